Source: an optimization exercise on an open RTL-to-GDS flow (aim: a short achievable clock period and few clock cycles per item). Production flows keep margins and buffers that such runs may drop. Where RTL was checked, it was by simulation tests only, not by an equivalence proof against the original. Runs are listed by start time; runs that overlapped did not see each other's results, and the first one shown may already differ from the original design. The series may have gaps, and a smaller design here may also do less where the tests do not look. Function not checked in runs 1 and 2: the RTL went through the layout flow alone. Power is estimated from default activity; no workload was simulated.

[flow/design.v]
`timescale 1ns/10ps
package rv32_pkg;
   typedef union packed {
      struct packed {
         logic [6:0] funct7;
         logic [4:0] rs2;
         logic [4:0] rs1;
         logic [2:0] funct3;
         logic [4:0] rd;
         logic [6:0] opcode;
      } r_fmt;
      struct packed {
         logic [11:0] imm_11_0;
         logic [4:0]  rs1;
         logic [2:0]  funct3;
         logic [4:0]  rd;
         logic [6:0]  opcode;
      } i_fmt;
      struct packed {
         logic [6:0] imm_11_5;
         logic [4:0] rs2;
         logic [4:0] rs1;
         logic [2:0] funct3;
         logic [4:0] imm_4_0;
         logic [6:0] opcode;
      } s_fmt;
      struct packed {
         logic       imm_12;
         logic [5:0] imm_10_5;
         logic [4:0] rs2;
         logic [4:0] rs1;
         logic [2:0] funct3;
         logic [3:0] imm_4_1;
         logic       imm_11;
         logic [6:0] opcode;
      } b_fmt;
      struct packed {
         logic [19:0] imm_31_12;
         logic [4:0]  rd;
         logic [6:0]  opcode;
      } u_fmt;
      struct packed {
         logic       imm_20;
         logic [9:0] imm_10_1;
         logic       imm_11;
         logic [7:0] imm_19_12;
         logic [4:0] rd;
         logic [6:0] opcode;
      } j_fmt;
   } rv32_instr_u;
endpackage
`timescale 1ns/10ps
module rv32_regfile (
   input  logic                     CLK,
   input  logic                     RST_N,
   input  logic                     we,
   input  logic [4:0]               rd_num,
   input  logic [32-1:0]    rd_data,
   input  logic [4:0]               rs1_num,
   input  logic [4:0]               rs2_num,
   output logic [32-1:0]    rs1_data,
   output logic [32-1:0]    rs2_data
);
   logic [32-1:0] regs [1:31];
   always_ff @(posedge CLK) begin
      if (!RST_N) begin
         for (int i = 1; i < 32; i++) regs[i] <= '0;
      end else if (we && (rd_num != 5'd0)) begin
         regs[rd_num] <= rd_data;
      end
   end
   assign rs1_data = (rs1_num == 5'd0) ? '0 : regs[rs1_num];
   assign rs2_data = (rs2_num == 5'd0) ? '0 : regs[rs2_num];
endmodule
`timescale 1ns/10ps
module rv32_core (
   input  logic                  CLK,
   input  logic                  RST_N,
   input  logic                  I_MEM_WAIT,
   output logic                  I_MEM_ENA,
   output logic [32-1:0] I_MEM_ADDR,
   input  logic [32-1:0] I_MEM_RDATA,
   input  logic                  D_MEM_WAIT,
   output logic                  D_MEM_ENA,
   output logic [3:0]            D_MEM_WSTB,
   output logic [32-1:0] D_MEM_ADDR,
   output logic [32-1:0] D_MEM_WDATA,
   input  logic [32-1:0] D_MEM_RDATA
);
   logic gstall;
   assign gstall = D_MEM_WAIT;
   logic [31:0] fpc;
   logic        ena_q;
   logic        f2_v;
   logic [31:0] f2_pc;
   logic [1:0]  sk_n;
   logic [31:0] sk0_i, sk1_i, sk0_pc, sk1_pc;
   assign I_MEM_ENA  = ena_q;
   assign I_MEM_ADDR = fpc;
   logic f_acc;
   assign f_acc = ena_q & ~I_MEM_WAIT;
   logic        ex_redir;
   logic [31:0] ex_tgt;
   logic        id_redir;
   logic [31:0] id_tgt;
   logic        id_adv;       
   logic        take;         
   logic        flush_f;
   assign flush_f = ex_redir | id_redir;
   assign take    = id_adv & ((sk_n != 2'd0) | f2_v);
   logic [31:0] nxt_ir, nxt_pc;
   assign nxt_ir = (sk_n != 2'd0) ? sk0_i  : I_MEM_RDATA;
   assign nxt_pc = (sk_n != 2'd0) ? sk0_pc : f2_pc;
   logic [1:0] sk_n_nx;
   logic       f2_v_nx;
   always_comb begin
      sk_n_nx = sk_n;
      if (flush_f) begin
         sk_n_nx = 2'd0;
      end else begin
         case (sk_n)
            2'd0: sk_n_nx = (f2_v & ~take) ? 2'd1 : 2'd0;
            2'd1: sk_n_nx = take ? {1'b0, f2_v} : (f2_v ? 2'd2 : 2'd1);
            default: sk_n_nx = take ? (f2_v ? 2'd2 : 2'd1) : 2'd2;
         endcase
      end
   end
   assign f2_v_nx = f_acc & ~flush_f;
   always_ff @(posedge CLK) begin
      if (!RST_N) begin
         fpc   <= 32'h0000_0000;
         ena_q <= 1'b1;
         f2_v  <= 1'b0;
         sk_n  <= 2'd0;
      end else begin
         if (ex_redir)      fpc <= ex_tgt;
         else if (id_redir) fpc <= id_tgt;
         else if (f_acc)    fpc <= fpc + 32'd4;
         f2_v  <= f2_v_nx;
         sk_n  <= sk_n_nx;
         ena_q <= ({1'b0, sk_n_nx} + {2'b0, f2_v_nx}) <= 3'd1;
      end
   end
   always_ff @(posedge CLK) begin
      if (f_acc) f2_pc <= fpc;
      case (sk_n)
         2'd0: begin
            sk0_i <= I_MEM_RDATA; sk0_pc <= f2_pc;
         end
         2'd1: begin
            if (take) begin
               sk0_i <= I_MEM_RDATA; sk0_pc <= f2_pc;
            end else begin
               sk1_i <= I_MEM_RDATA; sk1_pc <= f2_pc;
            end
         end
         default: begin
            if (take) begin
               sk0_i <= sk1_i; sk0_pc <= sk1_pc;
               sk1_i <= I_MEM_RDATA; sk1_pc <= f2_pc;
            end
         end
      endcase
   end
   logic        id_v;
   logic [31:0] ir;
   logic [31:0] id_pc;
   always_ff @(posedge CLK) begin
      if (!RST_N) begin
         id_v <= 1'b0;
      end else if (ex_redir | id_redir) begin
         id_v <= 1'b0;
      end else if (id_adv) begin
         id_v <= take;
      end
   end
   always_ff @(posedge CLK) begin
      if (take) begin
         ir    <= nxt_ir;
         id_pc <= nxt_pc;
      end
   end
   logic [6:0] op;
   logic [4:0] rs1, rs2, rd;
   logic [2:0] f3;
   assign op  = ir[6:0];
   assign rd  = ir[11:7];
   assign f3  = ir[14:12];
   assign rs1 = ir[19:15];
   assign rs2 = ir[24:20];
   logic d_lui, d_auipc, d_jal, d_jalr, d_br, d_ld, d_st, d_opi, d_op;
   assign d_lui   = (op == 7'b0110111);
   assign d_auipc = (op == 7'b0010111);
   assign d_jal   = (op == 7'b1101111);
   assign d_jalr  = (op == 7'b1100111);
   assign d_br    = (op == 7'b1100011);
   assign d_ld    = (op == 7'b0000011);
   assign d_st    = (op == 7'b0100011);
   assign d_opi   = (op == 7'b0010011);
   assign d_op    = (op == 7'b0110011);
   logic d_wr, d_use1, d_use2;
   assign d_wr   = d_lui | d_auipc | d_jal | d_jalr | d_ld | d_opi | d_op;
   assign d_use1 = d_jalr | d_br | d_ld | d_st | d_opi | d_op;
   assign d_use2 = d_br | d_st | d_op;
   logic [4:0] rd_eff;
   assign rd_eff = d_wr ? rd : 5'd0;
   logic [31:0] imm_i, imm_s, imm_b, imm_u, imm_j, d_imm;
   assign imm_i = {{20{ir[31]}}, ir[31:20]};
   assign imm_s = {{20{ir[31]}}, ir[31:25], ir[11:7]};
   assign imm_b = {{19{ir[31]}}, ir[31], ir[7], ir[30:25], ir[11:8], 1'b0};
   assign imm_u = {ir[31:12], 12'b0};
   assign imm_j = {{11{ir[31]}}, ir[31], ir[19:12], ir[20], ir[30:21], 1'b0};
   always_comb begin
      if (d_lui | d_auipc) d_imm = imm_u;
      else if (d_st)       d_imm = imm_s;
      else                 d_imm = imm_i;
   end
   logic alt;
   assign alt = ir[30];
   logic s_add, s_sub, s_slt, s_sltu, s_xor, s_or, s_and, s_sll, s_srl, s_sra, s_link;
   always_comb begin
      s_add = 1'b0; s_sub = 1'b0; s_slt = 1'b0; s_sltu = 1'b0; s_xor = 1'b0;
      s_or = 1'b0; s_and = 1'b0; s_sll = 1'b0; s_srl = 1'b0; s_sra = 1'b0;
      s_link = d_jal | d_jalr;
      if (d_op | d_opi) begin
         case (f3)
            3'b000: begin
               s_sub = d_op & alt;
               s_add = ~(d_op & alt);
            end
            3'b001:  s_sll  = 1'b1;
            3'b010:  s_slt  = 1'b1;
            3'b011: s_sltu = 1'b1;
            3'b100:  s_xor  = 1'b1;
            3'b101:   begin s_sra = alt; s_srl = ~alt; end
            3'b110:   s_or   = 1'b1;
            default:       s_and  = 1'b1;
         endcase
      end else if (d_lui | d_auipc | d_ld | d_st) begin
         s_add = 1'b1;
      end
   end
   logic        pred_t;
   assign pred_t = d_jal | (d_br & ir[31]);
   assign id_tgt = id_pc + (d_jal ? imm_j : imm_b);
   logic        wb2_we;
   logic [4:0]  wb2_rd;
   logic [31:0] wb2_d;
   logic [31:0] rf1, rf2;
   rv32_regfile u_regfile (
      .CLK      (CLK),
      .RST_N    (RST_N),
      .we       (wb2_we),
      .rd_num   (wb2_rd),
      .rd_data  (wb2_d),
      .rs1_num  (rs1),
      .rs2_num  (rs2),
      .rs1_data (rf1),
      .rs2_data (rf2)
   );
   logic        ex_v;
   logic [4:0]  ex_rd;
   logic        ex_ld;
   logic [4:0]  m_rd;
   logic        m_ld;
   logic [31:0] m_res;
   logic [4:0]  w_rd;
   logic        w_ld;
   logic [31:0] w_res;
   logic rs1_nz, rs2_nz;
   assign rs1_nz = (rs1 != 5'd0);
   assign rs2_nz = (rs2 != 5'd0);
   logic h1_ex, h1_m, h1_w, h1_w2, h2_ex, h2_m, h2_w, h2_w2;
   assign h1_ex = rs1_nz & (ex_rd == rs1);
   assign h1_m  = rs1_nz & (m_rd  == rs1);
   assign h1_w  = rs1_nz & (w_rd  == rs1);
   assign h1_w2 = rs1_nz & (wb2_rd == rs1);
   assign h2_ex = rs2_nz & (ex_rd == rs2);
   assign h2_m  = rs2_nz & (m_rd  == rs2);
   assign h2_w  = rs2_nz & (w_rd  == rs2);
   assign h2_w2 = rs2_nz & (wb2_rd == rs2);
   logic id_stall;
   assign id_stall = id_v & ((d_use1 & ((h1_ex & ex_ld) | (h1_m & m_ld))) |
                             (d_use2 & ((h2_ex & ex_ld) | (h2_m & m_ld))));
   assign id_adv = ~gstall & ~id_stall;
   logic [31:0] v1, v2;
   always_comb begin
      if (h1_m)       v1 = m_res;
      else if (h1_w)  v1 = w_res;
      else if (h1_w2) v1 = wb2_d;
      else            v1 = rf1;
      if (h2_m)       v2 = m_res;
      else if (h2_w)  v2 = w_res;
      else if (h2_w2) v2 = wb2_d;
      else            v2 = rf2;
   end
   logic fa_m, fa_w2, fb_m, fb_w2;
   assign fa_m  = d_use1 & h1_ex;
   assign fa_w2 = d_use1 & ~h1_ex & ~h1_m & h1_w & w_ld;
   assign fb_m  = d_use2 & h2_ex;
   assign fb_w2 = d_use2 & ~h2_ex & ~h2_m & h2_w & w_ld;
   assign id_redir = id_v & id_adv & pred_t & ~ex_redir;
   logic [31:0] ex_a, ex_b, ex_imm, ex_btgt, ex_link;
   logic        ex_fa_m, ex_fa_w2, ex_fb_m, ex_fb_w2;
   logic        ex_use_imm, ex_br, ex_jalr, ex_st, ex_pred;
   logic [2:0]  ex_f3;
   logic        ex_add, ex_sub, ex_slt, ex_sltu, ex_xor, ex_or, ex_and,
                ex_sll, ex_srl, ex_sra, ex_link_s;
   logic id_go;    
   assign id_go = id_v & id_adv & ~ex_redir;
   always_ff @(posedge CLK) begin
      if (!RST_N) begin
         ex_v  <= 1'b0;
         ex_rd <= 5'd0;
         ex_ld <= 1'b0;
         ex_br <= 1'b0;
         ex_jalr <= 1'b0;
         ex_st <= 1'b0;
      end else if (!gstall) begin
         ex_v    <= id_go;
         ex_rd   <= id_go ? rd_eff : 5'd0;
         ex_ld   <= id_go & d_ld;
         ex_br   <= id_go & d_br;
         ex_jalr <= id_go & d_jalr;
         ex_st   <= id_go & d_st;
      end
   end
   always_ff @(posedge CLK) begin
      if (!gstall) begin
         ex_a       <= d_auipc ? id_pc : (d_lui ? 32'd0 : v1);
         ex_b       <= v2;
         ex_imm     <= d_imm;
         ex_btgt    <= id_tgt;
         ex_link    <= id_pc + 32'd4;
         ex_fa_m    <= fa_m;
         ex_fa_w2   <= fa_w2;
         ex_fb_m    <= fb_m;
         ex_fb_w2   <= fb_w2;
         ex_use_imm <= ~d_op;
         ex_pred    <= pred_t;
         ex_f3      <= f3;
         ex_add     <= s_add;
         ex_sub     <= s_sub;
         ex_slt     <= s_slt;
         ex_sltu    <= s_sltu;
         ex_xor     <= s_xor;
         ex_or      <= s_or;
         ex_and     <= s_and;
         ex_sll     <= s_sll;
         ex_srl     <= s_srl;
         ex_sra     <= s_sra;
         ex_link_s  <= s_link;
      end
   end
   logic [31:0] a, b, opb;
   assign a   = ex_fa_m ? m_res : (ex_fa_w2 ? wb2_d : ex_a);
   assign b   = ex_fb_m ? m_res : (ex_fb_w2 ? wb2_d : ex_b);
   assign opb = ex_use_imm ? ex_imm : b;
   logic [31:0] sum, diff;
   assign sum  = a + opb;
   assign diff = a - opb;
   logic lt_s, lt_u;
   assign lt_s = $signed(a) < $signed(opb);
   assign lt_u = a < opb;
   logic [4:0] shamt;
   assign shamt = opb[4:0];
   logic [31:0] sh_l, sh_r, sh_ra;
   assign sh_l  = a << shamt;
   assign sh_r  = a >> shamt;
   assign sh_ra = $signed(a) >>> shamt;
   logic [31:0] res;
   assign res = ({32{ex_add}}    & sum)
              | ({32{ex_sub}}    & diff)
              | ({32{ex_slt}}    & {31'd0, lt_s})
              | ({32{ex_sltu}}   & {31'd0, lt_u})
              | ({32{ex_xor}}    & (a ^ opb))
              | ({32{ex_or}}     & (a | opb))
              | ({32{ex_and}}    & (a & opb))
              | ({32{ex_sll}}    & sh_l)
              | ({32{ex_srl}}    & sh_r)
              | ({32{ex_sra}}    & sh_ra)
              | ({32{ex_link_s}} & ex_link);
   logic b_eq, b_lt, b_ltu, taken;
   assign b_eq  = (a == b);
   assign b_lt  = $signed(a) < $signed(b);
   assign b_ltu = a < b;
   always_comb begin
      case (ex_f3)
         3'b000:  taken = b_eq;
         3'b001:  taken = ~b_eq;
         3'b100:  taken = b_lt;
         3'b101:  taken = ~b_lt;
         3'b110: taken = b_ltu;
         3'b111: taken = ~b_ltu;
         default:       taken = 1'b0;
      endcase
   end
   assign ex_redir = ~gstall & ((ex_br & (taken != ex_pred)) | ex_jalr);
   assign ex_tgt   = ex_jalr ? {sum[31:1], 1'b0} : (taken ? ex_btgt : ex_link);
   logic [31:0] st_data;
   logic [3:0]  st_strb;
   always_comb begin
      case (ex_f3[1:0])
         2'b00: begin
            st_data = {4{b[7:0]}};
            st_strb = 4'b0001 << sum[1:0];
         end
         2'b01: begin
            st_data = {2{b[15:0]}};
            st_strb = sum[1] ? 4'b1100 : 4'b0011;
         end
         default: begin
            st_data = b;
            st_strb = 4'b1111;
         end
      endcase
   end
   logic        m_dena;
   logic [3:0]  m_wstb;
   logic [31:0] m_wdata;
   logic [2:0]  m_f3;
   always_ff @(posedge CLK) begin
      if (!RST_N) begin
         m_dena <= 1'b0;
         m_wstb <= 4'b0000;
         m_rd   <= 5'd0;
         m_ld   <= 1'b0;
      end else if (!gstall) begin
         m_dena <= ex_ld | ex_st;
         m_wstb <= ex_st ? st_strb : 4'b0000;
         m_rd   <= ex_rd;
         m_ld   <= ex_ld;
      end
   end
   always_ff @(posedge CLK) begin
      if (!gstall) begin
         m_res   <= res;
         m_wdata <= st_data;
         m_f3    <= ex_f3;
      end
   end
   assign D_MEM_ENA   = m_dena;
   assign D_MEM_WSTB  = m_wstb;
   assign D_MEM_ADDR  = m_res;
   assign D_MEM_WDATA = m_wdata;
   logic [2:0] w_f3;
   logic [1:0] w_lane;
   always_ff @(posedge CLK) begin
      if (!RST_N) begin
         w_rd <= 5'd0;
         w_ld <= 1'b0;
      end else if (!gstall) begin
         w_rd <= m_rd;
         w_ld <= m_ld;
      end
   end
   always_ff @(posedge CLK) begin
      if (!gstall) begin
         w_res  <= m_res;
         w_f3   <= m_f3;
         w_lane <= m_res[1:0];
      end
   end
   logic [31:0] shifted, ld_val;
   assign shifted = D_MEM_RDATA >> {w_lane, 3'b000};
   always_comb begin
      case (w_f3)
         3'b000:  ld_val = {{24{shifted[7]}}, shifted[7:0]};
         3'b100: ld_val = {24'b0, shifted[7:0]};
         3'b001:  ld_val = {{16{shifted[15]}}, shifted[15:0]};
         3'b101: ld_val = {16'b0, shifted[15:0]};
         default:      ld_val = D_MEM_RDATA;
      endcase
   end
   always_ff @(posedge CLK) begin
      if (!RST_N) begin
         wb2_rd <= 5'd0;
      end else if (!gstall) begin
         wb2_rd <= w_rd;
      end
   end
   always_ff @(posedge CLK) begin
      if (!gstall) begin
         wb2_d <= w_ld ? ld_val : w_res;
      end
   end
   assign wb2_we = (wb2_rd != 5'd0);
endmodule
[flow/run.sh]
#!/bin/bash
# synth_recipe.tcl (not shown) runs the flow's synth.tcl, then flattens the netlist and writes it again
# the make line also repeats each setting of config.mk as NAME=value (left out here)
make -C /OpenROAD-flow-scripts/flow DESIGN_CONFIG=/design/flow/config.mk WORK_HOME=/design/flow/orfs CLKGATE_MAP_FILE= SYNTH_SCRIPT=/design/flow/synth_recipe.tcl finish
[flow/config.mk]
export PLATFORM = sky130hd
export DESIGN_NAME = rv32_core
export DESIGN_NICKNAME = rv32_core
export VERILOG_FILES = /design/flow/design.v
export SDC_FILE = /design/flow/constraint.sdc
export NUM_CORES = 4
export LEC_CHECK = 0
export CAP_MARGIN = 20
export CORE_MARGIN = 2
export CORE_UTILIZATION = 40
export SETUP_SLACK_MARGIN = 5
export SLEW_MARGIN = 20
[flow/constraint.sdc]
create_clock -name core_clock -period 9.0 [get_ports {CLK}]
set_input_delay 1.8000 -clock core_clock [delete_from_list [all_inputs] [get_ports {CLK}]]
set_output_delay 1.8000 -clock core_clock [all_outputs]
set_load 0.01 [all_outputs]
==> results of run 1 <==
area by class of cell:
type | instances | share of cell area
Inverter | 131 | 0.00471
Antenna cell | 11 | 0.000246
Clock inverter | 111 | 0.00924
Tap cell | 3132 | 0.0351
Sequential cell | 1639 | 0.434
Timing Repair Buffer | 700 | 0.0618
Multi-Input combinational cell | 4796 | 0.411
Clock buffer | 232 | 0.0442
power by group through the flow:
| stage | logic [mW] | registers, mW | clock network, mW |
|---|---|---|---|
| 3_3_place_gp | 3.55 | 9.30 | 0 |
| 5_1_grt | 4.60 | 9.13 | 7.91 |
| 3_5_place_dp | 3.56 | 9.32 | 0 |
| 6_report | 4.45 | 9.11 | 7.57 |
| 4_1_cts | 4.16 | 9.10 | 7.64 |
| 2_1_floorplan | 2.24 | 9.10 | 0 |
kinds of logic after synthesis:
| family | synth area share |
|---|---|
| other | 0.0000400 |
| AO/OA/AOI/OAI | 0.0842 |
| buffers and inverters | 0.0320 |
| multiplexers | 0.207 |
| XOR/XNOR | 0.0134 |
| adder cells (fa/ha/maj) | 0.0229 |
| AND/OR/NAND/NOR | 0.125 |
| flip-flops | 0.516 |
synthesized netlist by cell type, types with 24 or more instances:
cell      number
a211oi_1      32
a21o_1        62
a21oi_1      266
a221o_1       44
a221oi_1      61
a22oi_1       33
and2_1      1006
and3_1        27
buf_1         79
buf_2         32
clkbuf_1     510
dfxtp_1       78
edfxtp_1    1561
ha_1         167
inv_1        125
mux2_2       238
mux2i_1      188
mux4_2       646
nand2_1      345
nand2b_1      28
nand3_1      137
nand3b_1      49
nand4_1       25
nor2_1       341
nor3_1        81
o211ai_1      54
o21a_1        48
o21ai_0      343
o21bai_1      24
o22ai_1       27
xnor2_1       92
xor2_1        52
path summary, 6_finish.rpt:
check	endpoint	cells after the start	slack, ns	startpoint
setup reg to reg	fpc[30]	19	4.27	ex_fb_w2
hold / removal	w_f3[1]	0	0.43	m_f3[1]
hold reg to reg	w_f3[1]	0	0.43	m_f3[1]
setup / recovery	fpc[30]	19	4.27	ex_fb_w2
critical path, cell delays in order (launching register included):
cell and delay (ns):
edfxtp_1 0.45, buf_12 0.19, mux2_4 0.33, o211a_4 0.26
nor2_4 0.11, buf_12 0.15, inv_16 0.04, ha_4 0.16
fa_2 0.39, a211oi_2 0.22, nor2_2 0.07, o41a_1 0.51
a41o_4 0.38, a2111oi_4 0.36, buf_4 0.19, o31ai_4 0.09
and3_4 0.22, o21ai_4 0.14, nand3_2 0.10, a311oi_2 0.26
metal layers:
layer | up-vias | share of wire | global-route usage
met2 | 4578 | 0.42 | 0.431
met4 | 16 | 0.040 | 0.110
met1 | 35543 | 0.41 | 0.453
met3 | 678 | 0.13 | 0.0839
li1 | 28028 | - | -
met5 | - | 0.00079 | 0
repair_timing:
item / CTS / global route
resized for setup: 541 / 142
setup buffers: 252 / 71
pin swaps: 132 / 85
cloned: 17 / 3
setup endpoints to repair: 322 / 250
==> impl_metrics.json, run 1 <==
{
  "seq_area_frac_synth": 0.516,
  "io_pins": 170,
  "clock-root-buffer": "clkbuf_16",
  "dr.pass1.iters": 6,
  "power.share.clock": 0.358,
  "top_register": "u_regfile.regs",
  "synth.largest_area_cell": "edfxtp_1",
  "critPathLaunchType": "flop",
  "fin_util": 0.480,
  "switching_share": 0.299,
  "fillerInstances": 20343,
  "num_vias": 68843,
  "crit_arrival_ns": 5.49,
  "status": "no timing/DRC/antenna violations",
  "critical_path_required_ns": 9.76,
  "final_common_cell": "edfxtp_1",
  "place_congestion": 1.01,
  "grt_max_degree": 138,
  "area_delta_synth_final_pct": 19.1,
  "clkTransAtPathRegs_ns": 0.06,
  "cts_tree": "built",
  "p_comb_frac": 0.211,
  "leakage_nw": 39.8,
  "start_util": 0.403,
  "synthTopCellsByArea": "edfxtp_1 50%, mux4_2 16%, and2_1 6.7%, mux2_2 2.9%, ha_1 2.2%",
  "synth_edf_count": 1561,
  "async_reset_ff_frac": 0,
  "clk_path_buf_depth": 3,
  "fp.coreArea_um2": 233000,
  "grt_pass1_wl_um": 517000,
  "place_ws_ns": 2.35,
  "core.rowCount": 177,
  "hold_violations": 0,
  "vias_per_cell": 6.40,
  "die_w_um": 488,
  "rsz0062_at_grt": "yes",
  "largest_reg_flops": 1024,
  "place_inst": 10054,
  "finClkSkew_ns": 0.0863,
  "yosysWarnings": 2,
  "cts_sinks": 1639,
  "routedWlPerCell_um": 34.6,
  "cts_buffers": 184,
  "clock_latency_ns": 0.86,
  "pwr-share-seq": 0.431,
  "dr.first_iter.drc_count": 11078,
  "grt_pass1_vias": 66641,
  "yosys_register_bits": 1639,
  "hold_path.class": "flop to flop",
  "portBuffers": 169,
  "final_area_um2": 112000,
  "netlist_instances": 7166,
  "worst_pin_slew_ns": 1.36,
  "synth_cell_types": 107,
  "gr-total-overflow": 0,
  "drc": 0,
  "min_period_ns": 4.73,
  "syn_area_per_cell_um2": 13.1,
  "final_cells": 10752,
  "final_cell_mix": "1561 x edfxtp_1, 1005 x and2_1, 647 x mux4_2",
  "powerDensity_nw_per_um2": 189,
  "tns_ns": 0,
  "layout.nets": 7690,
  "finalCritPeriodShare": 0.526,
  "die_h_um": 488,
  "vdd_drop_max_mv": 0.227,
  "relSlewSlack": 0.0834,
  "worst_slack_ns": 4.27,
  "p_int_mw": 14.8,
  "placed_area_um2": 99300,
  "cap_violations": 0,
  "synth_flop_cell": "edfxtp_1",
  "drive_above_1_share": 0.288,
  "total_power_mw": 21.1,
  "postRouteAntennaNets": 0,
  "antenna_found_initial": 38,
  "hpwl_um": 234000,
  "multi_input_area_um2": 46000,
  "synth_top_area_share": 0.500,
  "max_freq_ghz": 0.211,
  "syn_area_um2": 93800,
  "power_switching_mw": 6.31,
  "critPathMaxFanout": 7,
  "htree_levels": 4,
  "drv_slew": 0,
  "setup_viol": 0,
  "cts_hold_buf": 0,
  "holdWs_ns": 0.427,
  "crit_type": "flop to flop",
  "drt_wl_total_um": 372000,
  "ff_latch_area_um2": 48500,
  "gr-usage-all-layers": 0.307,
  "die-area_um2": 239000,
  "cp-end-kind": "flop"
}
==> run 2: changes to the inputs <==
--- a/flow/design.v
+++ b/flow/design.v
@@ -92,15 +92,15 @@
    logic [31:0] fpc;
    logic        ena_q;
    logic        f2_v;
-   logic [31:0] f2_pc;
+   logic [63:0] f2_pc;
    logic [1:0]  sk_n;
-   logic [31:0] sk0_i, sk1_i, sk0_pc, sk1_pc;
+   logic [31:0] sk0_i, sk1_i;
+   logic [63:0] sk0_pc, sk1_pc;
    assign I_MEM_ENA  = ena_q;
    assign I_MEM_ADDR = fpc;
    logic f_acc;
    assign f_acc = ena_q & ~I_MEM_WAIT;
    logic        ex_redir;
-   logic [31:0] ex_tgt;
    logic        id_redir;
    logic [31:0] id_tgt;
    logic        id_adv;       
@@ -108,7 +108,8 @@
    logic        flush_f;
    assign flush_f = ex_redir | id_redir;
    assign take    = id_adv & ((sk_n != 2'd0) | f2_v);
-   logic [31:0] nxt_ir, nxt_pc;
+   logic [31:0] nxt_ir;
+   logic [63:0] nxt_pc;
    assign nxt_ir = (sk_n != 2'd0) ? sk0_i  : I_MEM_RDATA;
    assign nxt_pc = (sk_n != 2'd0) ? sk0_pc : f2_pc;
    logic [1:0] sk_n_nx;
@@ -126,6 +127,18 @@
       end
    end
    assign f2_v_nx = f_acc & ~flush_f;
+   logic [31:0] fpc_seq, fpc_t, fpc_n, fpc_nx;
+   logic        rt_g, rn_g;
+   logic [31:0] tgt_t, tgt_n;
+   logic        br_taken;
+   always_comb begin
+      if (id_redir)   fpc_seq = id_fix_t ? id_tgt : id_link;
+      else if (f_acc) fpc_seq = bt_bp ? {bt_tgt, 2'b00} : fpc + 32'd4;
+      else            fpc_seq = fpc;
+      fpc_t  = rt_g ? tgt_t : fpc_seq;
+      fpc_n  = rn_g ? tgt_n : fpc_seq;
+      fpc_nx = br_taken ? fpc_t : fpc_n;
+   end
    always_ff @(posedge CLK) begin
       if (!RST_N) begin
          fpc   <= 32'h0000_0000;
@@ -133,16 +146,14 @@
          f2_v  <= 1'b0;
          sk_n  <= 2'd0;
       end else begin
-         if (ex_redir)      fpc <= ex_tgt;
-         else if (id_redir) fpc <= id_tgt;
-         else if (f_acc)    fpc <= fpc + 32'd4;
+         fpc   <= fpc_nx;
          f2_v  <= f2_v_nx;
          sk_n  <= sk_n_nx;
          ena_q <= ({1'b0, sk_n_nx} + {2'b0, f2_v_nx}) <= 3'd1;
       end
    end
    always_ff @(posedge CLK) begin
-      if (f_acc) f2_pc <= fpc;
+      if (f_acc) f2_pc <= {bt_hit, bt_bp, bt_tgt, fpc};
       case (sk_n)
          2'd0: begin
             sk0_i <= I_MEM_RDATA; sk0_pc <= f2_pc;
@@ -162,9 +173,44 @@
          end
       endcase
    end
+   localparam int BT_N = 16;
+   logic [BT_N-1:0] bt_v;
+   logic [7:0]      bt_tag [0:BT_N-1];
+   logic [29:0]     bt_tgtm [0:BT_N-1];
+   logic [BT_N-1:0] bt_tk;
+   logic            bt_bp;
+   logic            bt_wtk;
+   logic [3:0]      bt_ri;
+   logic            bt_hit;
+   logic [29:0]     bt_tgt;
+   logic            bt_we;
+   logic [3:0]      bt_wi;
+   logic [7:0]      bt_wtag;
+   logic [29:0]     bt_wtgt;
+   assign bt_ri  = fpc[5:2];
+   assign bt_hit = bt_v[bt_ri] & (bt_tag[bt_ri] == fpc[13:6]);
+   assign bt_tgt = bt_tgtm[bt_ri];
+   assign bt_bp  = bt_hit & bt_tk[bt_ri];
+   always_ff @(posedge CLK) begin
+      if (!RST_N) begin
+         bt_v <= '0;
+      end else if (bt_we) begin
+         bt_v[bt_wi] <= 1'b1;
+      end
+   end
+   always_ff @(posedge CLK) begin
+      if (bt_we) begin
+         bt_tag[bt_wi]  <= bt_wtag;
+         bt_tgtm[bt_wi] <= bt_wtgt;
+         bt_tk[bt_wi]   <= bt_wtk;
+      end
+   end
    logic        id_v;
    logic [31:0] ir;
    logic [31:0] id_pc;
+   logic        id_bp;
+   logic        id_hit;
+   logic [29:0] id_btgt;
    always_ff @(posedge CLK) begin
       if (!RST_N) begin
          id_v <= 1'b0;
@@ -177,7 +223,10 @@
    always_ff @(posedge CLK) begin
       if (take) begin
          ir    <= nxt_ir;
-         id_pc <= nxt_pc;
+         id_pc   <= nxt_pc[31:0];
+         id_btgt <= nxt_pc[61:32];
+         id_bp   <= nxt_pc[62];
+         id_hit  <= nxt_pc[63];
       end
    end
    logic [6:0] op;
@@ -241,7 +290,7 @@
       end
    end
    logic        pred_t;
-   assign pred_t = d_jal | (d_br & ir[31]);
+   assign pred_t = d_jal | (d_br & (id_hit ? id_bp : ir[31]));
    assign id_tgt = id_pc + (d_jal ? imm_j : imm_b);
    logic        wb2_we;
    logic [4:0]  wb2_rd;
@@ -267,6 +316,7 @@
    logic [4:0]  w_rd;
    logic        w_ld;
    logic [31:0] w_res;
+   logic [31:0] ld_val;
    logic rs1_nz, rs2_nz;
    assign rs1_nz = (rs1 != 5'd0);
    assign rs2_nz = (rs2 != 5'd0);
@@ -283,27 +333,37 @@
    assign id_stall = id_v & ((d_use1 & ((h1_ex & ex_ld) | (h1_m & m_ld))) |
                              (d_use2 & ((h2_ex & ex_ld) | (h2_m & m_ld))));
    assign id_adv = ~gstall & ~id_stall;
-   logic [31:0] v1, v2;
+   logic [31:0] v1r, v2r, v1, v2;
    always_comb begin
-      if (h1_m)       v1 = m_res;
-      else if (h1_w)  v1 = w_res;
-      else if (h1_w2) v1 = wb2_d;
-      else            v1 = rf1;
-      if (h2_m)       v2 = m_res;
-      else if (h2_w)  v2 = w_res;
-      else if (h2_w2) v2 = wb2_d;
-      else            v2 = rf2;
-   end
-   logic fa_m, fa_w2, fb_m, fb_w2;
-   assign fa_m  = d_use1 & h1_ex;
-   assign fa_w2 = d_use1 & ~h1_ex & ~h1_m & h1_w & w_ld;
-   assign fb_m  = d_use2 & h2_ex;
-   assign fb_w2 = d_use2 & ~h2_ex & ~h2_m & h2_w & w_ld;
-   assign id_redir = id_v & id_adv & pred_t & ~ex_redir;
-   logic [31:0] ex_a, ex_b, ex_imm, ex_btgt, ex_link;
-   logic        ex_fa_m, ex_fa_w2, ex_fb_m, ex_fb_w2;
-   logic        ex_use_imm, ex_br, ex_jalr, ex_st, ex_pred;
+      if (h1_m)       v1r = m_res;
+      else if (h1_w)  v1r = w_res;
+      else if (h1_w2) v1r = wb2_d;
+      else            v1r = rf1;
+      if (h2_m)       v2r = m_res;
+      else if (h2_w)  v2r = w_res;
+      else if (h2_w2) v2r = wb2_d;
+      else            v2r = rf2;
+   end
+   assign v1 = (~h1_m & h1_w & w_ld) ? ld_val : v1r;
+   assign v2 = (~h2_m & h2_w & w_ld) ? ld_val : v2r;
+   logic d_use_imm;
+   assign d_use_imm = ~(d_op | d_br);
+   logic fa_m, fb_m, fs_m;
+   assign fa_m = d_use1 & h1_ex;
+   assign fb_m = d_use2 & ~d_use_imm & h2_ex;
+   assign fs_m = d_st & h2_ex;
+   logic id_fix_t, id_fix_n;
+   assign id_fix_t = pred_t & ~id_bp;      
+   assign id_fix_n = ~pred_t & id_bp;      
+   assign id_redir = id_v & id_adv & (id_fix_t | id_fix_n);
+   logic [31:0] id_link;
+   assign id_link = id_pc + 32'd4;
+   logic [31:0] ex_a, ex_b, ex_opb, ex_btgt, ex_link;
+   logic [11:0] ex_pcb;
+   logic        ex_fa_m, ex_fb_m, ex_fs_m;
+   logic        ex_br, ex_jalr, ex_jal, ex_st, ex_pred, ex_tok;
    logic [2:0]  ex_f3;
+   logic        ex_ceq, ex_clt, ex_cltu, ex_cinv;
    logic        ex_add, ex_sub, ex_slt, ex_sltu, ex_xor, ex_or, ex_and,
                 ex_sll, ex_srl, ex_sra, ex_link_s;
    logic id_go;    
@@ -315,6 +375,7 @@
          ex_ld <= 1'b0;
          ex_br <= 1'b0;
          ex_jalr <= 1'b0;
+         ex_jal <= 1'b0;
          ex_st <= 1'b0;
       end else if (!gstall) begin
          ex_v    <= id_go;
@@ -322,6 +383,7 @@
          ex_ld   <= id_go & d_ld;
          ex_br   <= id_go & d_br;
          ex_jalr <= id_go & d_jalr;
+         ex_jal  <= id_go & d_jal;
          ex_st   <= id_go & d_st;
       end
    end
@@ -329,16 +391,20 @@
       if (!gstall) begin
          ex_a       <= d_auipc ? id_pc : (d_lui ? 32'd0 : v1);
          ex_b       <= v2;
-         ex_imm     <= d_imm;
+         ex_opb     <= d_use_imm ? d_imm : v2;
          ex_btgt    <= id_tgt;
-         ex_link    <= id_pc + 32'd4;
+         ex_link    <= id_link;
+         ex_pcb     <= id_pc[13:2];
+         ex_tok     <= ~id_bp | (id_btgt == id_tgt[31:2]);
          ex_fa_m    <= fa_m;
-         ex_fa_w2   <= fa_w2;
          ex_fb_m    <= fb_m;
-         ex_fb_w2   <= fb_w2;
-         ex_use_imm <= ~d_op;
+         ex_fs_m    <= fs_m;
          ex_pred    <= pred_t;
          ex_f3      <= f3;
+         ex_ceq     <= (f3[2:1] == 2'b00);
+         ex_clt     <= (f3[2:1] == 2'b10);
+         ex_cltu    <= (f3[2:1] == 2'b11);
+         ex_cinv    <= f3[0];
          ex_add     <= s_add;
          ex_sub     <= s_sub;
          ex_slt     <= s_slt;
@@ -353,9 +419,9 @@
       end
    end
    logic [31:0] a, b, opb;
-   assign a   = ex_fa_m ? m_res : (ex_fa_w2 ? wb2_d : ex_a);
-   assign b   = ex_fb_m ? m_res : (ex_fb_w2 ? wb2_d : ex_b);
-   assign opb = ex_use_imm ? ex_imm : b;
+   assign a   = ex_fa_m ? m_res : ex_a;
+   assign opb = ex_fb_m ? m_res : ex_opb;
+   assign b   = ex_fs_m ? m_res : ex_b;      
    logic [31:0] sum, diff;
    assign sum  = a + opb;
    assign diff = a - opb;
@@ -381,22 +447,24 @@
               | ({32{ex_sra}}    & sh_ra)
               | ({32{ex_link_s}} & ex_link);
    logic b_eq, b_lt, b_ltu, taken;
-   assign b_eq  = (a == b);
-   assign b_lt  = $signed(a) < $signed(b);
-   assign b_ltu = a < b;
-   always_comb begin
-      case (ex_f3)
-         3'b000:  taken = b_eq;
-         3'b001:  taken = ~b_eq;
-         3'b100:  taken = b_lt;
-         3'b101:  taken = ~b_lt;
-         3'b110: taken = b_ltu;
-         3'b111: taken = ~b_ltu;
-         default:       taken = 1'b0;
-      endcase
-   end
-   assign ex_redir = ~gstall & ((ex_br & (taken != ex_pred)) | ex_jalr);
-   assign ex_tgt   = ex_jalr ? {sum[31:1], 1'b0} : (taken ? ex_btgt : ex_link);
+   assign b_eq  = (a == opb);
+   assign b_lt  = lt_s;
+   assign b_ltu = lt_u;
+   assign taken = ((ex_ceq & b_eq) | (ex_clt & b_lt) | (ex_cltu & b_ltu)) ^ ex_cinv;
+   logic rt, rn;
+   assign rt   = ex_jalr | (ex_br & ~ex_pred) | ((ex_jal | ex_br) & ~ex_tok);
+   assign rn   = ex_jalr | (ex_br & ex_pred) | (ex_jal & ~ex_tok);
+   assign rt_g = ~gstall & rt;
+   assign rn_g = ~gstall & rn;
+   assign br_taken = taken;
+   assign ex_redir = taken ? rt_g : rn_g;
+   assign bt_we   = ex_br | ex_jal;
+   assign bt_wi   = ex_pcb[3:0];
+   assign bt_wtag = ex_pcb[11:4];
+   assign bt_wtgt = ex_btgt[31:2];
+   assign bt_wtk  = ex_jal | taken;
+   assign tgt_t = ex_jalr ? {sum[31:1], 1'b0} : ex_btgt;
+   assign tgt_n = ex_jalr ? {sum[31:1], 1'b0} : (ex_br ? ex_link : ex_btgt);
    logic [31:0] st_data;
    logic [3:0]  st_strb;
    always_comb begin
@@ -461,7 +529,7 @@
          w_lane <= m_res[1:0];
       end
    end
-   logic [31:0] shifted, ld_val;
+   logic [31:0] shifted;
    assign shifted = D_MEM_RDATA >> {w_lane, 3'b000};
    always_comb begin
       case (w_f3)
==> impl_metrics.json, run 2 <==
{
  "place_congestion": 0.987,
  "wl_met2_um": 204000,
  "holdWs_ns": 0.417,
  "setup_viol": 0,
  "crit_slowest_cell": "or4_4",
  "slowest_delay_ns": 0.59,
  "rsz0062_at_grt": "yes",
  "synthTopCellsByArea": "edfxtp_1 56%, mux4_2 15%, and2_1 5.1%, mux2_2 2.5%, mux2i_1 2.1%",
  "fillerInstances": 26227,
  "cts_tree": "built",
  "die-area_um2": 314000,
  "yosysMostFrequentCell": "edfxtp_1",
  "portBuffers": 169,
  "crit_type": "flop to flop",
  "synth_cell_types": 105,
  "fin_util": 0.474,
  "start_util": 0.402,
  "synth_edf_count": 2327,
  "met1Wirelength_um": 186000,
  "postRouteAntennaNets": 0,
  "hold_violations": 0,
  "hold_path.class": "flop to flop",
  "antenna_found_initial": 48,
  "status": "no timing/DRC/antenna violations",
  "route.met3.wl_um": 54300,
  "clk_path_buf_depth": 4,
  "netlist_instances": 8620,
  "dr.first_iter.drc_count": 12942,
  "grt_max_degree": 80,
  "synth_top_area_share": 0.564,
  "min_period_ns": 4.33,
  "gr-total-overflow": 0,
  "max_freq_ghz": 0.231,
  "hpwl_um": 291000,
  "total_power_mw": 30.0,
  "synth_flop_cell": "edfxtp_1",
  "io_pins": 170,
  "final_cell_mix": "2327 x edfxtp_1, 1010 x and2_1, 810 x mux4_2",
  "cap_violations": 0,
  "final_cells": 13269,
  "top_regs": "u_regfile.regs: 1024 flops, bt_tgtm: 480 flops, bt_tag: 128 flops",
  "vdd_drop_max_mv": 0.137,
  "top_register": "u_regfile.regs",
  "area_delta_synth_final_pct": 17.9,
  "place_ws_ns": 2.60,
  "fp.coreArea_um2": 309000,
  "clock_latency_ns": 0.92,
  "grt_pass1_vias": 81889,
  "critical_path_required_ns": 9.72,
  "top_layer_used": "met5",
  "place_inst": 12478,
  "critPathMaxFanout": 12,
  "largest_reg_flops": 1024,
  "clock-root-buffer": "clkbuf_16",
  "htree_levels": 5,
  "yosysWarnings": 2,
  "drt_wl_total_um": 471000,
  "critPathLaunchType": "flop",
  "cts_sinks": 2422,
  "die_w_um": 561,
  "finClkSkew_ns": 0.0594,
  "drive_above_1_share": 0.277,
  "powerDensity_nw_per_um2": 205,
  "finalCritPeriodShare": 0.481,
  "cts_hold_buf": 0,
  "cts_buffers": 269,
  "die_h_um": 561,
  "crit_path_frequent_cell": "buf_12",
  "worst_slack_ns": 4.67,
  "leakage_nw": 50.2,
  "cp-end-kind": "flop",
  "yosys_register_bits": 2422,
  "synth.largest_area_cell": "edfxtp_1",
  "syn_area_per_cell_um2": 14.4,
  "grt_pass1_wl_um": 650000,
  "routedWlPerCell_um": 35.5,
  "drv_slew": 0,
  "drc": 0,
  "dr.pass1.iters": 8,
  "final_common_cell": "edfxtp_1",
  "worst_pin_slew_ns": 1.20,
  "path_cells": "buf_12 > mux2i_4 > buf_12 > buf_6 > ha_2 > or4_4 > nor4_4 > nand2b_4 > o22ai_4 > buf_12 > mux2_4 > o21a_4 > a222oi_1 > a21oi_1",
  "gr-usage-all-layers": 0.293,
  "clkTransAtPathRegs_ns": 0.07,
  "netlist_top_cells_count": "2327 x edfxtp_1, 1015 x and2_1, 810 x mux4_2",
  "num_vias": 84340,
  "crit_arrival_ns": 5.05,
  "layout.nets": 9132,
  "seq_area_frac_synth": 0.579,
  "core.rowCount": 204,
  "vias_per_cell": 6.36,
  "async_reset_ff_frac": 0,
  "relSlewSlack": 0.179,
  "syn_area_um2": 124000
}
[run 2: report_power, final]
group          switching (mW)  internal, mW  total, mW
registers               0.484          12.9       13.4
clock network            4.69          6.40       11.1
logic                    3.34          2.17       5.51
total                    8.52          21.5       30.0
[run 2: cell families after synthesis]
family	Yosys count	share of synthesized area
AOI/OAI and AO/OA	1311	0.0699
xor gates and xnor gates	174	0.0128
adders and majority gates	142	0.0145
buffers and inverters	876	0.0277
DFF	2422	0.579
muxes	1359	0.196
other	1	0.0000303
and+or+nand+nor	2335	0.100
[run 2: critical path: cells and delay by family, from the launching register on]
kind / cells / cell delay, ns
AO/OA/AOI/OAI: 4 / 0.87
buffers and inverters: 4 / 0.71
adder cells (fa/ha/maj): 1 / 0.40
AND/OR/NAND/NOR: 3 / 1.10
multiplexers: 2 / 0.63
flip-flops: 1 / 0.40
[run 2: path summary, 6_finish.rpt]
check                               from      end  slack (ns)  cells past startpoint
worst min-delay path            ex_f3[2]  m_f3[2]        0.42                      0
worst max register to register   ex_fb_m   fpc[6]        4.67                     14
worst min register to register  ex_f3[2]  m_f3[2]        0.42                      0
worst max-delay path             ex_fb_m   fpc[6]        4.67                     14
[run 2: metrics by stage]
stage	instance area [um2]	TNS (ns)
floorplan	124000	-321.92
global placement	131000	0
detailed placement	131000	0
CTS	145000	0
global route	146000	0
finish	146000	0
[run 2: layer usage]
| layer | vias up | track usage |
|---|---|---|
| met4 | 14 | 0.139 |
| li1 | 34047 | - |
| met5 | - | 0 |
| met3 | 968 | 0.0732 |
| met2 | 5615 | 0.430 |
| met1 | 43696 | 0.407 |
[run 2: cell type report]
type | instances | area [um2] | area share
Antenna cell | 16 | 40.0 | 0.000274
Clock buffer | 338 | 7210 | 0.0494
Clock inverter | 144 | 1460 | 0.00996
Inverter | 157 | 621 | 0.00425
Multi-Input combinational cell | 5357 | 52200 | 0.357
Sequential cell | 2422 | 71800 | 0.492
Tap cell | 4120 | 5150 | 0.0353
Timing Repair Buffer | 714 | 7650 | 0.0524
Timing Repair inverter | 1 | 7.51 | 0.0000514
[run 2: what timing repair did]
item	in CTS	in global routing
resized for setup	562	191
setup endpoints to repair	1189	583
cloned	31	2
pin swaps	133	101
setup buffers	203	52
==> run 3: changes to the inputs <==
--- a/flow/design.v
+++ b/flow/design.v
@@ -208,6 +208,7 @@
    logic        id_v;
    logic [31:0] ir;
    logic [31:0] id_pc;
+   logic [31:0] id_timm;    
    logic        id_bp;
    logic        id_hit;
    logic [29:0] id_btgt;
@@ -222,7 +223,10 @@
    end
    always_ff @(posedge CLK) begin
       if (take) begin
-         ir    <= nxt_ir;
+         ir      <= nxt_ir;
+         id_timm <= (nxt_ir[3]) ?
+                    {{11{nxt_ir[31]}}, nxt_ir[31], nxt_ir[19:12], nxt_ir[20], nxt_ir[30:21], 1'b0} :
+                    {{19{nxt_ir[31]}}, nxt_ir[31], nxt_ir[7], nxt_ir[30:25], nxt_ir[11:8], 1'b0};
          id_pc   <= nxt_pc[31:0];
          id_btgt <= nxt_pc[61:32];
          id_bp   <= nxt_pc[62];
@@ -291,7 +295,7 @@
    end
    logic        pred_t;
    assign pred_t = d_jal | (d_br & (id_hit ? id_bp : ir[31]));
-   assign id_tgt = id_pc + (d_jal ? imm_j : imm_b);
+   assign id_tgt = id_pc + id_timm;
    logic        wb2_we;
    logic [4:0]  wb2_rd;
    logic [31:0] wb2_d;
@@ -360,42 +364,63 @@
    assign id_link = id_pc + 32'd4;
    logic [31:0] ex_a, ex_b, ex_opb, ex_btgt, ex_link;
    logic [11:0] ex_pcb;
+   logic [31:0] ex_opbx;
+   logic        ex_s_rr, ex_s_mr, ex_s_rm, ex_s_mm;
    logic        ex_fa_m, ex_fb_m, ex_fs_m;
-   logic        ex_br, ex_jalr, ex_jal, ex_st, ex_pred, ex_tok;
+   logic        ex_br, ex_jalr, ex_jal, ex_st, ex_pred, ex_tok, ex_bp;
+   logic [29:0] ex_bpt;
+   assign ex_tok = ~ex_bp | (ex_bpt == ex_btgt[31:2]);
    logic [2:0]  ex_f3;
    logic        ex_ceq, ex_clt, ex_cltu, ex_cinv;
    logic        ex_add, ex_sub, ex_slt, ex_sltu, ex_xor, ex_or, ex_and,
                 ex_sll, ex_srl, ex_sra, ex_link_s;
-   logic id_go;    
-   assign id_go = id_v & id_adv & ~ex_redir;
+   logic id_go;
+   assign id_go = id_v & id_adv;
+   logic       ex_kill, ex_vr, ex_ldr, ex_brr, ex_jalrr, ex_jalr_r, ex_str;
+   logic [4:0] ex_rdr;
    always_ff @(posedge CLK) begin
       if (!RST_N) begin
-         ex_v  <= 1'b0;
-         ex_rd <= 5'd0;
-         ex_ld <= 1'b0;
-         ex_br <= 1'b0;
-         ex_jalr <= 1'b0;
-         ex_jal <= 1'b0;
-         ex_st <= 1'b0;
+         ex_kill   <= 1'b0;
+         ex_vr     <= 1'b0;
+         ex_rdr    <= 5'd0;
+         ex_ldr    <= 1'b0;
+         ex_brr    <= 1'b0;
+         ex_jalrr  <= 1'b0;
+         ex_jalr_r <= 1'b0;
+         ex_str    <= 1'b0;
       end else if (!gstall) begin
-         ex_v    <= id_go;
-         ex_rd   <= id_go ? rd_eff : 5'd0;
-         ex_ld   <= id_go & d_ld;
-         ex_br   <= id_go & d_br;
-         ex_jalr <= id_go & d_jalr;
-         ex_jal  <= id_go & d_jal;
-         ex_st   <= id_go & d_st;
+         ex_kill   <= ex_redir;
+         ex_vr     <= id_go;
+         ex_rdr    <= id_go ? rd_eff : 5'd0;
+         ex_ldr    <= id_go & d_ld;
+         ex_brr    <= id_go & d_br;
+         ex_jalrr  <= id_go & d_jalr;
+         ex_jalr_r <= id_go & d_jal;
+         ex_str    <= id_go & d_st;
       end
    end
+   assign ex_v    = ex_vr & ~ex_kill;
+   assign ex_rd   = ex_kill ? 5'd0 : ex_rdr;
+   assign ex_ld   = ex_ldr & ~ex_kill;
+   assign ex_br   = ex_brr & ~ex_kill;
+   assign ex_jalr = ex_jalrr & ~ex_kill;
+   assign ex_jal  = ex_jalr_r & ~ex_kill;
+   assign ex_st   = ex_str & ~ex_kill;
    always_ff @(posedge CLK) begin
       if (!gstall) begin
          ex_a       <= d_auipc ? id_pc : (d_lui ? 32'd0 : v1);
          ex_b       <= v2;
          ex_opb     <= d_use_imm ? d_imm : v2;
+         ex_opbx    <= d_use_imm ? d_imm : (s_sub ? ~v2 : v2);
+         ex_s_rr    <= ~fa_m & ~fb_m;
+         ex_s_mr    <=  fa_m & ~fb_m;
+         ex_s_rm    <= ~fa_m &  fb_m;
+         ex_s_mm    <=  fa_m &  fb_m;
          ex_btgt    <= id_tgt;
          ex_link    <= id_link;
          ex_pcb     <= id_pc[13:2];
-         ex_tok     <= ~id_bp | (id_btgt == id_tgt[31:2]);
+         ex_bp      <= id_bp;
+         ex_bpt     <= id_btgt;
          ex_fa_m    <= fa_m;
          ex_fb_m    <= fb_m;
          ex_fs_m    <= fs_m;
@@ -422,12 +447,30 @@
    assign a   = ex_fa_m ? m_res : ex_a;
    assign opb = ex_fb_m ? m_res : ex_opb;
    assign b   = ex_fs_m ? m_res : ex_b;      
-   logic [31:0] sum, diff;
-   assign sum  = a + opb;
-   assign diff = a - opb;
-   logic lt_s, lt_u;
-   assign lt_s = $signed(a) < $signed(opb);
-   assign lt_u = a < opb;
+   logic [31:0] subv, m_x;
+   assign subv = {32{ex_sub}};
+   assign m_x  = m_res ^ subv;
+   logic [31:0] add_rr, add_mr, add_rm, add_mm, sum;
+   assign add_rr = ex_a  + ex_opbx + {31'd0, ex_sub};
+   assign add_mr = m_res + ex_opbx + {31'd0, ex_sub};
+   assign add_rm = ex_a  + m_x     + {31'd0, ex_sub};
+   assign add_mm = m_res + m_x     + {31'd0, ex_sub};
+   assign sum = ({32{ex_s_rr}} & add_rr) | ({32{ex_s_mr}} & add_mr) |
+                ({32{ex_s_rm}} & add_rm) | ({32{ex_s_mm}} & add_mm);
+   logic eq_rr, eq_mr, eq_rm, lts_rr, lts_mr, lts_rm, ltu_rr, ltu_mr, ltu_rm;
+   assign eq_rr  = (ex_a == ex_opb);
+   assign eq_mr  = (m_res == ex_opb);
+   assign eq_rm  = (ex_a == m_res);
+   assign lts_rr = $signed(ex_a)  < $signed(ex_opb);
+   assign lts_mr = $signed(m_res) < $signed(ex_opb);
+   assign lts_rm = $signed(ex_a)  < $signed(m_res);
+   assign ltu_rr = ex_a  < ex_opb;
+   assign ltu_mr = m_res < ex_opb;
+   assign ltu_rm = ex_a  < m_res;
+   logic lt_s, lt_u, eq_v;
+   assign eq_v = ex_s_mm | (ex_s_rr & eq_rr)  | (ex_s_mr & eq_mr)  | (ex_s_rm & eq_rm);
+   assign lt_s = (ex_s_rr & lts_rr) | (ex_s_mr & lts_mr) | (ex_s_rm & lts_rm);
+   assign lt_u = (ex_s_rr & ltu_rr) | (ex_s_mr & ltu_mr) | (ex_s_rm & ltu_rm);
    logic [4:0] shamt;
    assign shamt = opb[4:0];
    logic [31:0] sh_l, sh_r, sh_ra;
@@ -435,8 +478,7 @@
    assign sh_r  = a >> shamt;
    assign sh_ra = $signed(a) >>> shamt;
    logic [31:0] res;
-   assign res = ({32{ex_add}}    & sum)
-              | ({32{ex_sub}}    & diff)
+   assign res = ({32{ex_add | ex_sub}} & sum)
               | ({32{ex_slt}}    & {31'd0, lt_s})
               | ({32{ex_sltu}}   & {31'd0, lt_u})
               | ({32{ex_xor}}    & (a ^ opb))
@@ -447,7 +489,7 @@
               | ({32{ex_sra}}    & sh_ra)
               | ({32{ex_link_s}} & ex_link);
    logic b_eq, b_lt, b_ltu, taken;
-   assign b_eq  = (a == opb);
+   assign b_eq  = eq_v;
    assign b_lt  = lt_s;
    assign b_ltu = lt_u;
    assign taken = ((ex_ceq & b_eq) | (ex_clt & b_lt) | (ex_cltu & b_ltu)) ^ ex_cinv;
==> impl_metrics.json, run 3 <==
{
  "r2r_cells": 15,
  "grt_max_degree": 180,
  "netlist_instances": 9896,
  "crit_type": "flop to flop",
  "holdPathStages": 0,
  "status": "no timing/DRC/antenna violations",
  "top_register": "u_regfile.regs",
  "grt_pass1_wl_um": 693000,
  "clock_latency_ns": 0.92,
  "rsz0062_at_grt": "yes",
  "die_w_um": 580,
  "r2r-start": "ex_opb[28]",
  "yosys_register_bits": 2502,
  "critical_path_required_ns": 9.79,
  "die_h_um": 580,
  "cts_tree": "built",
  "worst_pin_slew_ns": 1.19,
  "powerDensity_nw_per_um2": 204,
  "relSlewSlack": 0.209,
  "final_cell_mix": "2406 x edfxtp_1, 1012 x and2_1, 878 x nand2_1",
  "portBuffers": 169,
  "clkTransAtPathRegs_ns": 0.06,
  "dr.pass1.iters": 7,
  "antenna_found_initial": 34,
  "routedWlPerCell_um": 33.8,
  "synth.largest_area_cell": "edfxtp_1",
  "crit_slowest_cell": "inv_1",
  "netlist_top_cells_count": "2406 x edfxtp_1, 1015 x and2_1, 879 x nand2_1",
  "met1_usage": 0.378,
  "htree_levels": 5,
  "fillerInstances": 28690,
  "area_delta_synth_final_pct": 16.6,
  "holdWs_ns": 0.408,
  "die-area_um2": 336000,
  "postRouteAntennaNets": 0,
  "yosys-mux-area-fraction": 0.169,
  "synth_edf_count": 2406,
  "synth-xor-area-share": 0.0197,
  "leakage_nw": 54.6,
  "synthSimpleGateAreaFrac": 0.114,
  "synth_cell_types": 101,
  "syn_area_per_cell_um2": 13.4,
  "crit_family": "compound AO/OA/AOI/OAI gates",
  "hpwl_um": 320000,
  "gr-total-overflow": 0,
  "tns_ns": 0,
  "crit_path_frequent_cell": "buf_6",
  "gr-usage-all-layers": 0.288,
  "critPathMaxFanout": 5,
  "cap_violations": 0,
  "vias_per_cell": 6.28,
  "hold_path.class": "flop to flop",
  "largest_reg_flops": 1024,
  "drt_wl_total_um": 500000,
  "yosysWarnings": 2,
  "min_period_ns": 4.10,
  "drv_slew": 0,
  "synthTopCellsByArea": "edfxtp_1 54%, mux4_2 14%, and2_1 4.8%, ha_1 3.0%, nand2_1 2.5%",
  "syn_area_um2": 133000,
  "setup_viol": 0,
  "cts_sinks": 2502,
  "crit_arrival_ns": 4.89,
  "drc": 0,
  "synth_compound_area_frac": 0.0785,
  "yosysMostFrequentCell": "edfxtp_1",
  "hold_path_end": "ex_bpt[11]",
  "dr.first_iter.drc_count": 12283,
  "cts_hold_buf": 0,
  "path_buf_inv": 4,
  "slowest_delay_ns": 0.45,
  "io_pins": 170,
  "layout.nets": 10594,
  "finClkSkew_ns": 0.0527,
  "vdd_drop_max_mv": 0.146,
  "critPathLaunchType": "flop",
  "grt_pass1_vias": 90287,
  "cts_buffers": 282,
  "synth_top_area_share": 0.544,
  "finalCritPeriodShare": 0.456,
  "path_cells": "inv_1 > ha_1 > nand4_1 > and4b_1 > a32oi_1 > a21boi_1 > a311oi_4 > nand4_2 > buf_6 > buf_8 > mux2i_4 > buf_6 > or2_4 > a221o_1 > a32o_1",
  "async_reset_ff_frac": 0,
  "start_util": 0.402,
  "core.rowCount": 211,
  "cp-end-kind": "flop",
  "hold_path.startpoint": "id_btgt[11]",
  "place_congestion": 0.978,
  "max_freq_ghz": 0.244,
  "num_vias": 92901,
  "grt-busiest-layer": "met2",
  "hold_violations": 0,
  "r2r-end": "fpc[23]",
  "synth_flop_cell": "edfxtp_1",
  "grt_use_met2": 0.464,
  "synth_fa_ha_area_frac": 0.0305,
  "fp.coreArea_um2": 330000,
  "top_regs": "u_regfile.regs: 1024 flops, bt_tgtm: 480 flops, bt_tag: 128 flops",
  "reg2reg_slack_ns": 4.90,
  "seq_area_frac_synth": 0.559,
  "synth_comb_area_leader": "multiplexers",
  "final_common_cell": "edfxtp_1",
  "clk_path_buf_depth": 4,
  "drive_above_1_share": 0.231,
  "use_met3": 0.0532,
  "clock-root-buffer": "clkbuf_16"
}
## run 3: worst reg2reg max path: stages, from the launching register on
cell,delay [ns]
edfxtp_1,0.36
inv_1,0.45
ha_1,0.35
nand4_1,0.15
and4b_1,0.29
a32oi_1,0.28
a21boi_1,0.15
a311oi_4,0.33
nand4_2,0.14
buf_6,0.16
buf_8,0.14
mux2i_4,0.21
buf_6,0.13
or2_4,0.27
a221o_1,0.32
a32o_1,0.25
## run 3: metrics by stage
step	util	power, mW	cells	instance area, um2	setup slack, ns
floorplan	-	17.2	9927	133000	0.719
CTS	0.461	31.3	14674	152000	4.83
detailed placement	0.424	19.5	13972	140000	3.12
global placement	0.424	19.4	13971	140000	3.18
global route	0.468	32.4	14792	155000	4.85
finish	0.468	31.6	14800	155000	4.90
## run 3: worst max path at each step
stage                     cells past startpoint       to       start
after detailed placement                     15    ena_q      ir[22]
after CTS                                    15    ena_q      ir[22]
after global placement                       15    ena_q      ir[20]
after global routing                         18  fpc[16]      ex_sub
after floorplan                               2  ex_a[0]  D_MEM_WAIT
final                                        15  fpc[23]  ex_opb[28]
## run 3: cell families after synthesis
group / count (synthesis)
mux: 1184
compound gates: 1621
simple gates: 2961
buf+inv: 1009
xor+xnor: 298
flops: 2502
fa+ha+maj: 320
other cells: 1
## run 3: final cells by class
cell class              count  area (um2)  area share
repair buffers            753        7780      0.0503
inverters                 246         985     0.00636
clock inverters           153        1410     0.00911
well taps                4366        5460      0.0353
diodes                     11        27.5    0.000178
flip-flops and latches   2502       74200       0.480
clock buffers             348        7520      0.0486
repair inverters            1        8.76   0.0000566
multi-input cells        6420       57300       0.370
## run 3: report_power, final
group | total (mW) | switching [mW] | internal [mW]
logic | 6.35 | 3.83 | 2.51
clock network | 11.5 | 4.89 | 6.56
registers | 13.8 | 0.460 | 13.3
## run 3: what timing repair did
action	in CTS	in global routing
resized for setup	300	251
hold endpoints to repair	0	0
setup buffers	185	96
pin swaps	45	79
gates cloned	16	4
setup endpoints to repair	1053	413
## run 3: per-layer routing
layer,share of wire,up-vias,wire length [um]
li1,-,38549,-
met1,0.38,47935,190000
met2,0.47,5361,235000
met3,0.095,1046,47500
met4,0.055,10,27600
met5,0.00013,-,66
Testbench counts for the RTL of run 3, summed over its fixed seeds: cycles 132,465, instrs 110,014.
==> run 4: changes to the inputs <==
--- a/flow/design.v
+++ b/flow/design.v
@@ -97,21 +97,39 @@
    logic [31:0] sk0_i, sk1_i;
    logic [63:0] sk0_pc, sk1_pc;
    assign I_MEM_ENA  = ena_q;
-   assign I_MEM_ADDR = fpc;
+   logic        red_q;
+   logic [31:0] tgt_q, fa;
+   assign fa         = red_q ? tgt_q : fpc;
+   assign I_MEM_ADDR = fa;
    logic f_acc;
    assign f_acc = ena_q & ~I_MEM_WAIT;
    logic        ex_redir;
    logic        id_redir;
    logic [31:0] id_tgt;
    logic        id_adv;       
+   logic        id_go;        
    logic        take;         
    logic        flush_f;
    assign flush_f = ex_redir | id_redir;
    assign take    = id_adv & ((sk_n != 2'd0) | f2_v);
+   logic [31:0] pw;
+   logic        pw_jal, pw_br;
+   logic [11:0] pw_sum;
+   logic        f2_redir;
+   logic [63:0] f2_tag;
+   assign pw     = I_MEM_RDATA;
+   assign pw_jal = (pw[6:0] == 7'b1101111);
+   assign pw_br  = (pw[6:0] == 7'b1100011);
+   logic [11:2] pw_sum_j, pw_sum_b;
+   assign pw_sum_j = f2_pc[11:2] + {pw[20], pw[30:22]};
+   assign pw_sum_b = f2_pc[11:2] + {pw[7], pw[30:25], pw[11:9]};
+   assign pw_sum   = {pw_jal ? pw_sum_j : pw_sum_b, 2'b00};
+   assign f2_redir = f2_v & ~f2_pc[63] & (pw_jal | (pw_br & pw[31]));
+   assign f2_tag   = f2_redir ? {2'b01, f2_pc[31:12], pw_sum[11:2], f2_pc[31:0]} : f2_pc;
    logic [31:0] nxt_ir;
    logic [63:0] nxt_pc;
    assign nxt_ir = (sk_n != 2'd0) ? sk0_i  : I_MEM_RDATA;
-   assign nxt_pc = (sk_n != 2'd0) ? sk0_pc : f2_pc;
+   assign nxt_pc = (sk_n != 2'd0) ? sk0_pc : f2_tag;
    logic [1:0] sk_n_nx;
    logic       f2_v_nx;
    always_comb begin
@@ -126,18 +144,23 @@
          endcase
       end
    end
-   assign f2_v_nx = f_acc & ~flush_f;
-   logic [31:0] fpc_seq, fpc_t, fpc_n, fpc_nx;
-   logic        rt_g, rn_g;
+   assign f2_v_nx = f_acc & ~flush_f & ~f2_redir;
+   logic [31:0] fpc_nx;
+   logic        rt_g, rn_g, jsel;
+   logic [31:0] jt;
    logic [31:0] tgt_t, tgt_n;
    logic        br_taken;
    always_comb begin
-      if (id_redir)   fpc_seq = id_fix_t ? id_tgt : id_link;
-      else if (f_acc) fpc_seq = bt_bp ? {bt_tgt, 2'b00} : fpc + 32'd4;
-      else            fpc_seq = fpc;
-      fpc_t  = rt_g ? tgt_t : fpc_seq;
-      fpc_n  = rn_g ? tgt_n : fpc_seq;
-      fpc_nx = br_taken ? fpc_t : fpc_n;
+      if (f2_redir)   fpc_nx = {f2_pc[31:12], pw_sum[11:2], 2'b00};
+      else if (f_acc) fpc_nx = bt_bp ? {bt_tgt, 2'b00} : fa + 32'd4;
+      else            fpc_nx = fa;
+   end
+   always_ff @(posedge CLK) begin
+      if (!RST_N) red_q <= 1'b0;
+      else        red_q <= ex_redir;
+   end
+   always_ff @(posedge CLK) begin
+      tgt_q <= jsel ? {jt[31:1], 1'b0} : (br_taken ? tgt_t : tgt_n);
    end
    always_ff @(posedge CLK) begin
       if (!RST_N) begin
@@ -153,30 +176,30 @@
       end
    end
    always_ff @(posedge CLK) begin
-      if (f_acc) f2_pc <= {bt_hit, bt_bp, bt_tgt, fpc};
+      if (f_acc) f2_pc <= {bt_hit, bt_bp, bt_tgt, fa};
       case (sk_n)
          2'd0: begin
-            sk0_i <= I_MEM_RDATA; sk0_pc <= f2_pc;
+            sk0_i <= I_MEM_RDATA; sk0_pc <= f2_tag;
          end
          2'd1: begin
             if (take) begin
-               sk0_i <= I_MEM_RDATA; sk0_pc <= f2_pc;
+               sk0_i <= I_MEM_RDATA; sk0_pc <= f2_tag;
             end else begin
-               sk1_i <= I_MEM_RDATA; sk1_pc <= f2_pc;
+               sk1_i <= I_MEM_RDATA; sk1_pc <= f2_tag;
             end
          end
          default: begin
             if (take) begin
                sk0_i <= sk1_i; sk0_pc <= sk1_pc;
-               sk1_i <= I_MEM_RDATA; sk1_pc <= f2_pc;
+               sk1_i <= I_MEM_RDATA; sk1_pc <= f2_tag;
             end
          end
       endcase
    end
    localparam int BT_N = 16;
    logic [BT_N-1:0] bt_v;
-   logic [7:0]      bt_tag [0:BT_N-1];
-   logic [29:0]     bt_tgtm [0:BT_N-1];
+   logic [5:0]      bt_tag [0:BT_N-1];
+   logic [9:0]      bt_tgtm [0:BT_N-1];
    logic [BT_N-1:0] bt_tk;
    logic            bt_bp;
    logic            bt_wtk;
@@ -185,11 +208,11 @@
    logic [29:0]     bt_tgt;
    logic            bt_we;
    logic [3:0]      bt_wi;
-   logic [7:0]      bt_wtag;
-   logic [29:0]     bt_wtgt;
-   assign bt_ri  = fpc[5:2];
-   assign bt_hit = bt_v[bt_ri] & (bt_tag[bt_ri] == fpc[13:6]);
-   assign bt_tgt = bt_tgtm[bt_ri];
+   logic [5:0]      bt_wtag;
+   logic [9:0]      bt_wtgt;
+   assign bt_ri  = fa[5:2];
+   assign bt_hit = bt_v[bt_ri] & (bt_tag[bt_ri] == fa[11:6]);
+   assign bt_tgt = {fa[31:12], bt_tgtm[bt_ri]};
    assign bt_bp  = bt_hit & bt_tk[bt_ri];
    always_ff @(posedge CLK) begin
       if (!RST_N) begin
@@ -293,8 +316,6 @@
          s_add = 1'b1;
       end
    end
-   logic        pred_t;
-   assign pred_t = d_jal | (d_br & (id_hit ? id_bp : ir[31]));
    assign id_tgt = id_pc + id_timm;
    logic        wb2_we;
    logic [4:0]  wb2_rd;
@@ -333,10 +354,44 @@
    assign h2_m  = rs2_nz & (m_rd  == rs2);
    assign h2_w  = rs2_nz & (w_rd  == rs2);
    assign h2_w2 = rs2_nz & (wb2_rd == rs2);
-   logic id_stall;
-   assign id_stall = id_v & ((d_use1 & ((h1_ex & ex_ld) | (h1_m & m_ld))) |
-                             (d_use2 & ((h2_ex & ex_ld) | (h2_m & m_ld))));
-   assign id_adv = ~gstall & ~id_stall;
+   logic id_stall, stall_q;
+   assign id_stall = id_v & stall_q;
+   assign id_adv   = ~gstall & ~id_stall;
+   logic [31:0] ir_nx;
+   logic [4:0]  exrd_nx, mrd_nx, rs1_nx, rs2_nx;
+   logic        exld_nx, mld_nx;
+   logic [6:0]  op_nx;
+   logic        use1_nx, use2_nx, haz_nx;
+   assign ir_nx = take ? nxt_ir : ir;
+   always_comb begin
+      if (gstall) begin
+         exrd_nx = ex_rd;
+         exld_nx = ex_ld;
+         mrd_nx  = m_rd;
+         mld_nx  = m_ld;
+      end else begin
+         exrd_nx = id_go ? rd_eff : 5'd0;
+         exld_nx = id_go & d_ld;
+         mrd_nx  = ex_rd;
+         mld_nx  = ex_ld;
+      end
+   end
+   assign op_nx   = ir_nx[6:0];
+   assign rs1_nx  = ir_nx[19:15];
+   assign rs2_nx  = ir_nx[24:20];
+   assign use1_nx = (op_nx == 7'b1100111) | (op_nx == 7'b1100011) |
+                    (op_nx == 7'b0000011) | (op_nx == 7'b0100011) |
+                    (op_nx == 7'b0010011) | (op_nx == 7'b0110011);
+   assign use2_nx = (op_nx == 7'b1100011) | (op_nx == 7'b0100011) |
+                    (op_nx == 7'b0110011);
+   assign haz_nx  = (use1_nx & (rs1_nx != 5'd0) &
+                     (((rs1_nx == exrd_nx) & exld_nx) | ((rs1_nx == mrd_nx) & mld_nx))) |
+                    (use2_nx & (rs2_nx != 5'd0) &
+                     (((rs2_nx == exrd_nx) & exld_nx) | ((rs2_nx == mrd_nx) & mld_nx)));
+   always_ff @(posedge CLK) begin
+      if (!RST_N) stall_q <= 1'b0;
+      else        stall_q <= haz_nx;
+   end
    logic [31:0] v1r, v2r, v1, v2;
    always_comb begin
       if (h1_m)       v1r = m_res;
@@ -348,33 +403,33 @@
       else if (h2_w2) v2r = wb2_d;
       else            v2r = rf2;
    end
-   assign v1 = (~h1_m & h1_w & w_ld) ? ld_val : v1r;
-   assign v2 = (~h2_m & h2_w & w_ld) ? ld_val : v2r;
+   logic sel_ld1, sel_ld2;
+   assign sel_ld1 = ~h1_m & h1_w & w_ld;
+   assign sel_ld2 = ~h2_m & h2_w & w_ld;
+   assign v1 = sel_ld1 ? ld_val : v1r;
+   assign v2 = sel_ld2 ? ld_val : v2r;
    logic d_use_imm;
    assign d_use_imm = ~(d_op | d_br);
    logic fa_m, fb_m, fs_m;
    assign fa_m = d_use1 & h1_ex;
    assign fb_m = d_use2 & ~d_use_imm & h2_ex;
    assign fs_m = d_st & h2_ex;
-   logic id_fix_t, id_fix_n;
-   assign id_fix_t = pred_t & ~id_bp;      
-   assign id_fix_n = ~pred_t & id_bp;      
-   assign id_redir = id_v & id_adv & (id_fix_t | id_fix_n);
+   assign id_redir = 1'b0;
    logic [31:0] id_link;
    assign id_link = id_pc + 32'd4;
    logic [31:0] ex_a, ex_b, ex_opb, ex_btgt, ex_link;
    logic [11:0] ex_pcb;
    logic [31:0] ex_opbx;
    logic        ex_s_rr, ex_s_mr, ex_s_rm, ex_s_mm;
+   logic        ex_as_rr, ex_as_mr, ex_as_rm, ex_as_mm;
    logic        ex_fa_m, ex_fb_m, ex_fs_m;
-   logic        ex_br, ex_jalr, ex_jal, ex_st, ex_pred, ex_tok, ex_bp;
+   logic        ex_br, ex_jalr, ex_jal, ex_st, ex_tok, ex_bp;
    logic [29:0] ex_bpt;
-   assign ex_tok = ~ex_bp | (ex_bpt == ex_btgt[31:2]);
+   assign ex_tok = (ex_bpt == ex_btgt[31:2]);
    logic [2:0]  ex_f3;
    logic        ex_ceq, ex_clt, ex_cltu, ex_cinv;
    logic        ex_add, ex_sub, ex_slt, ex_sltu, ex_xor, ex_or, ex_and,
                 ex_sll, ex_srl, ex_sra, ex_link_s;
-   logic id_go;
    assign id_go = id_v & id_adv;
    logic       ex_kill, ex_vr, ex_ldr, ex_brr, ex_jalrr, ex_jalr_r, ex_str;
    logic [4:0] ex_rdr;
@@ -408,14 +463,20 @@
    assign ex_st   = ex_str & ~ex_kill;
    always_ff @(posedge CLK) begin
       if (!gstall) begin
-         ex_a       <= d_auipc ? id_pc : (d_lui ? 32'd0 : v1);
+         ex_a       <= (sel_ld1 & ~d_auipc & ~d_lui) ? ld_val :
+                       (d_auipc ? id_pc : (d_lui ? 32'd0 : v1r));
          ex_b       <= v2;
-         ex_opb     <= d_use_imm ? d_imm : v2;
-         ex_opbx    <= d_use_imm ? d_imm : (s_sub ? ~v2 : v2);
+         ex_opb     <= (sel_ld2 & ~d_use_imm) ? ld_val : (d_use_imm ? d_imm : v2r);
+         ex_opbx    <= (sel_ld2 & ~d_use_imm) ? (s_sub ? ~ld_val : ld_val) :
+                       (d_use_imm ? d_imm : (s_sub ? ~v2r : v2r));
          ex_s_rr    <= ~fa_m & ~fb_m;
          ex_s_mr    <=  fa_m & ~fb_m;
          ex_s_rm    <= ~fa_m &  fb_m;
          ex_s_mm    <=  fa_m &  fb_m;
+         ex_as_rr   <= (s_add | s_sub) & ~fa_m & ~fb_m;
+         ex_as_mr   <= (s_add | s_sub) &  fa_m & ~fb_m;
+         ex_as_rm   <= (s_add | s_sub) & ~fa_m &  fb_m;
+         ex_as_mm   <= (s_add | s_sub) &  fa_m &  fb_m;
          ex_btgt    <= id_tgt;
          ex_link    <= id_link;
          ex_pcb     <= id_pc[13:2];
@@ -424,7 +485,6 @@
          ex_fa_m    <= fa_m;
          ex_fb_m    <= fb_m;
          ex_fs_m    <= fs_m;
-         ex_pred    <= pred_t;
          ex_f3      <= f3;
          ex_ceq     <= (f3[2:1] == 2'b00);
          ex_clt     <= (f3[2:1] == 2'b10);
@@ -478,7 +538,10 @@
    assign sh_r  = a >> shamt;
    assign sh_ra = $signed(a) >>> shamt;
    logic [31:0] res;
-   assign res = ({32{ex_add | ex_sub}} & sum)
+   assign res = ({32{ex_as_rr}}  & add_rr)
+              | ({32{ex_as_mr}}  & add_mr)
+              | ({32{ex_as_rm}}  & add_rm)
+              | ({32{ex_as_mm}}  & add_mm)
               | ({32{ex_slt}}    & {31'd0, lt_s})
               | ({32{ex_sltu}}   & {31'd0, lt_u})
               | ({32{ex_xor}}    & (a ^ opb))
@@ -494,19 +557,35 @@
    assign b_ltu = lt_u;
    assign taken = ((ex_ceq & b_eq) | (ex_clt & b_lt) | (ex_cltu & b_ltu)) ^ ex_cinv;
    logic rt, rn;
-   assign rt   = ex_jalr | (ex_br & ~ex_pred) | ((ex_jal | ex_br) & ~ex_tok);
-   assign rn   = ex_jalr | (ex_br & ex_pred) | (ex_jal & ~ex_tok);
+   assign jsel = ~gstall & ex_jalr;
+   logic ex_oth, jal_bad;
+   assign ex_oth  = ex_v & ~ex_br & ~ex_jal & ~ex_jalr;
+   assign jal_bad = ex_jal & ~(ex_bp & ex_tok);
+   assign rt   = jal_bad | (ex_br & ~(ex_bp & ex_tok)) | (ex_oth & ex_bp);
+   assign rn   = jal_bad | (ex_br & ex_bp) | (ex_oth & ex_bp);
    assign rt_g = ~gstall & rt;
    assign rn_g = ~gstall & rn;
    assign br_taken = taken;
-   assign ex_redir = taken ? rt_g : rn_g;
-   assign bt_we   = ex_br | ex_jal;
-   assign bt_wi   = ex_pcb[3:0];
-   assign bt_wtag = ex_pcb[11:4];
-   assign bt_wtgt = ex_btgt[31:2];
-   assign bt_wtk  = ex_jal | taken;
-   assign tgt_t = ex_jalr ? {sum[31:1], 1'b0} : ex_btgt;
-   assign tgt_n = ex_jalr ? {sum[31:1], 1'b0} : (ex_br ? ex_link : ex_btgt);
+   assign ex_redir = jsel | (taken ? rt_g : rn_g);
+   always_ff @(posedge CLK) begin
+      if (!RST_N) begin
+         bt_we <= 1'b0;
+      end else begin
+         bt_we <= ~gstall & (ex_br | ex_jal);
+      end
+   end
+   always_ff @(posedge CLK) begin
+      bt_wi   <= ex_pcb[3:0];
+      bt_wtag <= ex_pcb[9:4];
+      bt_wtgt <= ex_btgt[11:2];
+      bt_wtk  <= ex_jal | taken;
+   end
+   logic [31:0] jt_r, jt_m;
+   assign jt_r  = ex_a  + ex_opb;
+   assign jt_m  = m_res + ex_opb;
+   assign jt    = ex_fa_m ? jt_m : jt_r;
+   assign tgt_t = (ex_br | ex_jal) ? ex_btgt : ex_link;
+   assign tgt_n = ex_jal ? ex_btgt : ex_link;
    logic [31:0] st_data;
    logic [3:0]  st_strb;
    always_comb begin
@@ -553,8 +632,15 @@
    assign D_MEM_WSTB  = m_wstb;
    assign D_MEM_ADDR  = m_res;
    assign D_MEM_WDATA = m_wdata;
-   logic [2:0] w_f3;
-   logic [1:0] w_lane;
+   logic [3:0] w_s0, w_s1, w_g;
+   logic       w_sw, w_e1, w_e23;
+   logic       mb, mh, mw, msg;
+   logic [1:0] ml;
+   assign mb  = (m_f3[1:0] == 2'b00);
+   assign mh  = (m_f3[1:0] == 2'b01);
+   assign mw  = m_f3[1];
+   assign msg = ~m_f3[2];
+   assign ml  = m_res[1:0];
    always_ff @(posedge CLK) begin
       if (!RST_N) begin
          w_rd <= 5'd0;
@@ -567,20 +653,33 @@
    always_ff @(posedge CLK) begin
       if (!gstall) begin
          w_res  <= m_res;
-         w_f3   <= m_f3;
-         w_lane <= m_res[1:0];
+         for (int k = 0; k < 4; k++) begin
+            w_s0[k] <= mw ? (k == 0) : (ml == 2'(k));
+            w_s1[k] <= mw ? (k == 1) : (mh & (k != 0) & (ml == 2'(k - 1)));
+            w_g[k]  <= msg & ((mb & (ml == 2'(k))) | (mh & (k != 0) & (ml == 2'(k - 1))));
+         end
+         w_sw  <= mw;
+         w_e1  <= mb;
+         w_e23 <= ~mw;
       end
    end
-   logic [31:0] shifted;
-   assign shifted = D_MEM_RDATA >> {w_lane, 3'b000};
+   logic [7:0] rb [0:3];
+   logic [7:0] lb0, lb1;
+   logic       lsign;
    always_comb begin
-      case (w_f3)
-         3'b000:  ld_val = {{24{shifted[7]}}, shifted[7:0]};
-         3'b100: ld_val = {24'b0, shifted[7:0]};
-         3'b001:  ld_val = {{16{shifted[15]}}, shifted[15:0]};
-         3'b101: ld_val = {16'b0, shifted[15:0]};
-         default:      ld_val = D_MEM_RDATA;
-      endcase
+      for (int k = 0; k < 4; k++) rb[k] = D_MEM_RDATA[8*k +: 8];
+      lb0   = 8'd0;
+      lb1   = 8'd0;
+      lsign = 1'b0;
+      for (int k = 0; k < 4; k++) begin
+         lb0   = lb0 | ({8{w_s0[k]}} & rb[k]);
+         lb1   = lb1 | ({8{w_s1[k]}} & rb[k]);
+         lsign = lsign | (w_g[k] & rb[k][7]);
+      end
+      ld_val[7:0]   = lb0;
+      ld_val[15:8]  = lb1 | {8{w_e1 & lsign}};
+      ld_val[23:16] = ({8{w_sw}} & rb[2]) | {8{w_e23 & lsign}};
+      ld_val[31:24] = ({8{w_sw}} & rb[3]) | {8{w_e23 & lsign}};
    end
    always_ff @(posedge CLK) begin
       if (!RST_N) begin
==> impl_metrics.json, run 4 <==
{
  "drt_wl_total_um": 486000,
  "num_vias": 91679,
  "path_cells": "buf_12 > buf_4 > buf_12 > buf_6 > buf_8 > mux2_4 > buf_6",
  "drc": 0,
  "critPathLaunchType": "flop",
  "die_w_um": 558,
  "fin_util": 0.474,
  "layout.nets": 10959,
  "rsz0062_at_grt": "yes",
  "status": "no timing/DRC/antenna violations",
  "io_pins": 170,
  "synth_comb_area_leader": "multiplexers",
  "top_register": "u_regfile.regs",
  "setup_viol": 0,
  "async_reset_ff_frac": 0,
  "critPathMaxFanout": 3,
  "synth.largest_area_cell": "edfxtp_1",
  "hold_violations": 0,
  "final_cells": 14830,
  "place_inst": 13959,
  "synth_cell_types": 92,
  "synth_flop_cell": "edfxtp_1",
  "largest_reg_flops": 1024,
  "syn_area_um2": 123000,
  "hpwl_um": 314000,
  "crit_type": "flop to output port",
  "yosys_register_bits": 2185,
  "gr-total-overflow": 0,
  "synth_fa_ha_area_frac": 0.0377,
  "relSlewSlack": 0.195,
  "dr.pass1.iters": 7,
  "crit_slowest_cell": "dfxtp_4",
  "clkTransAtPathRegs_ns": 0.06,
  "cts_buffers": 241,
  "synthTopCellsByArea": "edfxtp_1 49%, mux4_2 11%, and2_1 5.3%, ha_1 3.6%, nand2_1 3.2%",
  "crit_start": "red_q",
  "place_ws_ns": 3.03,
  "power.share.clock": 0.278,
  "pwr-share-seq": 0.349,
  "switching_share": 0.363,
  "antenna_found_initial": 35,
  "synth-xor-area-share": 0.0240,
  "fillerInstances": 27056,
  "placed_area_um2": 130000,
  "cap_violations": 0,
  "clock_latency_ns": 0.96,
  "grt_pass1_wl_um": 673000,
  "total_power_mw": 35.9,
  "ff_latch_area_um2": 64100,
  "gr-usage-all-layers": 0.304,
  "worst_pin_slew_ns": 1.20,
  "min_period_ns": 4.21,
  "crit_arrival_ns": 2.41,
  "holdWs_ns": 0.316,
  "yosysMostFrequentCell": "edfxtp_1",
  "synth_compound_area_frac": 0.0940,
  "powerDensity_nw_per_um2": 248,
  "critical_path_required_ns": 7.20,
  "r2r-start": "red_q",
  "top_regs": "u_regfile.regs: 1024 flops, bt_tgtm: 160 flops, bt_tag: 96 flops",
  "vdd_drop_max_mv": 0.188,
  "place_congestion": 0.994,
  "drive_above_1_share": 0.219,
  "p_int_mw": 22.9,
  "area_delta_synth_final_pct": 18.0,
  "dr.first_iter.drc_count": 12309,
  "start_util": 0.402,
  "seq_area_frac_synth": 0.520,
  "vias_per_cell": 6.18,
  "synthSimpleGateAreaFrac": 0.135,
  "portBuffers": 169,
  "p_comb_frac": 0.373,
  "netlist_instances": 10192,
  "finClkSkew_ns": 0.106,
  "multi_input_area_um2": 57900,
  "clock-root-buffer": "clkbuf_16",
  "tns_ns": 0,
  "grt_max_degree": 160,
  "leakage_nw": 53.2,
  "synth_edf_count": 2025,
  "clk_path_buf_depth": 4,
  "fp.coreArea_um2": 306000,
  "die-area_um2": 312000,
  "max_freq_ghz": 0.238,
  "cts_tree": "built",
  "postRouteAntennaNets": 0,
  "yosysWarnings": 3,
  "worst_slack_ns": 4.79,
  "yosys-mux-area-fraction": 0.154,
  "netlist_top_cells_count": "2025 x edfxtp_1, 1045 x nand2_1, 1035 x and2_1",
  "grt_pass1_vias": 88038,
  "drv_slew": 0,
  "cts_sinks": 2185,
  "final_common_cell": "edfxtp_1",
  "cp-end-kind": "output port",
  "slowest_delay_ns": 0.36,
  "syn_area_per_cell_um2": 12.1,
  "power_switching_mw": 13.0,
  "final_cell_mix": "2025 x edfxtp_1, 1035 x and2_1, 1034 x nand2_1",
  "routedWlPerCell_um": 32.8,
  "die_h_um": 558,
  "hold_path.class": "flop to flop",
  "core.rowCount": 203,
  "synth_top_area_share": 0.494,
  "finalCritPeriodShare": 0.468,
  "final_area_um2": 145000,
  "htree_levels": 4,
  "hold_path.startpoint": "ex_pcb[4]"
}
==> run 4: changes by cell type after synthesis, sizes merged, moves of 33 or more <==
| cell | delta |
|---|---|
| ha | +44 |
| a21oi | +92 |
| nand3 | +53 |
| nand2 | +167 |
| clkbuf | +33 |
| nor2 | +114 |
| inv | +37 |
| dfxtp | +64 |
| mux4 | -208 |
| edfxtp | -381 |
| mux2i | +117 |
==> run 4: path summary, 6_finish.rpt <==
path	to	slack, ns	cells after the start
setup / recovery	I_MEM_ADDR[24]	4.79	7
hold / removal	bt_wtag[0]	0.32	0
setup reg to reg	fpc[27]	4.88	19
hold reg to reg	bt_wtag[0]	0.32	0
==> run 4: area by class of cell <==
type | instances | share of cell area
Timing Repair Buffer | 850 | 0.0621
Inverter | 278 | 0.00791
Tap cell | 4100 | 0.0354
Timing Repair inverter | 3 | 0.000181
Sequential cell | 2185 | 0.442
Antenna cell | 7 | 0.000121
Multi-Input combinational cell | 6966 | 0.399
Clock buffer | 308 | 0.0445
Clock inverter | 133 | 0.00917
==> run 4: worst max-delay path, delay by kind of cell, from the launching register on <==
kind / cells / cell delay [ns]
buf+inv: 6 / 0.78
flops: 1 / 0.36
mux: 1 / 0.34
==> run 4: kinds of logic (layout without fill, tap and decap cells) <==
group / after synthesis / in the layout
AOI/OAI and AO/OA: 1798 / 1801
xor gates and xnor gates: 337 / 337
adders and majority gates: 366 / 366
buffers and inverters: 1081 / 1572
DFF: 2185 / 2185
muxes: 1091 / 1092
other: 1 / 39
and+or+nand+nor: 3333 / 3338
==> run 4: power by group through the flow <==
stage / Sequential [mW] / Combinational, mW / Clock (mW)
after floorplan: 12.4 / 7.41 / 0
after global placement: 13.0 / 11.1 / 0
after detailed placement: 13.1 / 11.2 / 0
after CTS: 12.6 / 12.3 / 10.1
after global routing: 12.6 / 14.0 / 10.4
final: 12.5 / 13.4 / 10.0
==> run 4: per-layer routing <==
layer	up-vias	global-route usage	share of wire
li1	38840	-	-
met1	46397	0.396	0.38
met2	5318	0.474	0.45
met3	1118	0.0499	0.096
met4	6	0.187	0.073
met5	-	0	0.00012
==> run 4: what timing repair did <==
| action | in CTS | in global routing |
|---|---|---|
| hold buffers | 0 | 0 |
| pin swaps | 66 | 123 |
| cloned | 37 | 6 |
| endpoints found under the setup margin | 424 | 292 |
| setup buffers | 201 | 160 |
| gates resized for setup | 551 | 318 |
Testbench counts for the RTL of run 4, summed over its fixed seeds: cycles 129,837, instrs 110,014.
==> run 5: changes to the inputs <==
--- a/flow/design.v
+++ b/flow/design.v
@@ -111,6 +111,9 @@
    logic        take;         
    logic        flush_f;
    assign flush_f = ex_redir | id_redir;
+   logic        jbad_q, jb;
+   logic [31:0] jtq;
+   assign jb = jbad_q & ~gstall;
    assign take    = id_adv & ((sk_n != 2'd0) | f2_v);
    logic [31:0] pw;
    logic        pw_jal, pw_br;
@@ -123,9 +126,35 @@
    logic [11:2] pw_sum_j, pw_sum_b;
    assign pw_sum_j = f2_pc[11:2] + {pw[20], pw[30:22]};
    assign pw_sum_b = f2_pc[11:2] + {pw[7], pw[30:25], pw[11:9]};
-   assign pw_sum   = {pw_jal ? pw_sum_j : pw_sum_b, 2'b00};
-   assign f2_redir = f2_v & ~f2_pc[63] & (pw_jal | (pw_br & pw[31]));
-   assign f2_tag   = f2_redir ? {2'b01, f2_pc[31:12], pw_sum[11:2], f2_pc[31:0]} : f2_pc;
+   logic        pa_ok;
+   logic [4:0]  pa_rd;
+   logic [31:2] pa_pc, pa_pc1;
+   logic [11:2] pw_sum_r;
+   logic        pw_fuse;
+   assign pw_sum_r = pa_pc[11:2] + pw[31:22];
+   assign pw_fuse  = (pw[6:0] == 7'b1100111) & pa_ok & (pw[19:15] == pa_rd) &
+                     ~pw[21] & (f2_pc[31:2] == pa_pc1);
+   always_ff @(posedge CLK) begin
+      if (!RST_N) begin
+         pa_ok <= 1'b0;
+      end else if (flush_f) begin
+         pa_ok <= 1'b0;
+      end else if (f2_v) begin
+         pa_ok <= (pw[6:0] == 7'b0010111) & (pw[31:12] == 20'd0) & (pw[11:7] != 5'd0);
+      end
+   end
+   always_ff @(posedge CLK) begin
+      if (f2_v) begin
+         pa_rd  <= pw[11:7];
+         pa_pc  <= f2_pc[31:2];
+         pa_pc1 <= f2_pc[31:2] + 30'd1;
+      end
+   end
+   logic [31:12] pw_hi;
+   assign pw_sum   = {pw_jal ? pw_sum_j : (pw_br ? pw_sum_b : pw_sum_r), 2'b00};
+   assign pw_hi    = pw_fuse ? pa_pc[31:12] : f2_pc[31:12];
+   assign f2_redir = f2_v & ~f2_pc[63] & (pw_jal | (pw_br & pw[31]) | pw_fuse);
+   assign f2_tag   = f2_redir ? {2'b01, pw_hi, pw_sum[11:2], f2_pc[31:0]} : f2_pc;
    logic [31:0] nxt_ir;
    logic [63:0] nxt_pc;
    assign nxt_ir = (sk_n != 2'd0) ? sk0_i  : I_MEM_RDATA;
@@ -151,7 +180,8 @@
    logic [31:0] tgt_t, tgt_n;
    logic        br_taken;
    always_comb begin
-      if (f2_redir)   fpc_nx = {f2_pc[31:12], pw_sum[11:2], 2'b00};
+      if (jb)         fpc_nx = jtq;
+      else if (f2_redir) fpc_nx = {pw_hi, pw_sum[11:2], 2'b00};
       else if (f_acc) fpc_nx = bt_bp ? {bt_tgt, 2'b00} : fa + 32'd4;
       else            fpc_nx = fa;
    end
@@ -414,7 +444,7 @@
    assign fa_m = d_use1 & h1_ex;
    assign fb_m = d_use2 & ~d_use_imm & h2_ex;
    assign fs_m = d_st & h2_ex;
-   assign id_redir = 1'b0;
+   assign id_redir = jb;
    logic [31:0] id_link;
    assign id_link = id_pc + 32'd4;
    logic [31:0] ex_a, ex_b, ex_opb, ex_btgt, ex_link;
@@ -444,7 +474,7 @@
          ex_jalr_r <= 1'b0;
          ex_str    <= 1'b0;
       end else if (!gstall) begin
-         ex_kill   <= ex_redir;
+         ex_kill   <= ex_redir | jb;
          ex_vr     <= id_go;
          ex_rdr    <= id_go ? rd_eff : 5'd0;
          ex_ldr    <= id_go & d_ld;
@@ -557,21 +587,31 @@
    assign b_ltu = lt_u;
    assign taken = ((ex_ceq & b_eq) | (ex_clt & b_lt) | (ex_cltu & b_ltu)) ^ ex_cinv;
    logic rt, rn;
-   assign jsel = ~gstall & ex_jalr;
+   assign jsel = ~gstall & ~jbad_q & ex_jalr & ~ex_bp;
    logic ex_oth, jal_bad;
    assign ex_oth  = ex_v & ~ex_br & ~ex_jal & ~ex_jalr;
    assign jal_bad = ex_jal & ~(ex_bp & ex_tok);
    assign rt   = jal_bad | (ex_br & ~(ex_bp & ex_tok)) | (ex_oth & ex_bp);
    assign rn   = jal_bad | (ex_br & ex_bp) | (ex_oth & ex_bp);
-   assign rt_g = ~gstall & rt;
-   assign rn_g = ~gstall & rn;
+   assign rt_g = ~gstall & ~jbad_q & rt;
+   assign rn_g = ~gstall & ~jbad_q & rn;
    assign br_taken = taken;
    assign ex_redir = jsel | (taken ? rt_g : rn_g);
    always_ff @(posedge CLK) begin
       if (!RST_N) begin
+         jbad_q <= 1'b0;
+      end else if (!gstall) begin
+         jbad_q <= ~jbad_q & ex_jalr & ex_bp & (jt[31:1] != {ex_bpt, 1'b0});
+      end
+   end
+   always_ff @(posedge CLK) begin
+      if (!gstall) jtq <= {jt[31:1], 1'b0};
+   end
+   always_ff @(posedge CLK) begin
+      if (!RST_N) begin
          bt_we <= 1'b0;
       end else begin
-         bt_we <= ~gstall & (ex_br | ex_jal);
+         bt_we <= ~gstall & ~jbad_q & (ex_br | ex_jal);
       end
    end
    always_ff @(posedge CLK) begin
@@ -615,10 +655,10 @@
          m_rd   <= 5'd0;
          m_ld   <= 1'b0;
       end else if (!gstall) begin
-         m_dena <= ex_ld | ex_st;
-         m_wstb <= ex_st ? st_strb : 4'b0000;
-         m_rd   <= ex_rd;
-         m_ld   <= ex_ld;
+         m_dena <= ~jbad_q & (ex_ld | ex_st);
+         m_wstb <= (~jbad_q & ex_st) ? st_strb : 4'b0000;
+         m_rd   <= jbad_q ? 5'd0 : ex_rd;
+         m_ld   <= ~jbad_q & ex_ld;
       end
    end
    always_ff @(posedge CLK) begin
==> impl_metrics.json, run 5 <==
{
  "netlist_top_cells_count": "2121 x edfxtp_1, 1028 x and2_1, 1027 x nand2_1",
  "top_register": "u_regfile.regs",
  "clkTransAtPathRegs_ns": 0.06,
  "r2r-end": "jbad_q",
  "io_pins": 170,
  "postRouteAntennaNets": 0,
  "netlist_instances": 10805,
  "synth-xor-area-share": 0.0296,
  "synthTopCellsByArea": "edfxtp_1 49%, mux4_2 11%, and2_1 5.0%, ha_1 3.6%, nand2_1 3.0%",
  "htree_levels": 5,
  "grt_max_degree": 162,
  "clk_path_buf_depth": 4,
  "gr-total-overflow": 0,
  "drc": 0,
  "finalCritPeriodShare": 0.488,
  "dr.pass1.iters": 8,
  "gr-usage-all-layers": 0.308,
  "holdWs_ns": 0.358,
  "yosysWarnings": 3,
  "crit_arrival_ns": 5.15,
  "synth.largest_area_cell": "edfxtp_1",
  "synth_flop_cell": "edfxtp_1",
  "fp.coreArea_um2": 321000,
  "setup_viol": 0,
  "synth_comb_area_leader": "multiplexers",
  "holdPathStages": 0,
  "hold_violations": 0,
  "place_inst": 14739,
  "powerDensity_nw_per_um2": 332,
  "synth_edf_count": 2121,
  "drv_slew": 0,
  "async_reset_ff_frac": 0,
  "cts_sinks": 2283,
  "start_util": 0.402,
  "tns_ns": 0,
  "finClkSkew_ns": 0.0999,
  "worst_pin_slew_ns": 1.18,
  "cp-end-kind": "flop",
  "synthSimpleGateAreaFrac": 0.135,
  "rsz0062_at_grt": "yes",
  "layout.nets": 11565,
  "hold_path.startpoint": "ex_pcb[1]",
  "dr.first_iter.drc_count": 13450,
  "crit_type": "flop to flop",
  "clock_latency_ns": 0.95,
  "critical_path_required_ns": 9.75,
  "portBuffers": 169,
  "cts_hold_buf": 0,
  "place_ws_ns": 3.00,
  "critPathLaunchType": "flop",
  "yosys-mux-area-fraction": 0.143,
  "cts_buffers": 267,
  "reg2reg_slack_ns": 4.61,
  "clock-root-buffer": "clkbuf_16",
  "leakage_nw": 55.3,
  "drive_above_1_share": 0.221,
  "core.rowCount": 208,
  "r2r-start": "ex_fa_m",
  "vdd_drop_max_mv": 0.185,
  "synth_compound_area_frac": 0.101,
  "num_vias": 97603,
  "die_w_um": 572,
  "top_regs": "u_regfile.regs: 1024 flops, bt_tgtm: 160 flops, bt_tag: 96 flops",
  "seq_area_frac_synth": 0.519,
  "grt_pass1_vias": 93701,
  "drt_wl_total_um": 520000,
  "final_cells": 15642,
  "largest_reg_flops": 1024,
  "final_common_cell": "edfxtp_1",
  "fillerInstances": 28355,
  "syn_area_um2": 129000,
  "cap_violations": 0,
  "antenna_found_initial": 38,
  "worst_slack_ns": 4.61,
  "hold_path_end": "bt_wi[1]",
  "max_freq_ghz": 0.228,
  "grt_pass1_wl_um": 715000,
  "yosys_register_bits": 2283,
  "hold_path.class": "flop to flop",
  "status": "no timing/DRC/antenna violations",
  "synth_top_area_share": 0.494,
  "hpwl_um": 335000,
  "r2r_cells": 17,
  "critPathMaxFanout": 8,
  "die-area_um2": 327000,
  "fin_util": 0.475,
  "area_delta_synth_final_pct": 18.2,
  "place_congestion": 1.02,
  "syn_area_per_cell_um2": 11.9,
  "vias_per_cell": 6.24,
  "final_cell_mix": "2121 x edfxtp_1, 1025 x and2_1, 1012 x nand2_1",
  "yosysMostFrequentCell": "edfxtp_1",
  "synth_cell_types": 100,
  "die_h_um": 572,
  "synth_fa_ha_area_frac": 0.0376,
  "cts_tree": "built",
  "routedWlPerCell_um": 33.2,
  "relSlewSlack": 0.212,
  "min_period_ns": 4.39
}
==> run 5: cell count changes in the layout (fill, tap and decap cells not counted), moves of 26 or more <==
cell       previous run  this run
nand4_1              55        85
nor2b_1              51        90
edfxtp_1           2025      2121
a21oi_1             485       529
nand3_1             204       178
mux2i_1             232       191
xnor2_1             211       262
clkbuf_16           248       285
nor2_1              504       557
o21ai_0             313       379
a21o_1               89       134
and3_1               49        77
==> run 5: kinds of logic (layout without fill, tap and decap cells) <==
logic type                 after synthesis  in the layout
buffers and inverters                 1145           1632
DFF                                   2283           2283
adders and majority gates              382            382
and+or+nand+nor                       3469           3470
xor gates and xnor gates               436            436
AOI/OAI and AO/OA                     2037           2037
muxes                                 1052           1052
other                                    1             45
==> run 5: timing repair <==
item	CTS	global route
setup buffers	234	118
endpoints found under the setup margin	662	278
pin swaps	101	103
cloned	25	17
resized for setup	683	385
==> run 5: through the flow <==
stage | cell area [um2] | power (mW)
after floorplan | 129000 | 28.1
after global placement | 136000 | 36.0
after detailed placement | 136000 | 36.2
after CTS | 149000 | 48.7
after global routing | 152000 | 52.3
final | 152000 | 50.5
==> run 5: layout make-up <==
| class | count | area, um2 | share of cell area |
|---|---|---|---|
| Inverter | 303 | 1240 | 0.00815 |
| Clock buffer | 341 | 7110 | 0.0467 |
| Sequential cell | 2283 | 67000 | 0.439 |
| Timing Repair Buffer | 848 | 8870 | 0.0582 |
| Clock inverter | 137 | 1400 | 0.00921 |
| Multi-Input combinational cell | 7409 | 61400 | 0.403 |
| Timing Repair inverter | 3 | 23.8 | 0.000156 |
| Tap cell | 4305 | 5390 | 0.0353 |
| Antenna cell | 13 | 32.5 | 0.000213 |
==> run 5: how the worst max path moves through the flow <==
stage / start / to / slack, ns / cells after the start
after global routing: ex_fa_m / jbad_q / 4.51 / 17
after CTS: ex_fa_m / jbad_q / 4.70 / 18
after detailed placement: I_MEM_RDATA[18] / sk0_pc[40] / 3.00 / 11
after global placement: I_MEM_RDATA[18] / sk0_pc[40] / 3.21 / 11
after floorplan: D_MEM_WAIT / sk1_i[0] / -1.56 / 5
final: ex_fa_m / jbad_q / 4.61 / 17
==> run 5: worst max-delay path: stages, from the launching register on <==
cell,delay (ns)
edfxtp_1,0.34
buf_6,0.15
buf_12,0.18
mux2i_4,0.30
inv_1,0.12
ha_4,0.33
o21ai_0,0.13
nor2b_1,0.16
or4_4,0.53
and3_4,0.22
o21ai_4,0.19
a2111oi_4,0.11
o31ai_2,0.31
xnor2_2,0.13
xor2_1,0.16
or4_1,0.49
nor4_2,0.22
a41oi_1,0.13
==> run 5: report_power, final <==
| part | internal, mW | switching, mW |
|---|---|---|
| registers | 13.6 | 1.57 |
| logic | 9.69 | 14.9 |
| clock network | 6.11 | 4.68 |
| total | 29.4 | 21.1 |
==> run 5: metal layers <==
metal  share of wire  global-route usage  vias to the layer above
met5         0.00055                   0                        -
met4           0.071               0.181                       20
met3            0.10              0.0619                     1297
met2            0.45               0.478                     5784
met1            0.38               0.399                    49443
li1                -                   -                    41059
Testbench counts for the RTL of run 5, summed over its fixed seeds: cycles 128,276, instrs 110,014.
==> run 6: changes to the inputs <==
--- a/flow/design.v
+++ b/flow/design.v
@@ -455,6 +455,7 @@
    logic        ex_fa_m, ex_fb_m, ex_fs_m;
    logic        ex_br, ex_jalr, ex_jal, ex_st, ex_tok, ex_bp;
    logic [29:0] ex_bpt;
+   logic [31:0] ex_jx0, ex_jx1;
    assign ex_tok = (ex_bpt == ex_btgt[31:2]);
    logic [2:0]  ex_f3;
    logic        ex_ceq, ex_clt, ex_cltu, ex_cinv;
@@ -512,6 +513,8 @@
          ex_pcb     <= id_pc[13:2];
          ex_bp      <= id_bp;
          ex_bpt     <= id_btgt;
+         ex_jx0     <= {id_btgt, 2'b00} - imm_i;
+         ex_jx1     <= {id_btgt, 2'b00} - imm_i + 32'd1;
          ex_fa_m    <= fa_m;
          ex_fb_m    <= fb_m;
          ex_fs_m    <= fs_m;
@@ -601,7 +604,7 @@
       if (!RST_N) begin
          jbad_q <= 1'b0;
       end else if (!gstall) begin
-         jbad_q <= ~jbad_q & ex_jalr & ex_bp & (jt[31:1] != {ex_bpt, 1'b0});
+         jbad_q <= ~jbad_q & ex_jalr & ex_bp & (a != ex_jx0) & (a != ex_jx1);
       end
    end
    always_ff @(posedge CLK) begin
==> impl_metrics.json, run 6 <==
{
  "path_cells": "buf_12 > buf_12 > buf_16 > mux2i_4 > inv_2 > buf_6",
  "largest_reg_flops": 1024,
  "hold_violations": 0,
  "antenna_found_initial": 33,
  "total_power_mw": 44.5,
  "powerDensity_nw_per_um2": 281,
  "top_regs": "u_regfile.regs: 1024 flops, bt_tgtm: 160 flops, bt_tag: 96 flops",
  "synth_flop_cell": "edfxtp_1",
  "crit_type": "flop to output port",
  "slowest_delay_ns": 0.43,
  "layout.nets": 12065,
  "postRouteAntennaNets": 0,
  "rsz0062_at_grt": "yes",
  "critical_path_required_ns": 7.20,
  "dr.first_iter.drc_count": 14745,
  "synth.largest_area_cell": "edfxtp_1",
  "drt_wl_total_um": 545000,
  "grt_pass1_wl_um": 747000,
  "area_delta_synth_final_pct": 18.9,
  "finalCritPeriodShare": 0.470,
  "drc": 0,
  "setup_viol": 0,
  "synth_cell_types": 92,
  "fillerInstances": 28946,
  "grt_max_degree": 156,
  "status": "no timing/DRC/antenna violations",
  "critPathMaxFanout": 6,
  "num_vias": 102048,
  "netlist_instances": 11147,
  "seq_area_frac_synth": 0.517,
  "yosys_register_bits": 2347,
  "cap_violations": 0,
  "hpwl_um": 351000,
  "final_cell_mix": "2185 x edfxtp_1, 1025 x and2_1, 952 x nand2_1",
  "clock-root-buffer": "clkbuf_16",
  "core.rowCount": 211,
  "synth_top_area_share": 0.493,
  "portBuffers": 169,
  "worst_pin_slew_ns": 1.21,
  "synthTopCellsByArea": "edfxtp_1 49%, mux4_2 10%, and2_1 4.8%, ha_1 3.8%, nand2_1 2.7%",
  "place_congestion": 1.04,
  "netlist_top_cells_count": "2185 x edfxtp_1, 1027 x and2_1, 966 x nand2_1",
  "cts_tree": "built",
  "cts_buffers": 269,
  "min_period_ns": 4.23,
  "crit_arrival_ns": 2.43,
  "tns_ns": 0,
  "dr.pass1.iters": 9,
  "vias_per_cell": 6.30,
  "routedWlPerCell_um": 33.6,
  "syn_area_per_cell_um2": 11.9,
  "yosysWarnings": 3,
  "crit_family": "buffers and inverters",
  "gr-total-overflow": 0,
  "gr-usage-all-layers": 0.310,
  "crit_path_frequent_cell": "buf_12",
  "synth_edf_count": 2185,
  "syn_area_um2": 133000,
  "path_buf_inv": 5,
  "finClkSkew_ns": 0.0842,
  "clock_latency_ns": 0.94,
  "vdd_drop_max_mv": 0.150,
  "final_common_cell": "edfxtp_1",
  "die-area_um2": 338000,
  "leakage_nw": 57.8,
  "drive_above_1_share": 0.223,
  "crit_slowest_cell": "mux2i_4",
  "yosysMostFrequentCell": "edfxtp_1",
  "ff_latch_area_um2": 68900,
  "critPathLaunchType": "flop",
  "grt_pass1_vias": 96156,
  "die_h_um": 581,
  "async_reset_ff_frac": 0,
  "top_register": "u_regfile.regs",
  "hold_path.class": "flop to flop",
  "htree_levels": 5,
  "multi_input_area_um2": 63600,
  "io_pins": 170,
  "relSlewSlack": 0.167,
  "clkTransAtPathRegs_ns": 0.06,
  "clk_path_buf_depth": 4,
  "cts_sinks": 2347,
  "fp.coreArea_um2": 331000,
  "start_util": 0.403,
  "max_freq_ghz": 0.236,
  "die_w_um": 581,
  "cp-end-kind": "output port",
  "drv_slew": 0
}
## run 6: final cells by class
class	count	area share
diodes	37	0.000585
inverters	343	0.00949
repair inverters	5	0.000300
clock inverters	150	0.00941
repair buffers	969	0.0633
well taps	4366	0.0345
multi-input cells	7649	0.402
clock buffers	338	0.0455
flip-flops and latches	2347	0.435
## run 6: per-layer routing
metal	vias up	share of wire	wire [um]	track usage
li1	42703	-	-	-
met1	51732	0.38	208000	0.407
met2	6280	0.45	245000	0.480
met3	1319	0.10	54400	0.0587
met4	14	0.069	37600	0.182
met5	-	0.00017	93	0
## run 6: worst paths after layout
check,cells past startpoint,to,startpoint,slack [ns]
setup / recovery,6,I_MEM_ADDR[22],red_q,4.77
hold / removal,0,bt_wi[0],ex_pcb[0],0.35
setup reg to reg,15,tgt_q[30],ex_opb[20],4.81
hold reg to reg,0,bt_wi[0],ex_pcb[0],0.35
## run 6: kinds of logic after synthesis
| family | Yosys count | share of synthesized area |
|---|---|---|
| xor gates and xnor gates | 516 | 0.0339 |
| buffers and inverters | 1184 | 0.0346 |
| muxes | 1087 | 0.141 |
| other | 1 | 0.0000282 |
| and+or+nand+nor | 3436 | 0.130 |
| DFF | 2347 | 0.517 |
| AOI/OAI and AO/OA | 2163 | 0.104 |
| adders and majority gates | 413 | 0.0394 |
## run 6: what timing repair did
action	4_1_cts	5_1_grt
gates resized for setup	660	447
hold buffers	0	0
setup buffers	274	171
pin swaps	81	188
setup endpoints to repair	567	272
gates cloned	26	12
## run 6: metrics by stage
| step | area [um2] | setup WS (ns) | hold WS [ns] | utilization | cells |
|---|---|---|---|---|---|
| 2_1_floorplan | 133000 | -2.47 | 0.323 | - | 11178 |
| 3_3_place_gp | 140000 | 3.32 | 0.331 | 0.424 | 15178 |
| 3_5_place_dp | 140000 | 3.36 | 0.328 | 0.424 | 15180 |
| 4_1_cts | 154000 | 4.75 | 0.348 | 0.467 | 15968 |
| 5_1_grt | 158000 | 4.75 | 0.354 | 0.479 | 16195 |
| 6_report | 158000 | 4.77 | 0.355 | 0.479 | 16204 |
## run 6: report_power, final
| part | leakage, nW | internal [mW] | switching [mW] |
|---|---|---|---|
| sequential | 22.8 | 13.2 | 0.910 |
| combinational | 30.7 | 7.44 | 11.7 |
| clock | 4.23 | 6.40 | 4.75 |
| total | 57.8 | 27.1 | 17.4 |
Testbench counts for the RTL of run 6, summed over its fixed seeds: cycles 128,276, instrs 110,014.

-- afterwards: timing with drivers on the ports --
No port has a modelled driver above. Below, the same layouts with a new extraction and two added sets of constraints.
Step 1 sets driving cells, clkbuf_16 on the clock port and buf_2 on the other inputs (assumed; they add their load-dependent delay and slew).
Step 2 also shifts input and output timing later by t, the mid clock arrival at the registers, as if the neighbouring blocks saw the same clock.
a / b / c = ideal ports / drivers / drivers and shift; a / b = the first two.
run | t, ns | slack for setup (ns) | worst hold slack (ns) | worst setup path after step 2 | clock arrival spread, ns
run 1 | 0.915 | 4.265 / 4.265 / 3.752 | 0.427 / 0.427 / 0.427 | input to register | 0.107 / 0.107
run 2 | 0.990 | 4.669 / 4.669 / 3.961 | 0.417 / 0.417 / 0.417 | input to register | 0.060 / 0.061
run 3 | 0.980 | 4.899 / 4.838 / 4.016 | 0.408 / 0.408 / 0.408 | input to register | 0.056 / 0.056
run 4 | 1.005 | 4.790 / 4.691 / 3.901 | 0.316 / 0.316 / 0.316 | input to register | 0.121 / 0.120
run 5 | 0.989 | 4.608 / 4.608 / 4.019 | 0.358 / 0.358 / 0.358 | input to register | 0.128 / 0.128
run 6 | 0.989 | 4.770 / 4.675 / 3.793 | 0.355 / 0.355 / 0.355 | input to register | 0.098 / 0.098
After both steps setup and hold are still met in every run listed. For run 6, which loses most, drivers alone change the setup slack by -0.095 ns; drivers and shift together by -0.977 ns.
